Background: an optimization exercise with open tools, aiming at small area. Do not read the settings as production practice.
Only simulation tests tie the RTL to the original design; equivalence was not proved.
The runs stand in the order in which they began. Some may have run side by side, so a run need not build on the results above it, and the first need not be the original design.
Some runs may be left out. An edit can pass the tests and still lose a function that they never use.
The clock port is modelled as an ideal driver; clocking choices that lean on that would not hold on a real chip.

==> design.v <==
module reram_activation_buffer #(
   parameter int NUM_NEURONS = 256,
   parameter int IDX_W       = 8,
   parameter int IN_W        = 16,
   parameter int OUT_W       = 8,
   parameter int SHIFT       = 4
) (
   input  logic                   clk,
   input  logic                   rst,
   input  logic                   in_valid,
   input  logic [IDX_W-1:0]       in_idx,
   input  logic signed [IN_W-1:0] in_value,
   output logic                   out_valid,
   input  logic                   out_ready,
   output logic [OUT_W-1:0]       out_data,
   output logic [IDX_W-1:0]       out_idx,
   output logic                   out_last,
   output logic                   frame_done,
   output logic                   drop_err,
   output logic                   dup_err,
   input  logic                   err_clear,
   output logic                   argmax_valid,
   output logic [IDX_W-1:0]       argmax_idx
);
   localparam logic [0:0] S_COLLECT = 1'b0;
   localparam logic [0:0] S_DRAIN   = 1'b1;
   localparam logic [IDX_W:0]         N_FULL = (IDX_W+1)'(NUM_NEURONS);
   localparam logic [IDX_W-1:0]       N_LAST = IDX_W'(NUM_NEURONS-1);
   localparam logic signed [IN_W-1:0] SAT    = IN_W'((2**OUT_W)-1);
   logic [0:0]             state;
   logic [IDX_W:0]         count;
   logic [IDX_W:0]         count_inc;
   logic [NUM_NEURONS-1:0] bitmap;
   logic [IDX_W-1:0]       rd_ptr;
   logic [OUT_W-1:0]       mem [NUM_NEURONS];
   logic                   idx_ok;
   logic                   is_dup;
   logic                   wr_en;
   logic                   enter_drain;
   logic                   hs;
   logic                   last_hs;
   logic signed [IN_W-1:0] shifted;
   logic [OUT_W-1:0]       act_val;
   assign shifted = in_value >>> SHIFT;
   always_comb begin
      act_val = shifted[OUT_W-1:0];
      if (in_value[IN_W-1])
         act_val = '0;
      else if (shifted > SAT)
         act_val = '1;
   end
   assign idx_ok      = ({1'b0, in_idx} < N_FULL);
   assign is_dup      = bitmap[in_idx];
   assign count_inc   = count + 1'b1;
   assign wr_en       = (state == S_COLLECT) && in_valid && idx_ok;
   assign enter_drain = wr_en && !is_dup && (count_inc == N_FULL);
   assign hs       = out_valid && out_ready;
   assign out_idx  = rd_ptr;
   assign out_last = out_valid && (rd_ptr == N_LAST);
   assign last_hs  = hs && out_last;
   always_ff @(posedge clk) begin
      if (wr_en)
         mem[in_idx] <= act_val;
   end
   always_ff @(posedge clk or posedge rst) begin
      if (rst) begin
         state      <= S_COLLECT;
         count      <= '0;
         bitmap     <= '0;
         rd_ptr     <= '0;
         out_valid  <= 1'b0;
         out_data   <= '0;
         frame_done <= 1'b0;
      end else begin
         frame_done <= 1'b0;
         if (state == S_COLLECT) begin
            if (wr_en) begin
               bitmap[in_idx] <= 1'b1;
               if (!is_dup)
                  count <= count_inc;
            end
            if (enter_drain) begin
               state  <= S_DRAIN;
               rd_ptr <= '0;
            end
         end else begin
            if (!out_valid) begin
               out_valid <= 1'b1;
               out_data  <= mem[rd_ptr];
            end else if (hs) begin
               if (out_last) begin
                  out_valid  <= 1'b0;
                  frame_done <= 1'b1;
                  state      <= S_COLLECT;
                  rd_ptr     <= '0;
                  count      <= '0;
                  bitmap     <= '0;
               end else begin
                  rd_ptr   <= rd_ptr + 1'b1;
                  out_data <= mem[rd_ptr + 1'b1];
               end
            end
         end
      end
   end
   always_ff @(posedge clk or posedge rst) begin
      if (rst) begin
         drop_err <= 1'b0;
         dup_err  <= 1'b0;
      end else if (err_clear) begin
         drop_err <= 1'b0;
         dup_err  <= 1'b0;
      end else begin
         if (in_valid && (state == S_DRAIN))
            drop_err <= 1'b1;
         if (in_valid && (state == S_COLLECT) && (!idx_ok || is_dup))
            dup_err <= 1'b1;
      end
   end
   localparam logic signed [IN_W-1:0] VAL_MIN = {1'b1, {(IN_W-1){1'b0}}};
   logic signed [IN_W-1:0] max_val;
   logic [IDX_W-1:0]       max_idx;
   logic                   am_valid;
   logic                   better;
   assign better = (in_value > max_val) ||
                   ((in_value == max_val) && (in_idx < max_idx));
   always_ff @(posedge clk or posedge rst) begin
      if (rst) begin
         max_val  <= VAL_MIN;
         max_idx  <= '1;
         am_valid <= 1'b0;
      end else if (last_hs) begin
         max_val  <= VAL_MIN;
         max_idx  <= '1;
         am_valid <= 1'b0;
      end else if (wr_en) begin
         if (better) begin
            max_val <= in_value;
            max_idx <= in_idx;
         end
         if (enter_drain)
            am_valid <= 1'b1;
      end
   end
   assign argmax_valid = am_valid;
   assign argmax_idx   = am_valid ? max_idx : '0;
endmodule
==> run.sh <==
#!/bin/bash
# synth_recipe.tcl (not shown) runs the flow's synth.tcl, then flattens the netlist and writes it again
# the make line also repeats each setting of config.mk as NAME=value (left out here)
make -C /OpenROAD-flow-scripts/flow DESIGN_CONFIG=/design/flow/config.mk WORK_HOME=/design/flow/orfs CLKGATE_MAP_FILE= SYNTH_SCRIPT=/design/flow/synth_recipe.tcl finish
==> config.mk <==
export PLATFORM = sky130hd
export DESIGN_NAME = reram_activation_buffer
export DESIGN_NICKNAME = reram_activation_buffer
export VERILOG_FILES = /design/flow/design.v
export SDC_FILE = /design/flow/constraint.sdc
export NUM_CORES = 4
export LEC_CHECK = 0
export CAP_MARGIN = 20
export CORE_MARGIN = 2
export CORE_UTILIZATION = 40
export SLEW_MARGIN = 20
==> constraint.sdc <==
create_clock -name core_clock -period 6.0 [get_ports {clk}]
set_input_delay 1.2000 -clock core_clock [delete_from_list [all_inputs] [get_ports {clk}]]
set_output_delay 1.2000 -clock core_clock [all_outputs]
set_load 0.01 [all_outputs]
==> results of run 1 <==
[routing by layer]
layer	up-vias	part of all wire
li1	26100	-
met1	35400	0.38
met2	3909	0.47
met3	671	0.11
met4	12	0.042
met5	-	0.00021
[cell usage after synthesis (all sizes together), types with 5 or more instances]
library cell | n | share of area
and2 | 20 | 0.0011
mux4 | 1247 | 0.25
nor2b | 14 | 0.00079
buf | 259 | 0.012
mux2 | 7 | 0.00071
nor2 | 687 | 0.023
inv | 33 | 0.0011
or3 | 7 | 0.00040
o221ai | 10 | 0.00079
clkbuf | 241 | 0.0082
xnor2 | 13 | 0.0011
nand2 | 338 | 0.011
o2111ai | 9 | 0.00071
o21ai | 29 | 0.0013
a41oi | 7 | 0.00055
a21oi | 294 | 0.013
o22ai | 23 | 0.0013
o22a | 5 | 0.00040
nand3 | 158 | 0.0072
ha | 30 | 0.0034
a31oi | 52 | 0.0029
a32oi | 21 | 0.0017
nor3 | 47 | 0.0021
dfrtp | 302 | 0.068
o32ai | 5 | 0.00040
nor4 | 10 | 0.00070
nand4 | 29 | 0.0016
a22oi | 40 | 0.0027
a21o | 10 | 0.00068
a211oi | 17 | 0.0012
mux2i | 90 | 0.0081
edfxtp | 2048 | 0.56
a221oi | 10 | 0.00079
a211o | 5 | 0.00040
and3 | 16 | 0.00090
dfstp | 9 | 0.0021
xor2 | 5 | 0.00040
nand2b | 6 | 0.00034
o211ai | 33 | 0.0022
[final cells by class]
cell class                      instances  share of cell area
Clock inverter                        145              0.0108
Timing Repair Buffer                  412              0.0307
Inverter                               37             0.00126
Multi-Input combinational cell       3341               0.314
Antenna cell                            4           0.0000800
Tap cell                             3705              0.0371
Clock buffer                          304              0.0519
Sequential cell                      2359               0.554
[path summary, 6_finish.rpt]
path	from	end	slack, ps	cells past startpoint
max	in_idx[4]	rd_ptr[5]	950	10
min	bitmap[31]	bitmap[31]	490	2
max reg2reg	rd_ptr[0]	out_data[6]	1040	12
min reg2reg	bitmap[31]	bitmap[31]	490	2
max in group asynchronous	rst	max_val[13]	4200	4
min in group asynchronous	rst	bitmap[248]	800	3
[flip-flops by register name, indices dropped and copies added (netlist names)]
name,cells
am_valid,1
bitmap,256
count,9
drop_err,1
dup_err,1
frame_done,1
max_idx,8
max_val,16
mem,2048
out_data,8
out_valid,1
rd_ptr,8
state,1
[worst max-delay path, cell delays in order]
cell and delay, ps:
clkdlybuf4s50_1 1200, clkinv_1 610, nand4_1 290, nor4_1 90, a41o_1 230, nor4b_1 680
nand3_1 370, nor4_4 620, nor2_2 170, mux2_1 350
[stage by stage]
| stage | instance area (um2) | hold WS (ps) | TNS, ps |
|---|---|---|---|
| 3_5_place_dp | 117000 | 480 | 0 |
| 4_1_cts | 125000 | 495 | 0 |
| 3_3_place_gp | 117000 | 470 | 0 |
| 5_1_grt | 125000 | 515 | 0 |
| 2_1_floorplan | 111000 | 457 | -2976320 |
| 6_report | 125000 | 491 | 0 |
[cells by family (layout without fill, tap and decap cells)]
kind of cell               count (synthesis)  count (layout)  synth area share
buffers and inverters                    537             898            0.0216
other                                      0               4                 0
muxes                                   1344            1344             0.263
and+or+nand+nor                         1352            1352            0.0516
adders and majority gates                 30              30           0.00339
AOI/OAI and AO/OA                        597             597            0.0336
xor gates and xnor gates                  18              18           0.00149
DFF                                     2359            2359             0.626
==> metrics.md, run 1 <==
| Metric | Value |
|---|---|
| DR vias | between 60k and 70k |
| Netlist Area Pre-Place | about 0.11 mm2 |
| Setup violators final | 0 |
| Share of post-route cells with drive strength above 1 | 0.308 |
| Met2 Use GR | 0.392 |
| Actual slew at the worst max-slew pin | about 1300 ps |
| Initial antenna violation count | 13 |
| Fin crit share | 0.842 |
| Place WS | approximately 160 ps |
| Slew headroom | 0.149 |
| Critical path class | primary input to flip-flop |
| Util after Layout | 0.453 |
| Synth Warn # | 1 |
| FP Rows | around 190 |
| Placer Congestion | ~0.89 |
| Synth cell types | 78 |
| Synth-to-layout area growth | 13.0% |
| Most common cell after layout, fill and taps aside | edfxtp_1 |
| CP Launch Type | primary input |
| Status | no timing/DRC/antenna violations |
| GRT Overall Usage | 0.247 |
| Die width | about 530 um |
| CP arrival | approximately 5800 ps |
| Clock transition at the registers of the reported paths | roughly 60 ps |
| Number of fill cells in the layout | about 23k |
| Crit path max fanout | 26 |
| Maximum clock insertion buffer count | 4 |
| FFs w/ async S/R, synth | 0.132 |
| Max-cap violations | 0 |
| Fin crit period | about 5000 ps |
| Root Driver | clkbuf_16 |
| DR DRC count | 0 |
| Grt peak-use layer | met2 |
| GRT met1 Usage | 0.334 |
| Clock Latency Late Sink | about 920 ps |
| Cts bufs inserted | 245 |
| Post-synth EDFFs | approximately 2.0k |
| Final slew viol count | 0 |
| Fin nets | ~6.5k |
| Hpwl dp | around 220000 um |
| PnR worst setup slack | around 950 ps |
| Post CTS Setup Buffer Count | 0 |
| Final setup skew | about 74 ps |
| H-tree depth | 4 |
| Maximum clock rate | 198 MHz |
| Final wirelength | about 350000 um |
| Multi-input logic area | about 0.039 mm2 |
| CP Capture Type | flip-flop |
| Avg WL per Cell | between 30 and 40 um |
| Core Region | about 0.28 mm2 |
| Hold Path Class | flip-flop to flip-flop |
| Syn Inst Count | ~6.2k |
| Sink Count | ~2.4k |
| I/O Pins | about 60 |
| GR Overflow Total | 0 |
| Synth Area per Inst | around 18 um2 |
| Post-CTS sizing | 0 |
| CTS tree | done |
| Hold Vio Cnt, Final | 0 |
| Pre-antenna DRT Iters | 6 |
| Yosys reg bits | approximately 2.4k |
| Synth Net Count | between 6k and 7k |
| Worst path required time | roughly 6800 ps |
| Die area | ~0.28 mm2 |
| # hold bufs at CTS | 0 |
| RSZ-0062 raised after global routing | no |
| Layout Cells excl Fill | approximately 10k |
| Largest net degree at the start of global routing | about 260 |
| Seq/Total Area, Yosys | 0.626 |
| Most used DFF post-synth | edfxtp_1 |
| Most frequent cells in the layout | edfxtp_1 (2048), mux4_2 (1247), nor2_1 (673), nand2_1 (320), buf_4 (307) |
| GR Util met3 | 0.0573 |
| Reg area | between 0.06 and 0.07 mm2 |
| First-pass GRT wire length | 497000 um |
| Vias in the first global route | 65.8k |
| Post-route ant nets | 0 |
| Iteration-0 DRC Markers | 9154 |
| Initial Util | 0.401 |
| Die Y | ~530 um |
| # placed instances | between 9k and 10k |
| IO buf count | 58 |
| DR vias/cell | roughly 6.4 |
Power of run 1 is not shown: the default activity estimate is doubtful for this run.
==> run 2: changes to the inputs <==
==> design.v (replaced) <==
module reram_activation_buffer #(
   parameter int NUM_NEURONS = 256,
   parameter int IDX_W       = 8,
   parameter int IN_W        = 16,
   parameter int OUT_W       = 8,
   parameter int SHIFT       = 4
) (
   input  logic                   clk,
   input  logic                   rst,
   input  logic                   in_valid,
   input  logic [IDX_W-1:0]       in_idx,
   input  logic signed [IN_W-1:0] in_value,
   output logic                   out_valid,
   input  logic                   out_ready,
   output logic [OUT_W-1:0]       out_data,
   output logic [IDX_W-1:0]       out_idx,
   output logic                   out_last,
   output logic                   frame_done,
   output logic                   drop_err,
   output logic                   dup_err,
   input  logic                   err_clear,
   output logic                   argmax_valid,
   output logic [IDX_W-1:0]       argmax_idx
);
   localparam int NW = NUM_NEURONS;
   logic                   drain;      
   logic [IDX_W-1:0]       cnt;        
   logic [NW-1:0]          bitmap;
   logic [OUT_W-1:0]       mem [NW];
   logic [IDX_W-1:0]       addr;
   logic                   port_en;
   logic [NW-1:0]          sel;
   logic [OUT_W-1:0]       rd_data;
   logic [OUT_W-1:0]       wr_data;
   logic                   wr_en;
   logic                   is_dup;
   logic                   enter_drain;
   logic                   hs;
   logic                   last_hs;
   logic signed [IN_W-1:0] shifted;
   logic [OUT_W-1:0]       act_val;
   assign shifted = in_value >>> SHIFT;
   always_comb begin
      act_val = shifted[OUT_W-1:0];
      if (in_value[IN_W-1])
         act_val = '0;
      else if (|shifted[IN_W-2:OUT_W])
         act_val = '1;
   end
   assign addr    = drain ? cnt : in_idx;
   assign port_en = drain | in_valid;
   always_comb begin
      for (int i = 0; i < NW; i++)
         sel[i] = port_en && (addr == IDX_W'(i));
   end
   always_comb begin
      rd_data = '0;
      is_dup  = 1'b0;
      for (int i = 0; i < NW; i++) begin
         rd_data = rd_data | (mem[i] & {OUT_W{sel[i]}});
         is_dup  = is_dup | (bitmap[i] & sel[i]);
      end
   end
   assign wr_data = drain ? rd_data : act_val;
   always_ff @(posedge clk) begin
      for (int i = 0; i < NW; i++)
         if (sel[i])
            mem[i] <= wr_data;
   end
   assign wr_en       = !drain && in_valid;
   assign enter_drain = wr_en && !is_dup && (cnt == IDX_W'(NW-1));
   assign hs       = out_valid && out_ready;
   assign out_idx  = cnt;
   assign out_data = rd_data;
   assign out_last = out_valid && (cnt == IDX_W'(NW-1));
   assign last_hs  = hs && out_last;
   always_ff @(posedge clk or posedge rst) begin
      if (rst)
         bitmap <= '0;
      else if (last_hs)
         bitmap <= '0;
      else
         bitmap <= bitmap | sel;
   end
   always_ff @(posedge clk or posedge rst) begin
      if (rst) begin
         drain      <= 1'b0;
         cnt        <= '0;
         out_valid  <= 1'b0;
         frame_done <= 1'b0;
      end else begin
         frame_done <= last_hs;
         if (!drain) begin
            if (wr_en && !is_dup)
               cnt <= cnt + 1'b1;
            if (enter_drain)
               drain <= 1'b1;
         end else begin
            if (!out_valid)
               out_valid <= 1'b1;
            else if (hs) begin
               cnt <= cnt + 1'b1;
               if (out_last) begin
                  out_valid <= 1'b0;
                  drain     <= 1'b0;
               end
            end
         end
      end
   end
   always_ff @(posedge clk or posedge rst) begin
      if (rst) begin
         drop_err <= 1'b0;
         dup_err  <= 1'b0;
      end else if (err_clear) begin
         drop_err <= 1'b0;
         dup_err  <= 1'b0;
      end else begin
         if (in_valid && drain)
            drop_err <= 1'b1;
         if (wr_en && is_dup)
            dup_err <= 1'b1;
      end
   end
   logic [IN_W+IDX_W-1:0] max_key;
   logic [IN_W+IDX_W-1:0] in_key;
   logic                  first;
   assign in_key = {~in_value[IN_W-1], in_value[IN_W-2:0], ~in_idx};
   assign first  = (cnt == '0);
   always_ff @(posedge clk) begin
      if (wr_en && (first || (in_key > max_key)))
         max_key <= in_key;
   end
   assign argmax_valid = drain;
   assign argmax_idx   = drain ? ~max_key[IDX_W-1:0] : '0;
endmodule
==> run 2 against run 1 <==
Net effect:
- now fails the layout checks on negative setup slack
- clock skew down 17 ps
- synthesized cell count down 14%
- worst setup slack worse by 1900 ps
==> metrics.md, run 2 <==
| Metric | Value |
|---|---|
| Sink Count | 2341 (was 2359) |
| Hpwl dp | 344000 um (was 224000 um) |
| # placed instances | 9977 (was 9851) |
| Failing Checks | negative setup slack |
| Die area | 0.225 mm2 (was 0.281 mm2) |
| Maximum clock insertion buffer count | 3 (was 4) |
| Buffers & Inverters on Critical Path | 10 (was 2) |
| Synth-to-layout area growth | 38.5% (was 13.0%) |
| Fin nets | 7467 (was 6455) |
| Synth area leader | edfxtp_1 (unchanged) |
| Synth cell types | 83 (was 78) |
| Largest register FFs | 2048 (unchanged) |
| Worst path required time | 4800 ps (was 6780 ps) |
| # hold bufs at CTS | 0 (unchanged) |
| First-pass GRT wire length | 594000 um (was 497000 um) |
| Setup violators final | 8 (was 0) |
| Placer Congestion | 1.05 (was 0.894) |
| Initial Util | 0.403 (was 0.401) |
| Hold Vio Cnt, Final | 0 (unchanged) |
| CP Capture Type | output port (was flip-flop) |
| Crit path cell chain | buf_6 > buf_6 > or3b_1 > and2_4 > buf_6 > buf_12 > buf_12 > nor4_2 > buf_12 > buf_12 > a222oi_1 > nand2_1 > nor4_4 > buf_4 > and3_4 > nand4_1 > buf_4 > buf_2 (was clkdlybuf4s50_1 > clkinv_1 > nand4_1 > nor4_1 > a41o_1 > nor4b_1 > nand3_1 > nor4_4 > nor2_2 > mux2_1) |
| Root Driver | clkbuf_16 (unchanged) |
| Avg WL per Cell | 42.9 um (was 34.0 um) |
| RSZ-0062 raised after global routing | yes (was no) |
| Most frequent cell after synthesis | edfxtp_1 (unchanged) |
| Most frequent cells in the layout | edfxtp_1 (2072), buf_4 (1529), nor2_1 (561), a22oi_1 (555), buf_12 (368) (was edfxtp_1 (2048), mux4_2 (1247), nor2_1 (673), nand2_1 (320), buf_4 (307)) |
| Syn Inst Count | 5375 (was 6237) |
| GRT Overall Usage | 0.400 (was 0.247) |
| H-tree depth | 4 (unchanged) |
| Crit path max fanout | 7 (was 26) |
| Largest registers | mem: 2048 flops, bitmap: 256 flops, max_key: 24 flops (was mem: 2048 flops, bitmap: 256 flops, max_val: 16 flops) |
| Share of post-route cells with drive strength above 1 | 0.377 (was 0.308) |
| CP arrival | 5760 ps (was 5830 ps) |
| Final slew viol count | 0 (unchanged) |
| Crit-path most repeated cell | buf_12 |
| Synth top area share | 0.702 (was 0.555) |
| Yosys reg bits | 2341 (was 2359) |
| DR vias/cell | 6.43 (was 6.41) |
| I/O Pins | 59 (unchanged) |
| DR DRC count | 0 (unchanged) |
| Vias in the first global route | 63.4k (was 65.8k) |
| Pre-antenna DRT Iters | 7 (was 6) |
| Clock Latency Late Sink | 930 ps (was 920 ps) |
| Multi-input logic area | 0.0213 mm2 (was 0.0393 mm2) |
| Synth Area per Inst | 16.5 um2 (was 17.8 um2) |
| Synth Net Count | 5430 (was 6296) |
| CTS tree | done (unchanged) |
| Netlist Area Pre-Place | 0.0886 mm2 (was 0.111 mm2) |
| Slew headroom | 0.138 (was 0.149) |
| Most common cell after layout, fill and taps aside | edfxtp_1 (unchanged) |
| Max-cap violations | 0 (unchanged) |
| Layout Cells excl Fill | 10.6k (was 10.3k) |
| DR vias | 68.1k (was 66.1k) |
| Fin crit share | 1.16 (was 0.842) |
| Maximum clock rate | 144 MHz (was 198 MHz) |
| Reg area | 0.0690 mm2 (was 0.0693 mm2) |
| Seq/Total Area, Yosys | 0.778 (was 0.626) |
| FP Rows | 172 (was 193) |
| Crit-path slowest cell | a222oi_1 (was clkdlybuf4s50_1) |
| Largest Register | mem (unchanged) |
| Largest net degree at the start of global routing | 124 (was 258) |
| CP delay by family, top | simple AND/OR/NAND/NOR gates (unchanged) |
| GR Overflow Total | 0 (unchanged) |
| PnR worst setup slack | -964 ps (was 948 ps) |
| Die width | 475 um (was 530 um) |
| Number of fill cells in the layout | 17.6k (was 23.5k) |
| Synth Warn # | 2 (was 1) |
| Die Y | 475 um (was 530 um) |
| Actual slew at the worst max-slew pin | 1290 ps (was 1270 ps) |
| Hold Path Class | flip-flop to flip-flop (unchanged) |
| Synth top cells by count | edfxtp_1 (2072), a22oi_1 (606), nor2_1 (577) (was edfxtp_1 (2048), mux4_2 (1247), nor2_1 (686)) |
| Util after Layout | 0.558 (was 0.453) |
| Fin crit period | 6960 ps (was 5050 ps) |
| Max stage delay on crit path | 890 ps (was 1200 ps) |
| Core Region | 0.220 mm2 (was 0.276 mm2) |
| Clock transition at the registers of the reported paths | 60 ps (about the same) |
| Status | complete, but fails checks (was no timing/DRC/antenna violations) |
| Initial antenna violation count | 26 (was 13) |
| Post-synth EDFFs | 2072 (was 2048) |
| CP Launch Type | flip-flop (was primary input) |
| Most used DFF post-synth | edfxtp_1 (unchanged) |
| Final setup skew | 57.2 ps (was 74.0 ps) |
| Iteration-0 DRC Markers | 12.2k (was 9154) |
| Final wirelength | 454000 um (was 350000 um) |
| Post-route ant nets | 0 (unchanged) |
| Cts bufs inserted | 237 (was 245) |
| FFs w/ async S/R, synth | 0.115 (was 0.132) |
| Synth area leaders | edfxtp_1 (70%), dfrtp_1 (7.6%), a22oi_1 (5.1%) (was edfxtp_1 (56%), mux4_2 (25%), dfrtp_1 (6.8%)) |
| Critical path class | flip-flop to output port (was primary input to flip-flop) |
| IO buf count | 58 (unchanged) |
run 2: cells by family (layout without fill, tap and decap cells):
group                    Yosys count  count (layout)  share of synthesized area
AO/OA/AOI/OAI                   1205            1205                      0.110
flip-flops                      2341            2341                      0.778
other                              0               9                          0
AND/OR/NAND/NOR                 1491            1491                     0.0916
buffers and inverters            302            2548                     0.0157
XOR/XNOR                           7               7                   0.000692
multiplexers                       3               3                   0.000353
adder cells (fa/ha/maj)           26              26                    0.00367
run 2: path summary, 6_finish.rpt:
check	from	endpoint	slack (ps)	depth (start not counted)
worst max-delay path	drain	out_data[6]	-960	18
worst min-delay path	bitmap[113]	bitmap[113]	490	2
worst max register to register	drain	mem[186][6]	40	20
worst min register to register	bitmap[113]	bitmap[113]	490	2
max in group asynchronous	rst	bitmap[22]	4310	3
min in group asynchronous	rst	bitmap[83]	850	3
run 2: worst min-delay path, stage by stage, from the launching register on:
cell and delay, ps:
dfrtp_1 340, nor2_1 50, nor2_1 70
run 2: metrics by stage:
stage	hold WS [ps]	area, um2	setup TNS, ps	setup slack [ps]
after CTS	494	122000	-5620	-815
after global placement	472	111000	-2313220	-2040
final	495	123000	-6210	-964
after floorplan	458	88700	-2036780	-2030
after global routing	504	123000	-5400	-765
after detailed placement	482	111000	-2055750	-2070
run 2: layout make-up:
cell class,instances,area share
Timing Repair Buffer,2064,0.169
Antenna cell,9,0.000184
Inverter,36,0.00119
Clock buffer,311,0.0518
Clock inverter,137,0.0117
Sequential cell,2341,0.562
Multi-Input combinational cell,2732,0.174
Tap cell,2958,0.0302
run 2: metal layers:
metal / vias up / wire length (um) / track usage
met3: 1268 / 53500 / 0.103
met4: 20 / 42200 / 0.296
met5: - / 126 / 0
met2: 5176 / 191000 / 0.573
li1: 26300 / - / -
met1: 35300 / 167000 / 0.524
run 2: timing repair:
item,in CTS,in global routing
endpoints found under the setup margin,1283,8
gates cloned,3,0
gates resized for setup,386,91
setup buffers,105,49
pin swaps,110,71
Power of run 2 is not shown: the default activity estimate is doubtful for this run.
==> run 3: changes to the inputs <==
--- a/design.v
+++ b/design.v
@@ -29,7 +29,4 @@
    logic [OUT_W-1:0]       mem [NW];
-   logic [IDX_W-1:0]       addr;
-   logic                   port_en;
-   logic [NW-1:0]          sel;
+   logic [IDX_W-1:0]       ra;
    logic [OUT_W-1:0]       rd_data;
-   logic [OUT_W-1:0]       wr_data;
    logic                   wr_en;
@@ -49,21 +46,8 @@
    end
-   assign addr    = drain ? cnt : in_idx;
-   assign port_en = drain | in_valid;
-   always_comb begin
-      for (int i = 0; i < NW; i++)
-         sel[i] = port_en && (addr == IDX_W'(i));
-   end
-   always_comb begin
-      rd_data = '0;
-      is_dup  = 1'b0;
-      for (int i = 0; i < NW; i++) begin
-         rd_data = rd_data | (mem[i] & {OUT_W{sel[i]}});
-         is_dup  = is_dup | (bitmap[i] & sel[i]);
-      end
-   end
-   assign wr_data = drain ? rd_data : act_val;
+   assign ra    = cnt + IDX_W'(out_valid);
+   assign is_dup = bitmap[in_idx];
+   assign rd_data = mem[ra];
    always_ff @(posedge clk) begin
-      for (int i = 0; i < NW; i++)
-         if (sel[i])
-            mem[i] <= wr_data;
+      if (wr_en)
+         mem[in_idx] <= act_val;
    end
@@ -73,3 +57,2 @@
    assign out_idx  = cnt;
-   assign out_data = rd_data;
    assign out_last = out_valid && (cnt == IDX_W'(NW-1));
@@ -81,4 +64,4 @@
          bitmap <= '0;
-      else
-         bitmap <= bitmap | sel;
+      else if (wr_en)
+         bitmap[in_idx] <= 1'b1;
    end
@@ -110,2 +93,6 @@
    end
+   always_ff @(posedge clk) begin
+      if (drain && (!out_valid || out_ready))
+         out_data <= rd_data;
+   end
    always_ff @(posedge clk or posedge rst) begin
==> run 3 against run 2 <==
Net effect:
- the run now finishes clean
- non-clock buffer count down 1778
- sequential share of layout area rose by 8.8 points
- count of clock-buffer cells in the layout down 32
- first-iteration DRC count down 58%
- cell area is 13% lower
- critical endpoint is now out_last
==> metrics.md, run 3 <==
| Metric | Value |
|---|---|
| Layout Cells excl Fill | 8031 (was 10.6k) |
| FFs w/ async S/R, synth | 0.115 (about the same) |
| Synth Net Count | 4617 (was 5430) |
| Vias in the first global route | 47.1k (was 63.4k) |
| H-tree depth | 4 (unchanged) |
| Final setup TNS | 0 ps (was -6210 ps) |
| # placed instances | 7585 (was 9977) |
| I/O Pins | 59 (unchanged) |
| Compound-Gate Fraction of Synth Area | 0.0201 (was 0.110) |
| Synth cell types | 52 (was 83) |
| Simple-gate share of the synthesized area | 0.0321 (was 0.0916) |
| Most common cell after layout, fill and taps aside | edfxtp_1 (unchanged) |
| DR DRC count | 0 (unchanged) |
| Max-cap violations | 0 (unchanged) |
| Post-synthesis xor/xnor area fraction | 0.00208 (was 0.000692) |
| GR Overflow Total | 0 (unchanged) |
| Synth Area per Inst | 20.4 um2 (was 16.5 um2) |
| FP Rows | 176 (was 172) |
| Final slew viol count | 0 (unchanged) |
| Slew headroom | 0.199 (was 0.138) |
| Seq/Total Area, Yosys | 0.745 (was 0.778) |
| Share of post-route cells with drive strength above 1 | 0.274 (was 0.377) |
| DR vias/cell | 5.73 (was 6.43) |
| Hold Path Class | flip-flop to flip-flop (unchanged) |
| Hold Vio Cnt, Final | 0 (unchanged) |
| Clock transition at the registers of the reported paths | 60 ps (about the same) |
| CTS tree | done (unchanged) |
| R2r setup slk | 1310 ps (was 40 ps) |
| Post-CTS sizing | 0 (was 386) |
| Yosys reg bits | 2349 (was 2341) |
| Synth top area share | 0.673 (was 0.702) |
| Initial antenna violation count | 6 (was 26) |
| Post-synthesis adder-cell area fraction | 0.00431 (was 0.00367) |
| Hold depth | 2 (unchanged) |
| Setup violators final | 0 (was 8) |
| Maximum clock insertion buffer count | 3 (unchanged) |
| Most frequent cells in the layout | edfxtp_1 (2080), mux4_2 (741), nor2_1 (582), dfrtp_1 (269), clkbuf_16 (238) (was edfxtp_1 (2072), buf_4 (1529), nor2_1 (561), a22oi_1 (555), buf_12 (368)) |
| Synth Warn # | 1 (was 2) |
| R2R Path End | out_data[0] (was mem[186][6]) |
| Fin nets | 4861 (was 7467) |
| Largest registers | mem: 2048 flops, bitmap: 256 flops, max_key: 24 flops (unchanged) |
| RSZ-0062 raised after global routing | no (was yes) |
| Largest Register | mem (unchanged) |
| Die area | 0.236 mm2 (was 0.225 mm2) |
| Synth area leaders | edfxtp_1 (67%), mux4_2 (18%), dfrtp_1 (7.3%) (was edfxtp_1 (70%), dfrtp_1 (7.6%), a22oi_1 (5.1%)) |
| GRT Overall Usage | 0.198 (was 0.400) |
| Most used DFF post-synth | edfxtp_1 (unchanged) |
| Initial Util | 0.403 (about the same) |
| IO buf count | 58 (unchanged) |
| Placer Congestion | 0.848 (was 1.05) |
| Largest net degree at the start of global routing | 260 (was 124) |
| DR vias | 46.0k (was 68.1k) |
| Fin crit period | 4790 ps (was 6960 ps) |
| Actual slew at the worst max-slew pin | 1200 ps (was 1290 ps) |
| Clock Latency Late Sink | 900 ps (was 930 ps) |
| Largest family of logic cells by synthesized area | multiplexers (was compound AO/OA/AOI/OAI gates) |
| Synth-to-layout area growth | 14.7% (was 38.5%) |
| Multiplexer share of the synthesized area | 0.182 (was 0.000353) |
| Post-route ant nets | 0 (unchanged) |
| Post-synth EDFFs | 2080 (was 2072) |
| Final setup skew | 98.5 ps (was 57.2 ps) |
| Root Driver | clkbuf_16 (unchanged) |
| Die width | 486 um (was 475 um) |
| Syn Inst Count | 4556 (was 5375) |
| CP Capture Type | output port (unchanged) |
| Avg WL per Cell | 29.1 um (was 42.9 um) |
| Sink Count | 2349 (was 2341) |
| Hpwl dp | 143000 um (was 344000 um) |
| Crit path max fanout | 7 (unchanged) |
| Die Y | 486 um (was 475 um) |
| Largest register FFs | 2048 (unchanged) |
| Core Region | 0.230 mm2 (was 0.220 mm2) |
| Cts bufs inserted | 236 (was 237) |
| Fin crit share | 0.799 (was 1.16) |
| Status | no timing/DRC/antenna violations (was complete, but fails checks) |
| Post CTS Setup Buffer Count | 0 (was 105) |
| Synth area leader | edfxtp_1 (unchanged) |
| Worst path required time | 4800 ps (about the same) |
| Most frequent cell after synthesis | edfxtp_1 (unchanged) |
| Placed cell area | 0.0986 mm2 (was 0.111 mm2) |
| Netlist Area Pre-Place | 0.0928 mm2 (was 0.0886 mm2) |
| CP arrival | 3590 ps (was 5760 ps) |
| Critical path class | flip-flop to output port (unchanged) |
| Maximum clock rate | 209 MHz (was 144 MHz) |
| Synth top cells by count | edfxtp_1 (2080), mux4_2 (741), nor2_1 (592) (was edfxtp_1 (2072), a22oi_1 (606), nor2_1 (577)) |
| Final wirelength | 234000 um (was 454000 um) |
| # hold bufs at CTS | 0 (unchanged) |
| HP Start | bitmap[58] (was bitmap[113]) |
| Hold Path End | bitmap[58] (was bitmap[113]) |
| R2R cell count | 6 (was 20) |
| Iteration-0 DRC Markers | 5135 (was 12.2k) |
| Design area | 0.107 mm2 (was 0.123 mm2) |
| CP Launch Type | flip-flop (unchanged) |
| Pre-antenna DRT Iters | 6 (was 7) |
| FF-to-FF Start | out_valid (was drain) |
| First-pass GRT wire length | 341000 um (was 594000 um) |
## run 3: changes by cell type after synthesis, sizes merged, moves of 44 or more
cell    previous run  this run
a22o             175         2
and3              58         6
mux4               0       741
nand4            179        11
a221oi           158         0
a222oi            73         0
nor4             114         5
nand2            130        51
a31oi              2        46
nor3             170        11
a22oi            607         7
nand3             86        22
a21oi             18       226
## run 3: worst max-delay path by stage
stage | startpoint | endpoint | slack, ps | cells past startpoint
after floorplan | in_value[15] | mem[0][0] | -590 | 5
after CTS | cnt[3] | out_last | 1080 | 5
after global placement | in_idx[6] | mem[104][4] | 1150 | 6
after global routing | cnt[3] | out_last | 940 | 5
final | cnt[3] | out_last | 1210 | 5
after detailed placement | in_idx[6] | mem[104][1] | 1170 | 6
## run 3: cell type report
cell class	instances	area, um2
sequential	2349	69200
clock inverter	160	1690
multi-input combinational	1889	22600
tap	3026	3790
inverter	38	146
timing repair buffer	286	2920
fill	19100	124000
antenna	4	10.0
clock buffer	279	6200
## run 3: per-stage QoR
stage,setup slack (ps),hold slack [ps],utilization
6_report,1210,487,0.462
5_1_grt,943,510,0.462
4_1_cts,1080,492,0.462
3_5_place_dp,1170,478,0.428
3_3_place_gp,1150,470,0.428
2_1_floorplan,-591,457,-
## run 3: metal layers
| metal | routed length (um) | GRT usage | up-vias |
|---|---|---|---|
| met5 | 0 | 0 | - |
| met4 | 4720 | 0.0443 | 0 |
| li1 | - | - | 19100 |
| met3 | 15900 | 0.0346 | 309 |
| met1 | 99300 | 0.284 | 25000 |
| met2 | 114000 | 0.318 | 1630 |
## run 3: cells by family (layout without fill, tap and decap cells)
kind of cell               after synthesis  after routing
AOI/OAI and AO/OA                      331            331
and+or+nand+nor                        739            739
buffers and inverters                  318            763
muxes                                  765            765
other                                    0              4
adders and majority gates               32             32
xor gates and xnor gates                22             22
DFF                                   2349           2349
## run 3: critical path, cell delays in order (launching register included)
cell             delay [ps]
dfrtp_1                 740
and3_1                  310
and3_1                  220
nand3_1                 390
nor2_1                  480
clkdlybuf4s50_1         630
Power of run 3 is not shown: the default activity estimate is doubtful for this run.
==> run 4: changes to the inputs <==
--- a/design.v
+++ b/design.v
@@ -47,4 +47,22 @@
    assign ra    = cnt + IDX_W'(out_valid);
-   assign is_dup = bitmap[in_idx];
-   assign rd_data = mem[ra];
+   localparam int NG = NW / 8;
+   logic [7:0]       ra_oh, wa_oh;
+   logic [OUT_W-1:0] grp_data [NG];
+   logic [NG-1:0]    grp_flag;
+   always_comb begin
+      for (int j = 0; j < 8; j++) begin
+         ra_oh[j] = (ra[2:0] == 3'(j));
+         wa_oh[j] = (in_idx[2:0] == 3'(j));
+      end
+      for (int g = 0; g < NG; g++) begin
+         grp_data[g] = '0;
+         grp_flag[g] = 1'b0;
+         for (int j = 0; j < 8; j++) begin
+            grp_data[g] = grp_data[g] | (mem[8*g+j] & {OUT_W{ra_oh[j]}});
+            grp_flag[g] = grp_flag[g] | (bitmap[8*g+j] & wa_oh[j]);
+         end
+      end
+   end
+   assign rd_data = grp_data[ra[IDX_W-1:3]];
+   assign is_dup  = grp_flag[in_idx[IDX_W-1:3]];
    always_ff @(posedge clk) begin
--- a/config.mk
+++ b/config.mk
@@ -10,2 +10,5 @@
 export CORE_UTILIZATION = 40
+export CTS_BUF_LIST = sky130_fd_sc_hd__clkbuf_8
+export CTS_CLUSTER_DIAMETER = 60
+export CTS_CLUSTER_SIZE = 16
 export SLEW_MARGIN = 20
==> run 4 against run 3 <==
Net effect:
- count of clock-buffer cells in the layout shrank 94
- synthesized cell count grew 36%
- die area shrank 0.88%
- sequential share of layout area grew 3.8 points
- critical path depth grew 5
- global-route usage grew 2.4 points
- critical path type is now flip-flop to flip-flop
- largest cell class unchanged
==> metrics.md, run 4 <==
| Metric | Value |
|---|---|
| Share of post-route cells with drive strength above 1 | 0.0943 (was 0.274) |
| Synth Net Count | 6257 (was 4617) |
| FFs w/ async S/R, synth | 0.115 (unchanged) |
| Synth Warn # | 2 (was 1) |
| GRT Overall Usage | 0.222 (was 0.198) |
| Fin crit period | 5070 ps (was 4790 ps) |
| CP Capture Type | flip-flop (was output port) |
| I/O Pins | 59 (unchanged) |
| Synth top area share | 0.679 (was 0.673) |
| Clock transition at the registers of the reported paths | 100 ps (was 60 ps) |
| Die area | 0.234 mm2 (was 0.236 mm2) |
| Root Driver | clkbuf_8 (was clkbuf_16) |
| Largest Register | mem (unchanged) |
| Die Y | 484 um (was 486 um) |
| Synth-to-layout area growth | 9.34% (was 14.7%) |
| Netlist Area Pre-Place | 0.0920 mm2 (was 0.0928 mm2) |
| Crit path max fanout | 50 (was 7) |
| Setup violators final | 0 (unchanged) |
| Sink Count | 2349 (unchanged) |
| Final slew viol count | 0 (unchanged) |
| Multi-input logic area | 0.0209 mm2 (was 0.0226 mm2) |
| Yosys reg bits | 2349 (unchanged) |
| Die width | 484 um (was 486 um) |
| Reg area | 0.0692 mm2 (unchanged) |
| Largest net degree at the start of global routing | 189 (was 260) |
| Synth Area per Inst | 14.9 um2 (was 20.4 um2) |
| Crit path cell chain | ha_4 > ha_4 > xor2_4 > and3_4 > buf_4 > a22oi_1 > a31oi_1 > nor4_1 > nand4_1 > o31a_1 (was and3_1 > and3_1 > nand3_1 > nor2_1 > clkdlybuf4s50_1) |
| Final wirelength | 266000 um (was 234000 um) |
| Iteration-0 DRC Markers | 7846 (was 5135) |
| GR Overflow Total | 0 (unchanged) |
| Crit-path slowest cell | and3_4 (was dfrtp_1) |
| Slew headroom | 0.210 (was 0.199) |
| Initial Util | 0.401 (was 0.403) |
| R2R cell count | 10 (was 6) |
| IO buf count | 58 (unchanged) |
| Clock Latency Late Sink | 1010 ps (was 900 ps) |
| Post-synth EDFFs | 2080 (unchanged) |
| Most used DFF post-synth | edfxtp_1 (unchanged) |
| Initial antenna violation count | 11 (was 6) |
| Syn Inst Count | 6192 (was 4556) |
| Placer Congestion | 0.878 (was 0.848) |
| Cts bufs inserted | 176 (was 236) |
| Synth area leaders | edfxtp_1 (68%), dfrtp_1 (7.3%), a22oi_1 (5.1%) (was edfxtp_1 (67%), mux4_2 (18%), dfrtp_1 (7.3%)) |
| DR vias | 56.5k (was 46.0k) |
| Crit-path most repeated cell | ha_4 (was and3_1) |
| Buffers & Inverters on Critical Path | 1 (unchanged) |
| Vias in the first global route | 54.8k (was 47.1k) |
| Fin nets | 6330 (was 4861) |
| Place WS | 746 ps (was 1170 ps) |
| PnR worst setup slack | 933 ps (was 1210 ps) |
| Pre-antenna DRT Iters | 6 (unchanged) |
| Hold Vio Cnt, Final | 0 (unchanged) |
| Hold Path Class | primary input to asynchronous set/reset pin (was flip-flop to flip-flop) |
| Worst path required time | 6870 ps (was 4800 ps) |
| CP delay by family, top | simple AND/OR/NAND/NOR gates (unchanged) |
| Largest register FFs | 2048 (unchanged) |
| Post CTS Setup Buffer Count | 0 (unchanged) |
| RSZ-0062 raised after global routing | no (unchanged) |
| Most frequent cells in the layout | edfxtp_1 (2080), a22oi_1 (620), nor2_1 (610), a31oi_1 (295), mux2i_1 (288) (was edfxtp_1 (2080), mux4_2 (741), nor2_1 (582), dfrtp_1 (269), clkbuf_16 (238)) |
| FF-to-FF Start | out_valid (unchanged) |
| Synth top cells by count | edfxtp_1 (2080), nor2_1 (622), a22oi_1 (620) (was edfxtp_1 (2080), mux4_2 (741), nor2_1 (592)) |
| First-pass GRT wire length | 387000 um (was 341000 um) |
| Maximum clock insertion buffer count | 3 (unchanged) |
| DR vias/cell | 6.03 (was 5.73) |
| Most common cell after layout, fill and taps aside | edfxtp_1 (unchanged) |
| R2r setup slk | 930 ps (was 1310 ps) |
| Max-cap violations | 0 (unchanged) |
| Post-CTS sizing | 0 (unchanged) |
| Maximum clock rate | 197 MHz (was 209 MHz) |
| FP Rows | 176 (unchanged) |
| H-tree depth | 4 (unchanged) |
| Avg WL per Cell | 28.4 um (was 29.1 um) |
| R2R Path End | out_data[1] (was out_data[0]) |
| Final setup skew | 72.5 ps (was 98.5 ps) |
| Hpwl dp | 164000 um (was 143000 um) |
| Synth cell types | 65 (was 52) |
| Max stage delay on crit path | 910 ps (was 740 ps) |
| Fin crit share | 0.845 (was 0.799) |
| DR DRC count | 0 (unchanged) |
| Placed cell area | 0.0976 mm2 (was 0.0986 mm2) |
| CTS tree | done (unchanged) |
| Most frequent cell after synthesis | edfxtp_1 (unchanged) |
| # hold bufs at CTS | 0 (unchanged) |
| CP arrival | 5940 ps (was 3590 ps) |
| Critical path class | flip-flop to flip-flop (was flip-flop to output port) |
| Number of fill cells in the layout | 20.4k (was 19.1k) |
| Synth area leader | edfxtp_1 (unchanged) |
| Seq/Total Area, Yosys | 0.752 (was 0.745) |
| Core Region | 0.229 mm2 (was 0.230 mm2) |
| Actual slew at the worst max-slew pin | 1170 ps (was 1200 ps) |
| Status | no timing/DRC/antenna violations (unchanged) |
| CP Launch Type | flip-flop (unchanged) |
| Design area | 0.101 mm2 (was 0.107 mm2) |
| Largest registers | mem: 2048 flops, bitmap: 256 flops, max_key: 24 flops (unchanged) |
| Post-route ant nets | 0 (unchanged) |
-- run 4: cell type report --
class | instances | area share
inverter | 41 | 0.00162
tap | 3026 | 0.0376
sequential | 2349 | 0.688
clock buffer | 185 | 0.0253
multi-input combinational | 3325 | 0.208
antenna | 4 | 0.0000995
clock inverter | 60 | 0.00481
timing repair buffer | 372 | 0.0349
-- run 4: worst max path at each step --
stage	startpoint	endpoint	slack [ps]	depth (start not counted)
2_1_floorplan	in_value[15]	mem[0][0]	-590	5
3_3_place_gp	in_idx[1]	cnt[1]	820	13
3_5_place_dp	in_idx[1]	cnt[1]	750	13
4_1_cts	out_valid	out_data[1]	1110	10
5_1_grt	out_valid	out_data[1]	900	10
6_report	out_valid	out_data[1]	930	10
-- run 4: cells by family (layout without fill, tap and decap cells) --
group | Yosys count | count (layout) | share of synthesized area
compound gates | 1654 | 1654 | 0.121
xor+xnor | 22 | 22 | 0.00226
fa+ha+maj | 36 | 36 | 0.00489
buf+inv | 518 | 658 | 0.0229
flops | 2349 | 2349 | 0.752
mux | 295 | 295 | 0.0322
other cells | 0 | 4 | 0
simple gates | 1318 | 1318 | 0.0650
-- run 4: layer usage --
metal	vias to the layer above	track usage	share of wire
met5	-	0	0.000098
met3	382	0.0376	0.091
met4	4	0.0640	0.027
met2	2841	0.348	0.46
li1	24300	-	-
met1	28900	0.319	0.42
-- run 4: metrics by stage --
stage	std cells	hold slack [ps]	util	TNS (ps)
2_1_floorplan	6192	457	-	-1210290
5_1_grt	9359	420	0.438	0
3_3_place_gp	9112	472	0.425	0
6_report	9362	451	0.438	0
4_1_cts	9358	374	0.438	0
3_5_place_dp	9113	477	0.425	0
Power of run 4 is not shown: the default activity estimate is doubtful for this run.
==> run 5: changes to the inputs <==
--- a/design.v
+++ b/design.v
@@ -47,22 +47,4 @@
    assign ra    = cnt + IDX_W'(out_valid);
-   localparam int NG = NW / 8;
-   logic [7:0]       ra_oh, wa_oh;
-   logic [OUT_W-1:0] grp_data [NG];
-   logic [NG-1:0]    grp_flag;
-   always_comb begin
-      for (int j = 0; j < 8; j++) begin
-         ra_oh[j] = (ra[2:0] == 3'(j));
-         wa_oh[j] = (in_idx[2:0] == 3'(j));
-      end
-      for (int g = 0; g < NG; g++) begin
-         grp_data[g] = '0;
-         grp_flag[g] = 1'b0;
-         for (int j = 0; j < 8; j++) begin
-            grp_data[g] = grp_data[g] | (mem[8*g+j] & {OUT_W{ra_oh[j]}});
-            grp_flag[g] = grp_flag[g] | (bitmap[8*g+j] & wa_oh[j]);
-         end
-      end
-   end
-   assign rd_data = grp_data[ra[IDX_W-1:3]];
-   assign is_dup  = grp_flag[in_idx[IDX_W-1:3]];
+   assign is_dup = bitmap[in_idx];
+   assign rd_data = mem[ra];
    always_ff @(posedge clk) begin
==> run 5 against run 4 <==
Net effect:
- via count decreased by 20%
- die area increased by 0.89%
- worst setup slack improved by 49 ps
- wire length decreased by 13%
- non-clock buffer count decreased by 86
- cell area increased by 1.2%
- cell count decreased by 16%
- highest routed layer unchanged
- sequential share of layout area decreased by 0.80 points
- global-route usage decreased by 2.5 points
- synthesized cell count decreased by 26%
==> metrics.md, run 5 <==
| Metric | Value |
|---|---|
| Die Y | 486 um (was 484 um) |
| Synth area leader | edfxtp_1 (unchanged) |
| Actual slew at the worst max-slew pin | 1230 ps (was 1170 ps) |
| Synth Net Count | 4617 (was 6257) |
| Most common cell after layout, fill and taps aside | edfxtp_1 (unchanged) |
| FP Rows | 176 (unchanged) |
| Core Region | 0.230 mm2 (was 0.229 mm2) |
| Most frequent cell after synthesis | edfxtp_1 (unchanged) |
| GRT met1 Usage | 0.281 (was 0.319) |
| FFs w/ async S/R, synth | 0.115 (unchanged) |
| DR DRC count | 0 (unchanged) |
| IO buf count | 58 (unchanged) |
| Synth Area per Inst | 20.4 um2 (was 14.9 um2) |
| DR vias | 45.4k (was 56.5k) |
| Number of fill cells in the layout | 19.5k (was 20.4k) |
| H-tree depth | 4 (unchanged) |
| Synth-to-layout area growth | 9.65% (was 9.34%) |
| R2r setup slk | 1310 ps (was 930 ps) |
| Die width | 486 um (was 484 um) |
| Sink Count | 2349 (unchanged) |
| Max-cap violations | 0 (unchanged) |
| Largest Register | mem (unchanged) |
| Synth cell types | 52 (was 65) |
| Syn Inst Count | 4556 (was 6192) |
| Fin nets | 4804 (was 6330) |
| Clock transition at the registers of the reported paths | 110 ps (was 100 ps) |
| Worst path required time | 4800 ps (was 6870 ps) |
| Largest net degree at the start of global routing | 260 (was 189) |
| CP Capture Type | output port (was flip-flop) |
| Setup violators final | 0 (unchanged) |
| Vias in the first global route | 46.4k (was 54.8k) |
| Largest registers | mem: 2048 flops, bitmap: 256 flops, max_key: 24 flops (unchanged) |
| Netlist Area Pre-Place | 0.0928 mm2 (was 0.0920 mm2) |
| Most frequent cells in the layout | edfxtp_1 (2080), mux4_2 (741), nor2_1 (582), dfrtp_1 (269), a21oi_1 (226) (was edfxtp_1 (2080), a22oi_1 (620), nor2_1 (610), a31oi_1 (295), mux2i_1 (288)) |
| Largest register FFs | 2048 (unchanged) |
| Maximum clock rate | 199 MHz (was 197 MHz) |
| Synth top cells by count | edfxtp_1 (2080), mux4_2 (741), nor2_1 (592) (was edfxtp_1 (2080), nor2_1 (622), a22oi_1 (620)) |
| Fin crit period | 5020 ps (was 5070 ps) |
| Avg WL per Cell | 29.5 um (was 28.4 um) |
| Root Driver | clkbuf_8 (unchanged) |
| Yosys reg bits | 2349 (unchanged) |
| Initial antenna violation count | 9 (was 11) |
| Critical path class | flip-flop to output port (was flip-flop to flip-flop) |
| Clock Latency Late Sink | 1010 ps (about the same) |
| Post-synth EDFFs | 2080 (unchanged) |
| Cts bufs inserted | 179 (was 176) |
| GR Util met3 | 0.0363 (was 0.0376) |
| Post-CTS sizing | 0 (unchanged) |
| CP arrival | 3820 ps (was 5940 ps) |
| Placer Congestion | 0.848 (was 0.878) |
| Post-route ant nets | 0 (unchanged) |
| Final slew viol count | 0 (unchanged) |
| Final setup skew | 57.8 ps (was 72.5 ps) |
| Fin crit share | 0.836 (was 0.845) |
| CP Launch Type | flip-flop (unchanged) |
| Design area | 0.102 mm2 (was 0.101 mm2) |
| Share of post-route cells with drive strength above 1 | 0.258 (was 0.0943) |
| DR vias/cell | 5.79 (was 6.03) |
| Grt peak-use layer | met2 (unchanged) |
| Seq/Total Area, Yosys | 0.745 (was 0.752) |
| Placed cell area | 0.0986 mm2 (was 0.0976 mm2) |
| I/O Pins | 59 (unchanged) |
| # hold bufs at CTS | 0 (unchanged) |
| Synth area leaders | edfxtp_1 (67%), mux4_2 (18%), dfrtp_1 (7.3%) (was edfxtp_1 (68%), dfrtp_1 (7.3%), a22oi_1 (5.1%)) |
| Die area | 0.236 mm2 (was 0.234 mm2) |
| Hold Vio Cnt, Final | 0 (unchanged) |
| Status | no timing/DRC/antenna violations (unchanged) |
| Slew headroom | 0.180 (was 0.210) |
| Maximum clock insertion buffer count | 3 (unchanged) |
| Iteration-0 DRC Markers | 5186 (was 7846) |
| Hold slack | 496 ps (was 451 ps) |
| Synth Warn # | 1 (was 2) |
| Crit path max fanout | 7 (was 50) |
| GRT Overall Usage | 0.197 (was 0.222) |
| CTS tree | done (unchanged) |
| Final setup TNS | 0 ps (unchanged) |
| Post CTS Setup Buffer Count | 0 (unchanged) |
| Most used DFF post-synth | edfxtp_1 (unchanged) |
| Initial Util | 0.403 (was 0.401) |
| Final wirelength | 232000 um (was 266000 um) |
| Hpwl dp | 143000 um (was 164000 um) |
| RSZ-0062 raised after global routing | no (unchanged) |
| Hold Path Class | primary input to asynchronous set/reset pin (unchanged) |
| Met2 Use GR | 0.316 (was 0.348) |
| Pre-antenna DRT Iters | 6 (unchanged) |
| Synth top area share | 0.673 (was 0.679) |
| First-pass GRT wire length | 338000 um (was 387000 um) |
| GR Overflow Total | 0 (unchanged) |
==> run 5: changes by cell type after synthesis, sizes merged, moves of 208 or more <==
cell	change
mux4	+741
a22oi	-613
mux2i	-268
a31oi	-249
o21ai	-242
nand3	-208
==> run 5: per-stage QoR <==
step / std cells / worst slack [ps] / util
floorplan: 4556 / -591 / -
global placement: 7585 / 1150 / 0.428
detailed placement: 7585 / 1170 / 0.428
CTS: 7849 / 837 / 0.442
global route: 7853 / 729 / 0.442
finish: 7853 / 982 / 0.442
==> run 5: area by class of cell <==
cell class,count,area (um2),share of cell area
flip-flops and latches,2349,69200,0.680
multi-input cells,1889,22600,0.222
well taps,3026,3790,0.0372
repair buffers,286,2920,0.0287
clock buffers,186,2560,0.0251
clock inverters,78,614,0.00603
inverters,38,146,0.00144
diodes,1,2.50,0.0000246
==> run 5: path summary, 6_finish.rpt <==
path,from,to,cells past startpoint
worst max-delay path,cnt[3],out_last,5
worst min-delay path,rst,bitmap[36],2
worst max register to register,out_valid,out_data[4],6
worst min register to register,bitmap[57],bitmap[57],2
max in group asynchronous,rst,bitmap[171],3
min in group core_clock,bitmap[57],bitmap[57],2
==> run 5: worst max-delay path, stage by stage, from the launching register on <==
cell,delay (ps)
dfrtp_1,790
and3_1,320
and3_1,220
nand3_1,400
nor2_1,470
clkdlybuf4s50_1,620
==> run 5: routing by layer <==
metal | part of all wire | vias up | routed length (um)
met5 | 0.00011 | - | 25
met4 | 0.021 | 4 | 4940
met3 | 0.070 | 287 | 16200
met2 | 0.49 | 1654 | 113000
met1 | 0.42 | 24700 | 97800
li1 | - | 18800 | -
==> run 5: kinds of logic (layout without fill, tap and decap cells) <==
kind of cell / count (synthesis) / in the layout / synth area share
xor+xnor: 22 / 22 / 0.00208
mux: 765 / 765 / 0.182
other cells: 0 / 1 / 0
simple gates: 739 / 739 / 0.0321
flops: 2349 / 2349 / 0.745
buf+inv: 318 / 588 / 0.0137
compound gates: 331 / 331 / 0.0201
fa+ha+maj: 32 / 32 / 0.00431
Power of run 5 is not shown: the default activity estimate is doubtful for this run.
==> run 6: changes to the inputs <==
--- a/design.v
+++ b/design.v
@@ -46,10 +46,30 @@
    end
+   assign wr_en = !drain && in_valid;
    assign ra    = cnt + IDX_W'(out_valid);
-   assign is_dup = bitmap[in_idx];
-   assign rd_data = mem[ra];
+   localparam int K  = 8;
+   localparam int KW = 3;             
+   localparam int NG = NW / K;
+   logic [K-1:0]     ra_oh;
+   logic [OUT_W-1:0] grp_data [NG];
+   always_comb begin
+      for (int j = 0; j < K; j++)
+         ra_oh[j] = (ra[KW-1:0] == KW'(j));
+      for (int g = 0; g < NG; g++) begin
+         grp_data[g] = '0;
+         for (int j = 0; j < K; j++)
+            grp_data[g] = grp_data[g] | (mem[K*g+j] & {OUT_W{ra_oh[j]}});
+      end
+   end
+   assign rd_data = grp_data[ra[IDX_W-1:KW]];
+   logic [NW-1:0] wsel;
+   always_comb begin
+      for (int i = 0; i < NW; i++)
+         wsel[i] = wr_en && (in_idx == IDX_W'(i));
+   end
+   assign is_dup = |(bitmap & wsel);
    always_ff @(posedge clk) begin
-      if (wr_en)
-         mem[in_idx] <= act_val;
+      for (int i = 0; i < NW; i++)
+         if (wsel[i])
+            mem[i] <= act_val;
    end
-   assign wr_en       = !drain && in_valid;
    assign enter_drain = wr_en && !is_dup && (cnt == IDX_W'(NW-1));
@@ -64,4 +84,4 @@
          bitmap <= '0;
-      else if (wr_en)
-         bitmap[in_idx] <= 1'b1;
+      else
+         bitmap <= bitmap | wsel;
    end
==> run 6 against run 5 <==
Net effect:
- fmax is 11% lower
- clock skew is 2.7 ps lower
- count of clock-buffer cells in the layout fell by 5
- cell count up 17%
- cell area decreased by 2.3%
- critical endpoint is now out_data[3]
==> metrics.md, run 6 <==
| Metric | Value |
|---|---|
| Status | no timing/DRC/antenna violations (unchanged) |
| Fin nets | 6150 (was 4804) |
| Initial Util | 0.403 (about the same) |
| FF-to-FF Start | out_valid (unchanged) |
| Post-synthesis xor/xnor area fraction | 0.00114 (was 0.00208) |
| Multi-input logic area | 0.0192 mm2 (was 0.0226 mm2) |
| Final setup TNS | 0 ps (unchanged) |
| Max stage delay on crit path | 800 ps (was 790 ps) |
| Design area | 0.0995 mm2 (was 0.102 mm2) |
| Initial antenna violation count | 13 (was 9) |
| GRT Overall Usage | 0.249 (was 0.197) |
| Largest registers | mem: 2048 flops, bitmap: 256 flops, max_key: 24 flops (unchanged) |
| Reg area | 0.0692 mm2 (unchanged) |
| Crit path cell chain | ha_1 > ha_1 > xnor2_2 > nor3b_2 > buf_4 > buf_4 > buf_4 > a22oi_1 > nand2_1 > o21ai_0 > nand4_1 > nor4_2 > nand3_1 > mux2_2 (was and3_1 > and3_1 > nand3_1 > nor2_1 > clkdlybuf4s50_1) |
| Post-synth EDFFs | 2080 (unchanged) |
| Hold slack | 499 ps (was 496 ps) |
| Hpwl dp | 194000 um (was 143000 um) |
| GR Overflow Total | 0 (unchanged) |
| Number of fill cells in the layout | 19.6k (was 19.5k) |
| CP Capture Type | flip-flop (was output port) |
| RSZ-0062 raised after global routing | no (unchanged) |
| CP arrival | 6380 ps (was 3820 ps) |
| Synth top cells by count | edfxtp_1 (2080), a22oi_1 (917), nor2_1 (494) (was edfxtp_1 (2080), mux4_2 (741), nor2_1 (592)) |
| Sink Count | 2349 (unchanged) |
| Share of post-route cells with drive strength above 1 | 0.116 (was 0.258) |
| Critical Path End | out_data[3] (was out_last) |
| Placer Congestion | 1.04 (was 0.848) |
| Setup violators final | 0 (unchanged) |
| Most frequent cells in the layout | edfxtp_1 (2080), a22oi_1 (916), nand2_1 (486), nor2_1 (469), buf_4 (340) (was edfxtp_1 (2080), mux4_2 (741), nor2_1 (582), dfrtp_1 (269), a21oi_1 (226)) |
| Critical path class | flip-flop to flip-flop (was flip-flop to output port) |
| R2R cell count | 14 (was 6) |
| Maximum clock rate | 177 MHz (was 199 MHz) |
| Fin crit share | 0.943 (was 0.836) |
| Largest register FFs | 2048 (unchanged) |
| Final wirelength | 291000 um (was 232000 um) |
| Post-route ant nets | 0 (unchanged) |
| Layout Cells excl Fill | 9182 (was 7853) |
| DR vias | 55.9k (was 45.4k) |
| Die area | 0.228 mm2 (was 0.236 mm2) |
| Core Region | 0.223 mm2 (was 0.230 mm2) |
| Most frequent cell after synthesis | edfxtp_1 (unchanged) |
| Most common cell after layout, fill and taps aside | edfxtp_1 (unchanged) |
| Vias in the first global route | 53.1k (was 46.4k) |
| # placed instances | 8886 (was 7585) |
| Worst path required time | 6720 ps (was 4800 ps) |
| # hold bufs at CTS | 0 (unchanged) |
| Die width | 478 um (was 486 um) |
| Cts bufs inserted | 176 (was 179) |
| Synth Net Count | 5910 (was 4617) |
| Multiplexer share of the synthesized area | 0.00460 (was 0.182) |
| Post-synthesis adder-cell area fraction | 0.00404 (was 0.00431) |
| Synth cell types | 86 (was 52) |
| Synth Warn # | 3 (was 1) |
| Most used DFF post-synth | edfxtp_1 (unchanged) |
| Largest net degree at the start of global routing | 153 (was 260) |
| Synth area leader | edfxtp_1 (unchanged) |
| Largest Register | mem (unchanged) |
| I/O Pins | 59 (unchanged) |
| Root Driver | clkbuf_8 (unchanged) |
| Avg WL per Cell | 31.7 um (was 29.5 um) |
| Slew headroom | 0.203 (was 0.180) |
| Synth top area share | 0.695 (was 0.673) |
| R2R Path End | out_data[3] (was out_data[4]) |
| Crit path max fanout | 34 (was 7) |
| Placed cell area | 0.0962 mm2 (was 0.0986 mm2) |
| Netlist Area Pre-Place | 0.0898 mm2 (was 0.0928 mm2) |
| H-tree depth | 4 (unchanged) |
| Yosys reg bits | 2349 (unchanged) |
| Synth-to-layout area growth | 10.7% (was 9.65%) |
| FP Rows | 173 (was 176) |
| Crit-path most repeated cell | buf_4 (was and3_1) |
| Simple-gate share of the synthesized area | 0.0705 (was 0.0321) |
| DR DRC count | 0 (unchanged) |
| IO buf count | 58 (unchanged) |
| Crit-path slowest cell | o21ai_0 (was dfrtp_1) |
| Final setup skew | 55.1 ps (was 57.8 ps) |
| Iteration-0 DRC Markers | 8366 (was 5186) |
| Hold Vio Cnt, Final | 0 (unchanged) |
| Actual slew at the worst max-slew pin | 1190 ps (was 1230 ps) |
| Pre-antenna DRT Iters | 6 (unchanged) |
| CP Launch Type | flip-flop (unchanged) |
| FFs w/ async S/R, synth | 0.115 (unchanged) |
| Seq/Total Area, Yosys | 0.770 (was 0.745) |
| Post CTS Setup Buffer Count | 0 (unchanged) |
| Fin crit period | 5660 ps (was 5020 ps) |
| Synth area leaders | edfxtp_1 (70%), a22oi_1 (7.7%), dfrtp_1 (7.5%) (was edfxtp_1 (67%), mux4_2 (18%), dfrtp_1 (7.3%)) |
| Compound-Gate Fraction of Synth Area | 0.130 (was 0.0201) |
| R2r setup slk | 340 ps (was 1310 ps) |
| CP Launch Point | out_valid (was cnt[3]) |
| Largest family of logic cells by synthesized area | compound AO/OA/AOI/OAI gates (was multiplexers) |
| Final slew viol count | 0 (unchanged) |
| Max-cap violations | 0 (unchanged) |
| Hold Path Class | flip-flop to flip-flop (was primary input to asynchronous set/reset pin) |
| Die Y | 478 um (was 486 um) |
| CTS tree | done (unchanged) |
| Maximum clock insertion buffer count | 3 (unchanged) |
| Clock Latency Late Sink | 1010 ps (about the same) |
| Synth Area per Inst | 15.4 um2 (was 20.4 um2) |
| Post-CTS sizing | 0 (unchanged) |
| Clock transition at the registers of the reported paths | 100 ps (was 110 ps) |
| Syn Inst Count | 5852 (was 4556) |
| First-pass GRT wire length | 409000 um (was 338000 um) |
| DR vias/cell | 6.09 (was 5.79) |
## run 6: stage by stage
stage                     setup WS [ps]  utilization
after global routing                195        0.447
after global placement             61.2        0.432
final                               341        0.447
after floorplan                    -591            -
after CTS                           512        0.446
after detailed placement            492        0.432
## run 6: how the worst min path moves through the flow
stage / from / endpoint / slack, ps / cells after the start
after floorplan: bitmap[117] / bitmap[117] / 460 / 1
after global placement: bitmap[21] / bitmap[21] / 470 / 1
after detailed placement: bitmap[250] / bitmap[250] / 480 / 1
after CTS: bitmap[167] / bitmap[167] / 500 / 1
after global routing: bitmap[250] / bitmap[250] / 510 / 1
final: bitmap[250] / bitmap[250] / 500 / 1
## run 6: cell families after synthesis
group,count (synthesis)
AO/OA/AOI/OAI,1606
XOR/XNOR,10
adder cells (fa/ha/maj),29
buffers and inverters,430
flip-flops,2349
multiplexers,39
AND/OR/NAND/NOR,1389
## run 6: final cells by class
type / instances / area share
multi-input combinational: 3073 / 0.193
antenna: 7 / 0.000176
tap: 2975 / 0.0374
sequential: 2349 / 0.696
clock buffer: 181 / 0.0250
clock inverter: 105 / 0.00696
timing repair buffer: 443 / 0.0400
inverter: 49 / 0.00191
## run 6: routing by layer
metal | global-route usage | up-vias | routed length, um
met4 | 0.0894 | 10 | 11100
met5 | 0 | - | 61
li1 | - | 23400 | -
met2 | 0.377 | 2949 | 131000
met1 | 0.358 | 29100 | 121000
met3 | 0.0486 | 434 | 27800
## run 6: worst max-delay path: cells and delay by family (launching register included)
kind | cells | cell delay [ps]
flip-flops | 1 | 590
multiplexers | 1 | 370
XOR/XNOR | 1 | 220
AND/OR/NAND/NOR | 5 | 1730
adder cells (fa/ha/maj) | 2 | 760
buffers and inverters | 3 | 650
AO/OA/AOI/OAI | 2 | 1040
Power of run 6 is not shown: the default activity estimate is doubtful for this run.
==> run 7: changes to the inputs <==
--- a/config.mk
+++ b/config.mk
@@ -9,3 +9,3 @@
 export CORE_MARGIN = 2
-export CORE_UTILIZATION = 40
+export CORE_UTILIZATION = 60
 export CTS_BUF_LIST = sky130_fd_sc_hd__clkbuf_8
@@ -13,2 +13,3 @@
 export CTS_CLUSTER_SIZE = 16
+export PLACE_DENSITY = 0.72
 export SLEW_MARGIN = 20
==> run 7 against run 6 <==
Net effect:
- register-to-register slack hardly changed
- critical path type unchanged
- flip-flop and latch count stayed put
- wire length is 4.3% lower
- still clean
- critical endpoint is now out_data[2]
==> metrics.md, run 7 <==
| Metric | Value |
|---|---|
| Die area | 0.153 mm2 (was 0.228 mm2) |
| Die Y | 391 um (was 478 um) |
| DR vias | 56.4k (was 55.9k) |
| GRT Overall Usage | 0.365 (was 0.249) |
| CP arrival | 6410 ps (was 6380 ps) |
| Largest family of logic cells by synthesized area | compound AO/OA/AOI/OAI gates (unchanged) |
| Core Region | 0.149 mm2 (was 0.223 mm2) |
| Synth top area share | 0.695 (unchanged) |
| Fin crit period | 5660 ps (about the same) |
| FP Rows | 142 (was 173) |
| Most frequent cell after synthesis | edfxtp_1 (unchanged) |
| CTS tree | done (unchanged) |
| Multiplexer share of the synthesized area | 0.00460 (unchanged) |
| H-tree depth | 4 (unchanged) |
| Setup violators final | 0 (unchanged) |
| Vias in the first global route | 52.8k (was 53.1k) |
| # placed instances | 7829 (was 8886) |
| Maximum clock insertion buffer count | 3 (unchanged) |
| Post-synthesis xor/xnor area fraction | 0.00114 (unchanged) |
| GR Overflow Total | 0 (unchanged) |
| Simple-gate share of the synthesized area | 0.0705 (unchanged) |
| Clock Latency Late Sink | 1010 ps (about the same) |
| Post-route ant nets | 0 (unchanged) |
| Placer Congestion | 1.05 (was 1.04) |
| Iteration-0 DRC Markers | 8996 (was 8366) |
| Actual slew at the worst max-slew pin | 1240 ps (was 1190 ps) |
| Synth Area per Inst | 15.4 um2 (unchanged) |
| Layout Cells excl Fill | 8091 (was 9182) |
| Post CTS Setup Buffer Count | 0 (unchanged) |
| Initial antenna violation count | 26 (was 13) |
| Most used DFF post-synth | edfxtp_1 (unchanged) |
| R2r setup slk | 340 ps (about the same) |
| RSZ-0062 raised after global routing | no (unchanged) |
| Pre-antenna DRT Iters | 6 (unchanged) |
| Status | no timing/DRC/antenna violations (unchanged) |
| First-pass GRT wire length | 393000 um (was 409000 um) |
| Slew headroom | 0.172 (was 0.203) |
| Hpwl dp | 190000 um (was 194000 um) |
| Share of post-route cells with drive strength above 1 | 0.112 (was 0.116) |
| Fin crit share | 0.944 (was 0.943) |
| Yosys reg bits | 2349 (unchanged) |
| Largest registers | mem: 2048 flops, bitmap: 256 flops, max_key: 24 flops (unchanged) |
| Most common cell after layout, fill and taps aside | edfxtp_1 (unchanged) |
| Fin nets | 6123 (was 6150) |
| Final setup skew | 49.6 ps (was 55.1 ps) |
| Compound-Gate Fraction of Synth Area | 0.130 (unchanged) |
| R2R cell count | 13 (was 14) |
| Max-cap violations | 0 (unchanged) |
| Hold Path Class | primary input to asynchronous set/reset pin (was flip-flop to flip-flop) |
| Crit-path slowest cell | o21ai_0 (unchanged) |
| # hold bufs at CTS | 0 (unchanged) |
| Worst path required time | 6750 ps (was 6720 ps) |
| Netlist Area Pre-Place | 0.0898 mm2 (unchanged) |
| Initial Util | 0.602 (was 0.403) |
| DR vias/cell | 6.97 (was 6.09) |
| Maximum clock rate | 177 MHz (about the same) |
| Synth area leader | edfxtp_1 (unchanged) |
| DR DRC count | 0 (unchanged) |
| R2R Path End | out_data[2] (was out_data[3]) |
| Synth-to-layout area growth | 8.86% (was 10.7%) |
| Largest register FFs | 2048 (unchanged) |
| Largest net degree at the start of global routing | 147 (was 153) |
| Seq/Total Area, Yosys | 0.770 (unchanged) |
| Syn Inst Count | 5852 (unchanged) |
| Die width | 391 um (was 478 um) |
| Number of fill cells in the layout | 10.4k (was 19.6k) |
| Critical path class | flip-flop to flip-flop (unchanged) |
| Final slew viol count | 0 (unchanged) |
| Max stage delay on crit path | 770 ps (was 800 ps) |
| Crit path max fanout | 29 (was 34) |
| Synth cell types | 86 (unchanged) |
| IO buf count | 58 (unchanged) |
| Sink Count | 2349 (unchanged) |
| CP Launch Type | flip-flop (unchanged) |
| Buffers & Inverters on Critical Path | 2 (was 3) |
| Most frequent cells in the layout | edfxtp_1 (2080), a22oi_1 (916), nand2_1 (486), nor2_1 (457), buf_4 (319) (was edfxtp_1 (2080), a22oi_1 (916), nand2_1 (486), nor2_1 (469), buf_4 (340)) |
| Hold slack | 475 ps (was 499 ps) |
| Avg WL per Cell | 34.5 um (was 31.7 um) |
| Largest Register | mem (unchanged) |
| Clock transition at the registers of the reported paths | 100 ps (about the same) |
| Cts bufs inserted | 173 (was 176) |
| FFs w/ async S/R, synth | 0.115 (unchanged) |
| I/O Pins | 59 (unchanged) |
| CP Capture Type | flip-flop (unchanged) |
| Final wirelength | 279000 um (was 291000 um) |
| Post-synth EDFFs | 2080 (unchanged) |
| Synth Warn # | 3 (unchanged) |
| CP delay by family, top | simple AND/OR/NAND/NOR gates (unchanged) |
| FF-to-FF Start | out_valid (unchanged) |
| Synth area leaders | edfxtp_1 (70%), a22oi_1 (7.7%), dfrtp_1 (7.5%) (unchanged) |
| Root Driver | clkbuf_8 (unchanged) |
| Hold Vio Cnt, Final | 0 (unchanged) |
| Post-synthesis adder-cell area fraction | 0.00404 (unchanged) |
| Synth Net Count | 5910 (unchanged) |
| Synth top cells by count | edfxtp_1 (2080), a22oi_1 (917), nor2_1 (494) (unchanged) |
| Crit path cell chain | ha_1 > ha_1 > xor2_2 > and2_4 > buf_4 > buf_4 > a22oi_1 > nand2_1 > o21ai_0 > nand3_1 > nor4_1 > nand3_1 > mux2_2 (was ha_1 > ha_1 > xnor2_2 > nor3b_2 > buf_4 > buf_4 > buf_4 > a22oi_1 > nand2_1 > o21ai_0 > nand4_1 > nor4_2 > nand3_1 > mux2_2) |
-- run 7: changes by cell type in the layout (fill, tap and decap cells not counted), sizes merged --
cell	change
bufinv	+1
diode	-4
clkinv	-12
buf	-24
inv	-14
clkinvlp	-7
-- run 7: timing repair --
action                                  CTS  global route
gates resized for setup                   0             1
endpoints found under the setup margin    0             1
endpoints found under the hold margin     0             0
-- run 7: how the worst max path moves through the flow --
stage / startpoint / end / slack (ps) / cells past startpoint
final: out_valid / out_data[2] / 340 / 13
after global routing: out_valid / out_data[7] / 200 / 12
after CTS: out_valid / out_data[7] / 310 / 14
after detailed placement: out_valid / out_data[7] / 340 / 14
after global placement: out_valid / out_data[7] / 440 / 14
after floorplan: in_value[15] / mem[0][0] / -590 / 5
-- run 7: logic make-up after synthesis --
family	count (synthesis)
multiplexers	39
flip-flops	2349
XOR/XNOR	10
adder cells (fa/ha/maj)	29
buffers and inverters	430
AO/OA/AOI/OAI	1606
AND/OR/NAND/NOR	1389
-- run 7: routing by layer --
metal	GRT usage	wire length [um]	up-vias
met5	0	273	-
met4	0.123	10400	40
met3	0.110	38200	556
met2	0.528	122000	3829
met1	0.535	108000	28700
li1	-	-	23300
-- run 7: final cells by class --
cell class              count  area, um2  area share
multi-input cells        3073      19200       0.196
clock buffers             181       2490      0.0255
diodes                      3       7.51   0.0000768
flip-flops and latches   2349      69200       0.707
clock inverters            73        512     0.00523
inverters                  49        190     0.00194
repair buffers            419       3780      0.0387
well taps                1944       2430      0.0249
-- run 7: through the flow --
stage                     instance area, um2  setup TNS (ps)  worst slack [ps]   util
final                                  97800               0               337  0.655
after global routing                   97800               0               198  0.655
after CTS                              97700               0               305  0.655
after detailed placement               94700               0               339  0.634
after global placement                 94600               0               440  0.634
after floorplan                        89900        -1210290              -591      -
Power of run 7 is not shown: the default activity estimate is doubtful for this run.
==> run 8: changes to the inputs <==
==> flow/run.sh (new file) <==
#!/bin/bash
set -euo pipefail
export CTS_ARGS="-sink_clustering_enable -repair_clock_nets -dont_use_dummy_load -buf_list sky130_fd_sc_hd__clkbuf_8 -sink_clustering_size 16 -sink_clustering_max_diameter 60"
export BUFFER_PORTS_ARGS="-buffer_cell sky130_fd_sc_hd__buf_1"
bash standard.sh > standard.log 2>&1
==> standard.sh (new file) <==
#!/bin/bash
# synth_recipe.tcl (not shown) runs the flow's synth.tcl, then flattens the netlist and writes it again
# the make line also repeats each setting of config.mk as NAME=value (left out here)
make -C /OpenROAD-flow-scripts/flow DESIGN_CONFIG=/design/flow/config.mk WORK_HOME=/design/flow/orfs CLKGATE_MAP_FILE= SYNTH_SCRIPT=/design/flow/synth_recipe.tcl "${@:-finish}"
removed: run.sh
==> run 8 against run 7 <==
Net effect:
- flip-flop and latch count stayed put
- fmax up 0.76%
- cell count is 1.2% lower
- register-to-register slack gained 40 ps
- non-clock buffer count decreased by 20
- area after synthesis unchanged
- critical path depth unchanged
- global-route usage grew 0.21 points
- worst setup slack gained 43 ps
- die area is the same
- clock skew increased by 83 ps
- first-iteration DRC count grew 5.4%
- highest routed layer unchanged
==> metrics.md, run 8 <==
| Metric | Value |
|---|---|
| Most common cell after layout, fill and taps aside | edfxtp_1 (unchanged) |
| Most frequent cells in the layout | edfxtp_1 (2080), a22oi_1 (917), nand2_1 (486), nor2_1 (459), buf_4 (292) (was edfxtp_1 (2080), a22oi_1 (916), nand2_1 (486), nor2_1 (457), buf_4 (319)) |
| Routed wl met3 | 41000 um (was 38200 um) |
| Initial antenna violation count | 22 (was 26) |
| Root Driver | clkbuf_8 (unchanged) |
| Largest registers | mem: 2048 flops, bitmap: 256 flops, max_key: 24 flops (unchanged) |
| IO buf count | 58 (unchanged) |
| Most used DFF post-synth | edfxtp_1 (unchanged) |
| Initial Util | 0.602 (unchanged) |
| Post CTS Setup Buffer Count | 0 (unchanged) |
| Hpwl dp | 192000 um (was 190000 um) |
| Placer Congestion | 1.10 (was 1.05) |
| FP Rows | 142 (unchanged) |
| RSZ-0062 raised after global routing | no (unchanged) |
| DR vias/cell | 7.07 (was 6.97) |
| R2R cell count | 13 (unchanged) |
| DRT met1 WL | 107000 um (was 108000 um) |
| Synth top cells by count | edfxtp_1 (2080), a22oi_1 (917), nor2_1 (494) (unchanged) |
| Iteration-0 DRC Markers | 9481 (was 8996) |
| GR Overflow Total | 0 (unchanged) |
| Share of post-route cells with drive strength above 1 | 0.105 (was 0.112) |
| Synth top area share | 0.695 (unchanged) |
| Hold slack | 388 ps (was 475 ps) |
| First-pass GRT wire length | 394000 um (was 393000 um) |
| Maximum clock rate | 178 MHz (was 177 MHz) |
| Avg WL per Cell | 35.1 um (was 34.5 um) |
| FFs w/ async S/R, synth | 0.115 (unchanged) |
| Cts bufs inserted | 171 (was 173) |
| DR vias | 56.5k (was 56.4k) |
| Place WS | 526 ps (was 339 ps) |
| Crit path max fanout | 39 (was 29) |
| R2R Path End | out_data[2] (unchanged) |
| Top Layer Used | met5 (unchanged) |
| Fin nets | 6101 (was 6123) |
| CP arrival | 6340 ps (was 6410 ps) |
| I/O Pins | 59 (unchanged) |
| Synth Area per Inst | 15.4 um2 (unchanged) |
| Max-cap violations | 0 (unchanged) |
| CP Capture Type | flip-flop (unchanged) |
| Yosys reg bits | 2349 (unchanged) |
| Fin crit share | 0.937 (was 0.944) |
| Synth area leaders | edfxtp_1 (70%), a22oi_1 (7.7%), dfrtp_1 (7.5%) (unchanged) |
| Hold Vio Cnt, Final | 0 (unchanged) |
| Final slew viol count | 0 (unchanged) |
| Actual slew at the worst max-slew pin | 1240 ps (about the same) |
| Synth Warn # | 3 (unchanged) |
| Post-route ant nets | 0 (unchanged) |
| Core Region | 0.149 mm2 (unchanged) |
| Post-CTS sizing | 0 (unchanged) |
| Worst path required time | 6720 ps (was 6750 ps) |
| Seq/Total Area, Yosys | 0.770 (unchanged) |
| Largest Register | mem (unchanged) |
| Largest net degree at the start of global routing | 203 (was 147) |
| R2r setup slk | 380 ps (was 340 ps) |
| GRT Overall Usage | 0.367 (was 0.365) |
| Vias in the first global route | 52.5k (was 52.8k) |
| Die width | 391 um (unchanged) |
| Critical path class | flip-flop to flip-flop (unchanged) |
| Clock Latency Late Sink | 1000 ps (was 1010 ps) |
| Post-synth EDFFs | 2080 (unchanged) |
| Sink Count | 2349 (unchanged) |
| DR DRC count | 0 (unchanged) |
| Critical Path End | out_data[2] (unchanged) |
| Die Y | 391 um (unchanged) |
| Largest register FFs | 2048 (unchanged) |
| Syn Inst Count | 5852 (unchanged) |
| Status | no timing/DRC/antenna violations (unchanged) |
| Fin crit period | 5620 ps (was 5660 ps) |
| FF-to-FF Start | out_valid (unchanged) |
| Pre-antenna DRT Iters | 6 (unchanged) |
| CP Launch Type | flip-flop (unchanged) |
| Die area | 0.153 mm2 (unchanged) |
| Synth area leader | edfxtp_1 (unchanged) |
| Maximum clock insertion buffer count | 3 (unchanged) |
| Synth-to-layout area growth | 7.67% (was 8.86%) |
| Most frequent cell after synthesis | edfxtp_1 (unchanged) |
| Final wirelength | 281000 um (was 279000 um) |
| Setup violators final | 0 (unchanged) |
| H-tree depth | 4 (unchanged) |
| Hold Path Class | primary input to asynchronous set/reset pin (unchanged) |
| Netlist Area Pre-Place | 0.0898 mm2 (unchanged) |
| Routed wl met2 | 122000 um (about the same) |
| PnR worst setup slack | 379 ps (was 337 ps) |
| Slew headroom | 0.169 (was 0.172) |
| CTS tree | done (unchanged) |
| Synth Net Count | 5910 (unchanged) |
| # hold bufs at CTS | 0 (unchanged) |
| Synth cell types | 86 (unchanged) |
| CP Launch Point | out_valid (unchanged) |
| Final setup skew | 132 ps (was 49.6 ps) |
| Clock transition at the registers of the reported paths | 100 ps (about the same) |
## run 8: cell counts after synthesis
No cell type changed its count.
## run 8: cell type report
type                            instances  area [um2]
Antenna cell                            7        17.5
Clock buffer                          171        2350
Fill cell                           10400       52500
Inverter                               49         190
Multi-Input combinational cell       3073       19200
Sequential cell                      2349       69200
Tap cell                             1944        2430
Timing Repair Buffer                  399        3380
## run 8: worst min-delay path by stage
stage	startpoint	end	slack [ps]	depth (start not counted)
after global placement	bitmap[126]	bitmap[126]	470	1
after floorplan	bitmap[117]	bitmap[117]	460	1
after CTS	in_value[1]	max_key[9]	350	1
after detailed placement	bitmap[180]	bitmap[180]	480	1
after global routing	in_value[1]	max_key[9]	380	1
final	rst	bitmap[251]	390	3
## run 8: layer usage
metal,up-vias,GRT usage
met5,-,0
met4,10,0.116
met3,570,0.113
met2,4088,0.528
met1,28600,0.542
li1,23200,-
## run 8: kinds of logic after synthesis
group / synth area share
AND/OR/NAND/NOR: 0.0705
XOR/XNOR: 0.00114
adder cells (fa/ha/maj): 0.00404
multiplexers: 0.00460
AO/OA/AOI/OAI: 0.130
flip-flops: 0.770
buffers and inverters: 0.0197
## run 8: through the flow
step | TNS [ps] | util | area, um2 | instances
6_report | 0 | 0.648 | 96700 | 7992
5_1_grt | 0 | 0.648 | 96700 | 7986
4_1_cts | 0 | 0.647 | 96600 | 7980
3_3_place_gp | 0 | 0.631 | 94200 | 7806
3_5_place_dp | 0 | 0.632 | 94300 | 7809
2_1_floorplan | -1210290 | - | 89900 | 5852
## run 8: critical path, cell delays in order, from the launching register on
cell and delay [ps]:
dfrtp_1 570, ha_1 360, ha_1 440, xor2_2 200
and2_4 430, buf_4 320, buf_4 250, a22oi_1 210
nand2_1 160, o21ai_0 730, nand3_1 260, nor4_1 830
nand3_1 250, mux2_2 330
Power of run 8 is not shown: the default activity estimate is doubtful for this run.
==> run 9: changes to the inputs <==
--- a/design.v
+++ b/design.v
@@ -62,3 +62,10 @@
    end
-   assign rd_data = grp_data[ra[IDX_W-1:KW]];
+   logic [NG-1:0]    rg_oh;
+   always_comb begin
+      for (int g = 0; g < NG; g++)
+         rg_oh[g] = (ra[IDX_W-1:KW] == (IDX_W-KW)'(g));
+      rd_data = '0;
+      for (int g = 0; g < NG; g++)
+         rd_data = rd_data | (grp_data[g] & {OUT_W{rg_oh[g]}});
+   end
    logic [NW-1:0] wsel;
==> run 9 against run 8 <==
Net effect:
- wire length grew 5.2%
- flip-flop and latch count is the same
- count of clock-buffer cells in the layout up 2
- critical path type unchanged
- critical endpoint is now out_data[7]
==> metrics.md, run 9 <==
| Metric | Value |
|---|---|
| # placed instances | 7397 (was 7809) |
| Avg WL per Cell | 39.0 um (was 35.1 um) |
| Maximum clock insertion buffer count | 3 (unchanged) |
| DR vias | 54.8k (was 56.5k) |
| Place WS | 288 ps (was 526 ps) |
| PnR worst setup slack | 415 ps (was 379 ps) |
| DR vias/cell | 7.23 (was 7.07) |
| Share of post-route cells with drive strength above 1 | 0.108 (was 0.105) |
| Hold Vio Cnt, Final | 0 (unchanged) |
| Synth area leaders | edfxtp_1 (70%), dfrtp_1 (7.6%), a22oi_1 (5.4%) (was edfxtp_1 (70%), a22oi_1 (7.7%), dfrtp_1 (7.5%)) |
| Max-cap violations | 0 (unchanged) |
| Critical path class | flip-flop to flip-flop (unchanged) |
| Actual slew at the worst max-slew pin | 1290 ps (was 1240 ps) |
| First-pass GRT wire length | 407000 um (was 394000 um) |
| Status | no timing/DRC/antenna violations (unchanged) |
| Final setup skew | 68.7 ps (was 132 ps) |
| Crit path max fanout | 51 (was 39) |
| DRT met1 WL | 109000 um (was 107000 um) |
| Syn Inst Count | 5442 (was 5852) |
| Fin nets | 5703 (was 6101) |
| Final slew viol count | 0 (unchanged) |
| Post CTS Setup Buffer Count | 0 (unchanged) |
| Final wirelength | 295000 um (was 281000 um) |
| Die Y | 389 um (was 391 um) |
| Yosys reg bits | 2349 (unchanged) |
| Most common cell after layout, fill and taps aside | edfxtp_1 (unchanged) |
| Largest register FFs | 2048 (unchanged) |
| # hold bufs at CTS | 0 (unchanged) |
| Synth cell types | 78 (was 86) |
| Iteration-0 DRC Markers | 8894 (was 9481) |
| Most frequent cell after synthesis | edfxtp_1 (unchanged) |
| Post-route ant nets | 0 (unchanged) |
| Top Layer Used | met5 (unchanged) |
| Synth top cells by count | edfxtp_1 (2080), a22oi_1 (642), nor2_1 (550) (was edfxtp_1 (2080), a22oi_1 (917), nor2_1 (494)) |
| Placer Congestion | 1.06 (was 1.10) |
| FFs w/ async S/R, synth | 0.115 (unchanged) |
| Worst path required time | 6670 ps (was 6720 ps) |
| Initial Util | 0.603 (was 0.602) |
| Seq/Total Area, Yosys | 0.780 (was 0.770) |
| Most used DFF post-synth | edfxtp_1 (unchanged) |
| Final setup TNS | 0 ps (unchanged) |
| Die area | 0.151 mm2 (was 0.153 mm2) |
| Routed wl met3 | 37400 um (was 41000 um) |
| Die width | 389 um (was 391 um) |
| Core Region | 0.147 mm2 (was 0.149 mm2) |
| H-tree depth | 4 (unchanged) |
| Pre-antenna DRT Iters | 9 (was 6) |
| Sink Count | 2349 (unchanged) |
| I/O Pins | 59 (unchanged) |
| Synth Net Count | 5500 (was 5910) |
| GR Overflow Total | 0 (unchanged) |
| Fin crit period | 5580 ps (was 5620 ps) |
| Largest registers | mem: 2048 flops, bitmap: 256 flops, max_key: 24 flops (unchanged) |
| Hold slack | 349 ps (was 388 ps) |
| Synth Warn # | 3 (unchanged) |
| Synth-to-layout area growth | 7.73% (was 7.67%) |
| IO buf count | 58 (unchanged) |
| Hold Path Class | primary input to asynchronous set/reset pin (unchanged) |
| CTS tree | done (unchanged) |
| Most frequent cells in the layout | edfxtp_1 (2080), a22oi_1 (642), nor2_1 (497), buf_4 (292), nand3_1 (280) (was edfxtp_1 (2080), a22oi_1 (917), nand2_1 (486), nor2_1 (459), buf_4 (292)) |
| Clock Latency Late Sink | 940 ps (was 1000 ps) |
| Netlist Area Pre-Place | 0.0888 mm2 (was 0.0898 mm2) |
| CP Capture Type | flip-flop (unchanged) |
| Synth area leader | edfxtp_1 (unchanged) |
| Post-synth EDFFs | 2080 (unchanged) |
| Vias in the first global route | 51.4k (was 52.5k) |
| Slew headroom | 0.136 (was 0.169) |
| Number of fill cells in the layout | 10.2k (was 10.4k) |
| DR DRC count | 0 (unchanged) |
| GRT Overall Usage | 0.391 (was 0.367) |
| Fin crit share | 0.931 (was 0.937) |
| Initial antenna violation count | 16 (was 22) |
| Post-CTS sizing | 0 (unchanged) |
| Root Driver | clkbuf_8 (unchanged) |
| Largest Register | mem (unchanged) |
| Cts bufs inserted | 173 (was 171) |
| CP Launch Type | flip-flop (unchanged) |
| Routed wl met2 | 130000 um (was 122000 um) |
| Largest net degree at the start of global routing | 163 (was 203) |
| RSZ-0062 raised after global routing | no (unchanged) |
| Hpwl dp | 199000 um (was 192000 um) |
| Clock transition at the registers of the reported paths | 100 ps (about the same) |
| FP Rows | 141 (was 142) |
| Synth top area share | 0.704 (was 0.695) |
| Synth Area per Inst | 16.3 um2 (was 15.4 um2) |
| Maximum clock rate | 179 MHz (was 178 MHz) |
| CP arrival | 6260 ps (was 6340 ps) |
| Setup violators final | 0 (unchanged) |
| Layout Cells excl Fill | 7577 (was 7992) |
| R2r setup slk | 420 ps (was 380 ps) |
==> run 9: changes by cell type in the layout (fill, tap and decap cells not counted), sizes merged, moves of 20 or more <==
cell,previous run,this run
a221oi,62,261
a22o,65,261
a22oi,917,642
nand2,488,59
nand3,110,282
nor2,494,550
nor4,29,9
o21a,163,137
o21ai,210,9
==> run 9: area by class of cell <==
cell class	count	area, um2	area share
diodes	4	10.0	0.000105
clock buffers	173	2380	0.0249
inverters	46	179	0.00187
multi-input cells	2687	18300	0.191
flip-flops and latches	2349	69200	0.724
well taps	1930	2410	0.0253
repair buffers	388	3180	0.0332
==> run 9: cell families after synthesis <==
| kind of cell | synth area share |
|---|---|
| AND/OR/NAND/NOR | 0.0608 |
| AO/OA/AOI/OAI | 0.130 |
| buffers and inverters | 0.0179 |
| XOR/XNOR | 0.00168 |
| adder cells (fa/ha/maj) | 0.00409 |
| multiplexers | 0.00610 |
| flip-flops | 0.780 |
==> run 9: worst max-delay path: stages (launching register included) <==
cell and delay [ps]:
dfrtp_1 500, ha_1 270, ha_1 300, xnor2_1 600, nor3_2 180, buf_12 220, buf_4 320, a22o_1 220
a221oi_1 310, nand3_1 250, a22oi_1 770, nand4_1 590, or4_1 680
==> run 9: per-stage QoR <==
stage           util  area [um2]
4_1_cts        0.649       95600
6_report       0.649       95600
2_1_floorplan      -       88800
3_5_place_dp   0.633       93200
5_1_grt        0.649       95600
3_3_place_gp   0.632       93100
==> run 9: layer usage <==
layer  vias to the layer above  track usage
li1                      22200            -
met1                     27900        0.546
met2                      3985        0.574
met3                       692        0.102
met4                        14        0.197
met5                         -      0.00447
==> run 9: final timing paths <==
| check | to | cells past startpoint | start |
|---|---|---|---|
| max | out_data[7] | 12 | cnt[0] |
| min | bitmap[229] | 2 | rst |
| max reg2reg | out_data[7] | 12 | cnt[0] |
| min reg2reg | bitmap[170] | 1 | bitmap[170] |
| max in group asynchronous | bitmap[176] | 3 | rst |
| min in group core_clock | max_key[10] | 1 | in_value[2] |
Power of run 9 is not shown: the default activity estimate is doubtful for this run.
==> run 10: changes to the inputs <==
--- a/design.v
+++ b/design.v
@@ -75,3 +75,3 @@
    end
-   assign is_dup = |(bitmap & wsel);
+   assign is_dup = !fresh && |(bitmap & wsel);
    always_ff @(posedge clk) begin
@@ -86,7 +86,12 @@
    assign last_hs  = hs && out_last;
+   logic fresh;
    always_ff @(posedge clk or posedge rst) begin
       if (rst)
-         bitmap <= '0;
-      else if (last_hs)
-         bitmap <= '0;
+         fresh <= 1'b1;
+      else
+         fresh <= 1'b0;
+   end
+   always_ff @(posedge clk) begin
+      if (fresh || last_hs)
+         bitmap <= wsel;
       else
==> run 10 against run 9 <==
Net effect:
- non-clock buffer count decreased by 20
- fmax increased by 4.4%
- die area decreased by 0.86%
- global-route usage decreased by 3.9 points
- first-iteration DRC count decreased by 0.21%
- via count decreased by 1.9%
==> metrics.md, run 10 <==
| Metric | Value |
|---|---|
| Status | no timing/DRC/antenna violations (unchanged) |
| Synth Area per Inst | 16.1 um2 (was 16.3 um2) |
| DR vias/cell | 7.09 (was 7.23) |
| Actual slew at the worst max-slew pin | 1310 ps (was 1290 ps) |
| Fin nets | 5722 (was 5703) |
| Maximum clock rate | 187 MHz (was 179 MHz) |
| Initial antenna violation count | 13 (was 16) |
| Reg area | 0.0679 mm2 (was 0.0692 mm2) |
| GR Overflow Total | 0 (unchanged) |
| Avg WL per Cell | 35.0 um (was 39.0 um) |
| Synth top cells by count | edfxtp_1 (2080), a22oi_1 (764), nor2_1 (312) (was edfxtp_1 (2080), a22oi_1 (642), nor2_1 (550)) |
| Die width | 387 um (was 389 um) |
| I/O Pins | 59 (unchanged) |
| Post-route ant nets | 0 (unchanged) |
| CP Capture Type | flip-flop (unchanged) |
| Worst path required time | 6630 ps (was 6670 ps) |
| Critical path class | flip-flop to flip-flop (unchanged) |
| Max-cap violations | 0 (unchanged) |
| Most used DFF post-synth | edfxtp_1 (unchanged) |
| Hold Path Class | primary input to asynchronous set/reset pin (unchanged) |
| Final slew viol count | 0 (unchanged) |
| GRT Overall Usage | 0.352 (was 0.391) |
| Largest Register | mem (unchanged) |
| First-pass GRT wire length | 374000 um (was 407000 um) |
| Clock transition at the registers of the reported paths | 100 ps (about the same) |
| IO buf count | 58 (unchanged) |
| Final wirelength | 266000 um (was 295000 um) |
| Initial Util | 0.604 (was 0.603) |
| Synth area leader | edfxtp_1 (unchanged) |
| Post-CTS sizing | 0 (unchanged) |
| RSZ-0062 raised after global routing | no (unchanged) |
| Die area | 0.150 mm2 (was 0.151 mm2) |
| Placed cell area | 0.0921 mm2 (was 0.0932 mm2) |
| FFs w/ async S/R, synth | 0.00596 (was 0.115) |
| Sink Count | 2350 (was 2349) |
| Most frequent cells in the layout | edfxtp_1 (2080), a22oi_1 (764), nand2_1 (290), nor2_1 (278), a21o_1 (268) (was edfxtp_1 (2080), a22oi_1 (642), nor2_1 (497), buf_4 (292), nand3_1 (280)) |
| FP Rows | 140 (was 141) |
| CP arrival | 5980 ps (was 6260 ps) |
| Core Region | 0.146 mm2 (was 0.147 mm2) |
| Crit path max fanout | 38 (was 51) |
| Final setup skew | 112 ps (was 68.7 ps) |
| Largest net degree at the start of global routing | 161 (was 163) |
| Cts bufs inserted | 170 (was 173) |
| Design area | 0.0945 mm2 (was 0.0956 mm2) |
| Hold slack | 378 ps (was 349 ps) |
| Placer Congestion | 1.05 (was 1.06) |
| Synth cell types | 91 (was 78) |
| Final setup TNS | 0 ps (unchanged) |
| CTS tree | done (unchanged) |
| Synth-to-layout area growth | 7.37% (was 7.73%) |
| Die Y | 387 um (was 389 um) |
| Maximum clock insertion buffer count | 3 (unchanged) |
| Largest registers | mem: 2048 flops, bitmap: 256 flops, max_key: 24 flops (unchanged) |
| Setup violators final | 0 (unchanged) |
| Fin crit share | 0.892 (was 0.931) |
| PnR worst setup slack | 651 ps (was 415 ps) |
| Synth top area share | 0.710 (was 0.704) |
| Place WS | 861 ps (was 288 ps) |
| Number of fill cells in the layout | 10.0k (was 10.2k) |
| Vias in the first global route | 50.3k (was 51.4k) |
| Syn Inst Count | 5477 (was 5442) |
| Hpwl dp | 178000 um (was 199000 um) |
| Post-synth EDFFs | 2080 (unchanged) |
| Synth Net Count | 5535 (was 5500) |
| Slew headroom | 0.123 (was 0.136) |
| H-tree depth | 4 (unchanged) |
| Most frequent cell after synthesis | edfxtp_1 (unchanged) |
| Yosys reg bits | 2350 (was 2349) |
| # hold bufs at CTS | 0 (unchanged) |
| Share of post-route cells with drive strength above 1 | 0.112 (was 0.108) |
| Netlist Area Pre-Place | 0.0880 mm2 (was 0.0888 mm2) |
| Synth area leaders | edfxtp_1 (71%), a22oi_1 (6.5%), dfxtp_1 (5.8%) (was edfxtp_1 (70%), dfrtp_1 (7.6%), a22oi_1 (5.4%)) |
| Seq/Total Area, Yosys | 0.772 (was 0.780) |
| Fin crit period | 5350 ps (was 5580 ps) |
| Most common cell after layout, fill and taps aside | edfxtp_1 (unchanged) |
| Hold Vio Cnt, Final | 0 (unchanged) |
| CP Launch Type | flip-flop (unchanged) |
| Largest register FFs | 2048 (unchanged) |
| Multi-input logic area | 0.0186 mm2 (was 0.0183 mm2) |
| Pre-antenna DRT Iters | 6 (was 9) |
| Clock Latency Late Sink | 970 ps (was 940 ps) |
| Synth Warn # | 3 (unchanged) |
| Post CTS Setup Buffer Count | 0 (unchanged) |
| DR DRC count | 0 (unchanged) |
| Root Driver | clkbuf_8 (unchanged) |
| DR vias | 53.7k (was 54.8k) |
| Iteration-0 DRC Markers | 8875 (was 8894) |
==> run 10: layout make-up <==
cell class,instances,area share
diodes,4,0.000106
clock buffers,170,0.0248
inverters,40,0.00159
multi-input cells,2734,0.196
flip-flops and latches,2350,0.719
well taps,1917,0.0254
repair buffers,368,0.0326
==> run 10: cells by family (layout without fill, tap and decap cells) <==
group / count (synthesis) / count (layout) / synth area share
buffers and inverters: 393 / 578 / 0.0198
multiplexers: 42 / 42 / 0.00562
XOR/XNOR: 12 / 12 / 0.00137
other: 1 / 5 / 0.0000426
AO/OA/AOI/OAI: 1685 / 1685 / 0.144
flip-flops: 2350 / 2350 / 0.772
adder cells (fa/ha/maj): 29 / 29 / 0.00412
AND/OR/NAND/NOR: 965 / 965 / 0.0532
==> run 10: metrics by stage <==
stage                     instances  utilization
final                          7583        0.649
after global routing           7580        0.649
after CTS                      7578        0.649
after detailed placement       7408        0.633
after global placement         7405        0.632
after floorplan                5477            -
==> run 10: worst max-delay path: stages, from the launching register on <==
cell and delay (ps):
dfrtp_1 450, ha_1 270, ha_1 330, xnor2_1 470, nor3b_2 170, buf_12 230
buf_4 310, buf_4 310, a22oi_1 170, nand2_1 80, o21ai_0 840, o21ai_0 290
nor4_2 750, nand4_1 260
==> run 10: per-layer routing <==
metal  global-route usage  part of all wire
met1                0.512              0.38
met2                0.520              0.44
met3               0.0854              0.13
met4                0.132             0.043
met5                    0           0.00035
==> run 10: path summary, 6_finish.rpt <==
| path | to | startpoint | slack (ps) | cells past startpoint |
|---|---|---|---|---|
| setup reg to reg | out_data[6] | cnt[0] | 650 | 13 |
| max in group asynchronous | cnt[6] | rst | 5080 | 2 |
| min in group core_clock | bitmap[9] | bitmap[9] | 460 | 1 |
| hold reg to reg | bitmap[9] | bitmap[9] | 460 | 1 |
| setup / recovery | out_data[6] | cnt[0] | 650 | 13 |
| hold / removal | dup_err | rst | 380 | 2 |
Power of run 10 is not shown: the default activity estimate is doubtful for this run.
==> run 11: changes to the inputs <==
--- a/design.v
+++ b/design.v
@@ -28,3 +28,3 @@
    logic [NW-1:0]          bitmap;
-   logic [OUT_W-1:0]       mem [NW];
+   logic [NW-1:0][OUT_W-1:0] mem;
    logic [IDX_W-1:0]       ra;
@@ -73,9 +73,14 @@
       for (int i = 0; i < NW; i++)
-         wsel[i] = wr_en && (in_idx == IDX_W'(i));
+         wsel[i] = wr_en && (in_idx[7:4] == 4'(i >> 4)) && (in_idx[3:0] == 4'(i & 15));
    end
    assign is_dup = !fresh && |(bitmap & wsel);
+   logic [NW-1:0] whold;
+   always_comb begin
+      for (int i = 0; i < NW; i++)
+         whold[i] = !wr_en || (in_idx[7:5] != 3'(i >> 5)) ||
+                    (in_idx[4:2] != 3'((i >> 2) & 7)) || (in_idx[1:0] != 2'(i & 3));
+   end
    always_ff @(posedge clk) begin
       for (int i = 0; i < NW; i++)
-         if (wsel[i])
-            mem[i] <= act_val;
+         mem[i] <= (mem[i] & {OUT_W{whold[i]}}) | (act_val & {OUT_W{wsel[i]}});
    end
==> run 11 against run 10 <==
Net effect:
- critical path type unchanged
- count of clock-buffer cells in the layout is the same
- still clean on timing, DRC and antenna
- synthesized cell count grew 77%
- worst setup slack lost 410 ps
- die area shrank 0.73%
- sequential share of layout area shrank 21 points
- wire length grew 45%
- non-clock buffer count grew 38
- flip-flop and latch count is the same
==> metrics.md, run 11 <==
| Metric | Value |
|---|---|
| R2r setup slk | 240 ps (was 650 ps) |
| Most used DFF post-synth | dfxtp_1 (was edfxtp_1) |
| Slew headroom | 0.0847 (was 0.123) |
| RSZ-0062 raised after global routing | no (unchanged) |
| Sink Count | 2350 (unchanged) |
| Largest registers | mem: 2048 flops, bitmap: 256 flops, max_key: 24 flops (unchanged) |
| Critical path class | flip-flop to flip-flop (unchanged) |
| Initial Util | 0.602 (was 0.604) |
| R2R Path End | out_data[1] (was out_data[6]) |
| FP Rows | 140 (unchanged) |
| Maximum clock insertion buffer count | 3 (unchanged) |
| Buffers & Inverters on Critical Path | 2 (was 3) |
| Share of post-route cells with drive strength above 1 | 0.0659 (was 0.112) |
| Synth top cells by count | nand2_1 (2474), dfxtp_1 (2304), o21ai_0 (1608) (was edfxtp_1 (2080), a22oi_1 (764), nor2_1 (312)) |
| Clock Latency Late Sink | 970 ps (about the same) |
| Synth Net Count | 9767 (was 5535) |
| DR vias/cell | 7.01 (was 7.09) |
| Setup violators final | 0 (unchanged) |
| R2R cell count | 12 (was 13) |
| CTS tree | done (unchanged) |
| Final slew viol count | 0 (unchanged) |
| Hold Vio Cnt, Final | 0 (unchanged) |
| Post-synth EDFFs | 32 (was 2080) |
| Die area | 0.149 mm2 (was 0.150 mm2) |
| Clock transition at the registers of the reported paths | 110 ps (was 100 ps) |
| Post-CTS sizing | 0 (unchanged) |
| Largest register FFs | 2048 (unchanged) |
| DR vias | 81.2k (was 53.7k) |
| Multi-input logic area | 0.0376 mm2 (was 0.0186 mm2) |
| GR Overflow Total | 0 (unchanged) |
| Number of fill cells in the layout | 12.2k (was 10.0k) |
| IO buf count | 58 (unchanged) |
| Synth cell types | 86 (was 91) |
| Final wirelength | 385000 um (was 266000 um) |
| Die width | 386 um (was 387 um) |
| Final setup skew | 102 ps (was 112 ps) |
| Cts bufs inserted | 170 (unchanged) |
| FF-to-FF Start | out_valid (was cnt[0]) |
| Vias in the first global route | 72.7k (was 50.3k) |
| Worst path required time | 6640 ps (was 6630 ps) |
| Syn Inst Count | 9709 (was 5477) |
| Fin crit share | 0.959 (was 0.892) |
| Crit-path slowest cell | nor4_1 (was o21ai_0) |
| Most common cell after layout, fill and taps aside | nand2_1 (was edfxtp_1) |
| Largest net degree at the start of global routing | 143 (was 161) |
| Fin crit period | 5760 ps (was 5350 ps) |
| Largest Register | mem (unchanged) |
| FFs w/ async S/R, synth | 0.00596 (unchanged) |
| Avg WL per Cell | 33.2 um (was 35.0 um) |
| Status | no timing/DRC/antenna violations (unchanged) |
| H-tree depth | 4 (unchanged) |
| Netlist Area Pre-Place | 0.0873 mm2 (was 0.0880 mm2) |
| CP Launch Type | flip-flop (unchanged) |
| First-pass GRT wire length | 536000 um (was 374000 um) |
| Post CTS Setup Buffer Count | 0 (unchanged) |
| Hold Path Class | primary input to asynchronous set/reset pin (unchanged) |
| Synth Warn # | 2 (was 3) |
| Most frequent cells in the layout | nand2_1 (2474), dfxtp_1 (2304), o21ai_0 (1578), a22o_1 (817), a22oi_1 (756) (was edfxtp_1 (2080), a22oi_1 (764), nand2_1 (290), nor2_1 (278), a21o_1 (268)) |
| Post-route ant nets | 0 (unchanged) |
| Stages on worst setup path | 12 (was 13) |
| Max-cap violations | 0 (unchanged) |
| I/O Pins | 59 (unchanged) |
| Actual slew at the worst max-slew pin | 1370 ps (was 1310 ps) |
| Core Region | 0.145 mm2 (was 0.146 mm2) |
| Max stage delay on crit path | 1230 ps (was 840 ps) |
| Synth top area share | 0.528 (was 0.710) |
| Die Y | 386 um (was 387 um) |
| Crit path cell chain | ha_1 > ha_1 > xnor2_2 > nor3_2 > buf_12 > buf_4 > a22oi_1 > nand2_1 > o21ai_0 > nand3_1 > nor4_1 > nand2_1 (was ha_1 > ha_1 > xnor2_1 > nor3b_2 > buf_12 > buf_4 > buf_4 > a22oi_1 > nand2_1 > o21ai_0 > o21ai_0 > nor4_2 > nand4_1) |
| DR DRC count | 0 (unchanged) |
| Seq/Total Area, Yosys | 0.543 (was 0.772) |
| Yosys reg bits | 2350 (unchanged) |
| Crit path max fanout | 103 (was 38) |
| Fin nets | 9704 (was 5722) |
| Iteration-0 DRC Markers | 12.4k (was 8875) |
| Reg area | 0.0474 mm2 (was 0.0679 mm2) |
| Synth area leader | dfxtp_1 (was edfxtp_1) |
| # hold bufs at CTS | 0 (unchanged) |
| Initial antenna violation count | 41 (was 13) |
| Synth-to-layout area growth | 6.96% (was 7.37%) |
| Synth Area per Inst | 9.00 um2 (was 16.1 um2) |
| CP Capture Type | flip-flop (unchanged) |
| Placer Congestion | 1.18 (was 1.05) |
| Most frequent cell after synthesis | nand2_1 (was edfxtp_1) |
| Maximum clock rate | 174 MHz (was 187 MHz) |
| Hold slack | 300 ps (was 378 ps) |
| CP delay by family, top | simple AND/OR/NAND/NOR gates (was compound AO/OA/AOI/OAI gates) |
| Root Driver | clkbuf_8 (unchanged) |
| Synth area leaders | dfxtp_1 (53%), nand2_1 (11%), o21ai_0 (9.2%) (was edfxtp_1 (71%), a22oi_1 (6.5%), dfxtp_1 (5.8%)) |
| Hpwl dp | 270000 um (was 178000 um) |
| Pre-antenna DRT Iters | 8 (was 6) |
| CP arrival | 6400 ps (was 5980 ps) |
| Final setup TNS | 0 ps (unchanged) |
| GRT Overall Usage | 0.502 (was 0.352) |
==> run 11: stage by stage <==
stage,instance area (um2),std cells,setup slack [ps],utilization
floorplan,87300,9709,1700,-
global placement,90900,11400,826,0.627
detailed placement,91000,11400,850,0.627
CTS,93300,11600,839,0.643
global route,93300,11600,516,0.644
finish,93400,11600,245,0.644
==> run 11: layout make-up <==
class,count,share of cell area
Inverter,41,0.00165
Timing Repair Buffer,406,0.0365
Clock buffer,170,0.0250
Sequential cell,2350,0.508
Tap cell,1917,0.0257
Multi-Input combinational cell,6677,0.403
Antenna cell,29,0.000777
==> run 11: worst max path at each step <==
stage                          from     endpoint  slack [ps]
final                     out_valid  out_data[1]         240
after global routing      out_valid  out_data[1]         520
after CTS                 out_valid  out_data[1]         840
after detailed placement  out_valid  out_data[1]         850
after global placement    out_valid  out_data[1]         830
after floorplan           in_idx[1]   max_key[0]        1700
==> run 11: worst register-to-register path, cell delays in order (launching register included) <==
cell and delay (ps):
dfrtp_1 470, ha_1 260, ha_1 280, xnor2_2 390
nor3_2 260, buf_12 290, buf_4 630, a22oi_1 230
nand2_1 110, o21ai_0 650, nand3_1 560, nor4_1 1230
nand2_1 130
==> run 11: logic make-up (layout without fill, tap and decap cells) <==
kind of cell               after synthesis  after routing  share of synthesized area
muxes                                   64             64                    0.00746
xor gates and xnor gates                16             16                    0.00178
DFF                                   2350           2350                      0.543
and+or+nand+nor                       3024           3024                      0.139
buffers and inverters                  682            617                     0.0313
AOI/OAI and AO/OA                     3543           3543                      0.273
other                                    1             30                  0.0000429
adders and majority gates               29             29                    0.00415
==> run 11: layer usage <==
metal,vias up,wire length (um),track usage
met5,-,219,0
li1,34600,-,-
met3,1365,56700,0.182
met1,39100,139000,0.635
met2,6066,154000,0.703
met4,32,34000,0.364
Power of run 11 is not shown: the default activity estimate is doubtful for this run.
==> run 12: changes to the inputs <==
--- a/design.v
+++ b/design.v
@@ -28,3 +28,3 @@
    logic [NW-1:0]          bitmap;
-   logic [NW-1:0][OUT_W-1:0] mem;
+   logic [OUT_W-1:0]       mem [NW];
    logic [IDX_W-1:0]       ra;
@@ -73,14 +73,26 @@
       for (int i = 0; i < NW; i++)
-         wsel[i] = wr_en && (in_idx[7:4] == 4'(i >> 4)) && (in_idx[3:0] == 4'(i & 15));
+         wsel[i] = wr_en && (in_idx == IDX_W'(i));
    end
-   assign is_dup = !fresh && |(bitmap & wsel);
-   logic [NW-1:0] whold;
+   logic [K-1:0]  wa_oh;
+   logic [NG-1:0] wg_oh;
+   logic [NG-1:0] grp_flag;
+   logic          flag_rd;
    always_comb begin
-      for (int i = 0; i < NW; i++)
-         whold[i] = !wr_en || (in_idx[7:5] != 3'(i >> 5)) ||
-                    (in_idx[4:2] != 3'((i >> 2) & 7)) || (in_idx[1:0] != 2'(i & 3));
+      for (int j = 0; j < K; j++)
+         wa_oh[j] = (in_idx[KW-1:0] == KW'(j));
+      for (int g = 0; g < NG; g++)
+         wg_oh[g] = (in_idx[IDX_W-1:KW] == (IDX_W-KW)'(g));
+      flag_rd = 1'b0;
+      for (int g = 0; g < NG; g++) begin
+         grp_flag[g] = 1'b0;
+         for (int j = 0; j < K; j++)
+            grp_flag[g] = grp_flag[g] | (bitmap[K*g+j] & wa_oh[j]);
+         flag_rd = flag_rd | (grp_flag[g] & wg_oh[g]);
+      end
    end
+   assign is_dup = !fresh && flag_rd;
    always_ff @(posedge clk) begin
       for (int i = 0; i < NW; i++)
-         mem[i] <= (mem[i] & {OUT_W{whold[i]}}) | (act_val & {OUT_W{wsel[i]}});
+         if (wsel[i])
+            mem[i] <= act_val;
    end
==> run 12 against run 11 <==
Net effect:
- die area shrank 0.62%
- cell count fell by 38%
- clock skew down 6.5 ps
- flip-flop and latch count did not move
- highest routed layer unchanged
- critical path depth decreased by 1
- hold slack lost 35 ps
- non-clock buffer count shrank 88
- still clean on timing, DRC and antenna
- synthesized cell count decreased by 47%
- critical endpoint is now out_data[0]
- worst setup slack gained 220 ps
- fmax up 3.9%
==> metrics.md, run 12 <==
| Metric | Value |
|---|---|
| Status | no timing/DRC/antenna violations (unchanged) |
| Largest Register | mem (unchanged) |
| # hold bufs at CTS | 0 (unchanged) |
| Iteration-0 DRC Markers | 9837 (was 12.4k) |
| Largest net degree at the start of global routing | 143 (unchanged) |
| DR vias/cell | 7.32 (was 7.01) |
| Post-route ant nets | 0 (unchanged) |
| Initial antenna violation count | 20 (was 41) |
| Final setup skew | 95.8 ps (was 102 ps) |
| Setup violators final | 0 (unchanged) |
| Synth cell types | 77 (was 86) |
| Fin crit period | 5540 ps (was 5760 ps) |
| Vias in the first global route | 49.7k (was 72.7k) |
| Synth Net Count | 5231 (was 9767) |
| Largest register FFs | 2048 (unchanged) |
| Synth Warn # | 3 (was 2) |
| FFs w/ async S/R, synth | 0.00596 (unchanged) |
| Most used DFF post-synth | edfxtp_1 (was dfxtp_1) |
| Die Y | 384 um (was 386 um) |
| Initial Util | 0.604 (was 0.602) |
| IO buf count | 58 (unchanged) |
| RSZ-0062 raised after global routing | no (unchanged) |
| Sink Count | 2350 (unchanged) |
| Yosys reg bits | 2350 (unchanged) |
| Fin nets | 5384 (was 9704) |
| Most frequent cell after synthesis | edfxtp_1 (was nand2_1) |
| Post-synth EDFFs | 2080 (was 32) |
| CP Capture Type | flip-flop (unchanged) |
| Multi-input logic area | 0.0175 mm2 (was 0.0376 mm2) |
| CTS tree | done (unchanged) |
| CP arrival | 6250 ps (was 6400 ps) |
| I/O Pins | 59 (unchanged) |
| Fin crit share | 0.923 (was 0.959) |
| Number of fill cells in the layout | 9894 (was 12.2k) |
| DR vias | 53.0k (was 81.2k) |
| Largest registers | mem: 2048 flops, bitmap: 256 flops, max_key: 24 flops (unchanged) |
| Synth area leader | edfxtp_1 (was dfxtp_1) |
| Post-CTS sizing | 0 (unchanged) |
| Crit path max fanout | 106 (was 103) |
| Actual slew at the worst max-slew pin | 1290 ps (was 1370 ps) |
| Clock Latency Late Sink | 960 ps (was 970 ps) |
| PnR worst setup slack | 460 ps (was 245 ps) |
| Root Driver | clkbuf_8 (unchanged) |
| Synth-to-layout area growth | 7.07% (was 6.96%) |
| Critical path class | flip-flop to flip-flop (unchanged) |
| Synth top cells by count | edfxtp_1 (2080), a22oi_1 (1027), nor2_1 (335) (was nand2_1 (2474), dfxtp_1 (2304), o21ai_0 (1608)) |
| First-pass GRT wire length | 370000 um (was 536000 um) |
| Core Region | 0.144 mm2 (was 0.145 mm2) |
| Hold Path Class | primary input to asynchronous set/reset pin (unchanged) |
| Clock transition at the registers of the reported paths | 100 ps (was 110 ps) |
| Worst path required time | 6710 ps (was 6640 ps) |
| FP Rows | 139 (was 140) |
| R2r setup slk | 460 ps (was 240 ps) |
| Maximum clock rate | 181 MHz (was 174 MHz) |
| Die area | 0.148 mm2 (was 0.149 mm2) |
| Seq/Total Area, Yosys | 0.783 (was 0.543) |
| Most common cell after layout, fill and taps aside | edfxtp_1 (was nand2_1) |
| Reg area | 0.0679 mm2 (was 0.0474 mm2) |
| Most frequent cells in the layout | edfxtp_1 (2080), a22oi_1 (1027), nor2_1 (305), a21o_1 (259), nand4_1 (258) (was nand2_1 (2474), dfxtp_1 (2304), o21ai_0 (1578), a22o_1 (817), a22oi_1 (756)) |
| Place WS | 799 ps (was 850 ps) |
| Max-cap violations | 0 (unchanged) |
| Synth top area share | 0.720 (was 0.528) |
| Die width | 384 um (was 386 um) |
| GR Overflow Total | 0 (unchanged) |
| CP Launch Type | flip-flop (unchanged) |
| Pre-antenna DRT Iters | 20 (was 8) |
| Synth area leaders | edfxtp_1 (72%), a22oi_1 (8.9%), dfxtp_1 (5.9%) (was dfxtp_1 (53%), nand2_1 (11%), o21ai_0 (9.2%)) |
| Placer Congestion | 1.06 (was 1.18) |
| Final slew viol count | 0 (unchanged) |
| Synth Area per Inst | 16.8 um2 (was 9.00 um2) |
| Slew headroom | 0.137 (was 0.0847) |
| GRT Overall Usage | 0.357 (was 0.502) |
| Netlist Area Pre-Place | 0.0868 mm2 (was 0.0873 mm2) |
| Post CTS Setup Buffer Count | 0 (unchanged) |
| Avg WL per Cell | 36.3 um (was 33.2 um) |
| Hold Vio Cnt, Final | 0 (unchanged) |
| Cts bufs inserted | 169 (was 170) |
| Share of post-route cells with drive strength above 1 | 0.101 (was 0.0659) |
| H-tree depth | 4 (unchanged) |
| Maximum clock insertion buffer count | 3 (unchanged) |
| Syn Inst Count | 5174 (was 9709) |
| Hpwl dp | 164000 um (was 270000 um) |
| DR DRC count | 0 (unchanged) |
| Final wirelength | 263000 um (was 385000 um) |
run 12: routing by layer:
| metal | routed length, um | share of wire | global-route usage | vias up |
|---|---|---|---|---|
| li1 | - | - | - | 21300 |
| met1 | 90300 | 0.34 | 0.472 | 26500 |
| met2 | 114000 | 0.43 | 0.505 | 4342 |
| met3 | 40800 | 0.15 | 0.142 | 877 |
| met4 | 17700 | 0.067 | 0.194 | 22 |
| met5 | 778 | 0.0030 | 0.0273 | - |
run 12: area by class of cell:
type / instances / share of cell area
flip-flops and latches: 2350 / 0.731
multi-input cells: 2450 / 0.188
repair buffers: 318 / 0.0282
well taps: 1903 / 0.0256
clock buffers: 169 / 0.0250
inverters: 38 / 0.00153
diodes: 14 / 0.000377
run 12: logic make-up (layout without fill, tap and decap cells):
family	count (synthesis)	count (layout)	share of synthesized area
and+or+nand+nor	787	787	0.0451
DFF	2350	2350	0.783
xor gates and xnor gates	16	16	0.00161
muxes	88	88	0.0169
adders and majority gates	28	28	0.00404
AOI/OAI and AO/OA	1530	1530	0.132
other	1	15	0.0000432
buffers and inverters	374	525	0.0180
run 12: final timing paths:
kind                                   from          end  cells after the start
worst max-delay path              out_valid  out_data[0]                     11
worst max register to register    out_valid  out_data[0]                     11
worst min register to register  bitmap[135]  bitmap[135]                      1
worst min-delay path                    rst       cnt[6]                      2
max in group asynchronous               rst        fresh                      2
min in group core_clock           err_clear     drop_err                      2
run 12: metrics by stage:
step / TNS (ps) / hold slack, ps / area, um2 / utilization / instances
3_3_place_gp: 0 / 425 / 90500 / 0.630 / 7056
6_report: 0 / 265 / 92900 / 0.647 / 7242
5_1_grt: 0 / 290 / 92900 / 0.647 / 7234
2_1_floorplan: -1210290 / 418 / 86800 / - / 5174
3_5_place_dp: 0 / 431 / 90600 / 0.630 / 7059
4_1_cts: 0 / 212 / 92900 / 0.647 / 7228
run 12: worst max-delay path: stages, from the launching register on:
cell and delay [ps]:
dfrtp_1 500, ha_1 300, ha_1 300, xnor2_1 700, nor2_4 340, buf_12 350
buf_4 370, a22oi_1 300, nand4_1 390, a22oi_1 710, nand4_1 320, or4_1 590
Power of run 12 is not shown: the default activity estimate is doubtful for this run.
==> run 13: changes to the inputs <==
--- a/config.mk
+++ b/config.mk
@@ -9,3 +9,3 @@
 export CORE_MARGIN = 2
-export CORE_UTILIZATION = 60
+export CORE_UTILIZATION = 65
 export CTS_BUF_LIST = sky130_fd_sc_hd__clkbuf_8
@@ -13,3 +13,3 @@
 export CTS_CLUSTER_SIZE = 16
-export PLACE_DENSITY = 0.72
+export PLACE_DENSITY = 0.76
 export SLEW_MARGIN = 20
==> run 13 against run 12 <==
Net effect:
- via count fell by 0.49%
- non-clock buffer count did not move
- flip-flop and latch count did not move
- synthesized cell count did not move
- global-route usage rose by 2.2 points
- critical endpoint is now out_data[7]
- cell count fell by 2.0%
- largest cell class unchanged
- register-to-register slack improved by 310 ps
- utilization rose by 5.1 points
- worst setup slack improved by 310 ps
- count of clock-buffer cells in the layout fell by 1
- clock skew rose by 8.7 ps
==> metrics.md, run 13 <==
| Metric | Value |
|---|---|
| Status | no timing/DRC/antenna violations (unchanged) |
| CP Launch Type | flip-flop (unchanged) |
| Critical path class | flip-flop to flip-flop (unchanged) |
| Vias in the first global route | 49.3k (was 49.7k) |
| Initial antenna violation count | 13 (was 20) |
| Worst path required time | 6650 ps (was 6710 ps) |
| Synth top area share | 0.720 (unchanged) |
| Yosys reg bits | 2350 (unchanged) |
| Root Driver | clkbuf_8 (unchanged) |
| Placed cell area | 0.0904 mm2 (was 0.0906 mm2) |
| Maximum clock rate | 191 MHz (was 181 MHz) |
| Maximum clock insertion buffer count | 3 (unchanged) |
| Final slew viol count | 0 (unchanged) |
| Final setup skew | 104 ps (was 95.8 ps) |
| Largest registers | mem: 2048 flops, bitmap: 256 flops, max_key: 24 flops (unchanged) |
| Cts bufs inserted | 168 (was 169) |
| Synth area leader | edfxtp_1 (unchanged) |
| Largest register FFs | 2048 (unchanged) |
| CTS tree | done (unchanged) |
| Synth-to-layout area growth | 6.88% (was 7.07%) |
| Synth Warn # | 3 (unchanged) |
| CP Launch Point | out_valid (unchanged) |
| Post-synth EDFFs | 2080 (unchanged) |
| Fin crit share | 0.871 (was 0.923) |
| Synth area leaders | edfxtp_1 (72%), a22oi_1 (8.9%), dfxtp_1 (5.9%) (unchanged) |
| Synth top cells by count | edfxtp_1 (2080), a22oi_1 (1027), nor2_1 (335) (unchanged) |
| FP Rows | 134 (was 139) |
| H-tree depth | 4 (unchanged) |
| Crit path max fanout | 75 (was 106) |
| Share of post-route cells with drive strength above 1 | 0.0994 (was 0.101) |
| Fin crit period | 5230 ps (was 5540 ps) |
| Final wirelength | 258000 um (was 263000 um) |
| Largest Register | mem (unchanged) |
| RSZ-0062 raised after global routing | no (unchanged) |
| Core Region | 0.133 mm2 (was 0.144 mm2) |
| Seq/Total Area, Yosys | 0.783 (unchanged) |
| Initial Util | 0.653 (was 0.604) |
| DR vias/cell | 7.43 (was 7.32) |
| Hold Vio Cnt, Final | 0 (unchanged) |
| Synth cell types | 77 (unchanged) |
| Fin nets | 5383 (was 5384) |
| Slew headroom | 0.137 (about the same) |
| GR Overflow Total | 0 (unchanged) |
| Sink Count | 2350 (unchanged) |
| DR DRC count | 0 (unchanged) |
| Most common cell after layout, fill and taps aside | edfxtp_1 (unchanged) |
| Synth Net Count | 5231 (unchanged) |
| Pre-antenna DRT Iters | 8 (was 20) |
| # hold bufs at CTS | 0 (unchanged) |
| Iteration-0 DRC Markers | 9798 (was 9837) |
| Largest net degree at the start of global routing | 153 (was 143) |
| Avg WL per Cell | 36.3 um (about the same) |
| Clock Latency Late Sink | 1020 ps (was 960 ps) |
| Post CTS Setup Buffer Count | 0 (unchanged) |
| Most used DFF post-synth | edfxtp_1 (unchanged) |
| First-pass GRT wire length | 363000 um (was 370000 um) |
| IO buf count | 58 (unchanged) |
| Synth Area per Inst | 16.8 um2 (unchanged) |
| Die area | 0.136 mm2 (was 0.148 mm2) |
| Design area | 0.0928 mm2 (was 0.0929 mm2) |
| Syn Inst Count | 5174 (unchanged) |
| FFs w/ async S/R, synth | 0.00596 (unchanged) |
| Actual slew at the worst max-slew pin | 1290 ps (about the same) |
| I/O Pins | 59 (unchanged) |
| Max-cap violations | 0 (unchanged) |
| Most frequent cell after synthesis | edfxtp_1 (unchanged) |
| CP arrival | 5880 ps (was 6250 ps) |
| Setup violators final | 0 (unchanged) |
| FF-to-FF Start | out_valid (unchanged) |
| Post-CTS sizing | 0 (unchanged) |
| Netlist Area Pre-Place | 0.0868 mm2 (unchanged) |
| CP Capture Type | flip-flop (unchanged) |
| Die Y | 369 um (was 384 um) |
| Die width | 369 um (was 384 um) |
| Post-route ant nets | 0 (unchanged) |
| Clock transition at the registers of the reported paths | 100 ps (about the same) |
| Hold Path Class | primary input to asynchronous set/reset pin (unchanged) |
| GRT Overall Usage | 0.379 (was 0.357) |
| Most frequent cells in the layout | edfxtp_1 (2080), a22oi_1 (1027), nor2_1 (308), a21o_1 (259), nand4_1 (258) (was edfxtp_1 (2080), a22oi_1 (1027), nor2_1 (305), a21o_1 (259), nand4_1 (258)) |
| Placer Congestion | 1.06 (about the same) |
| Hpwl dp | 160000 um (was 164000 um) |
| DR vias | 52.7k (was 53.0k) |
## run 13: cell type report
class,instances,area [um2]
clock buffers,168,2310
diodes,3,7.51
well taps,1768,2210
flip-flops and latches,2350,67900
fillers,8340,40200
multi-input cells,2450,17500
repair buffers,318,2670
inverters,38,143
## run 13: metrics by stage
stage | hold slack, ps | utilization | instances | TNS, ps | worst slack (ps)
3_3_place_gp | 425 | 0.680 | 6920 | 0 | 1110
5_1_grt | 243 | 0.698 | 7093 | 0 | 717
4_1_cts | 200 | 0.697 | 7090 | 0 | 1000
2_1_floorplan | 418 | - | 5174 | -1210290 | -591
3_5_place_dp | 433 | 0.680 | 6922 | 0 | 1030
6_report | 232 | 0.698 | 7095 | 0 | 772
## run 13: critical path: stages (launching register included)
cell and delay, ps:
dfrtp_1 530, ha_1 270, ha_1 350, xor2_1 640, nor2_4 280, buf_12 290
buf_12 340, a22oi_1 220, nand4_1 230, a21oi_1 640, nand4_1 370, or4_1 580
## run 13: cell families after synthesis
kind of cell / after synthesis / share of synthesized area
and+or+nand+nor: 787 / 0.0451
other: 1 / 0.0000432
xor gates and xnor gates: 16 / 0.00161
muxes: 88 / 0.0169
buffers and inverters: 374 / 0.0180
AOI/OAI and AO/OA: 1530 / 0.132
DFF: 2350 / 0.783
adders and majority gates: 28 / 0.00404
## run 13: metal layers
layer,track usage,part of all wire
met3,0.137,0.16
met2,0.538,0.43
met1,0.518,0.34
met5,0.00641,0.00088
met4,0.197,0.062
## run 13: worst paths after layout
check                               to  slack (ps)  depth (start not counted)
max                        out_data[7]         770                         11
max in group asynchronous        fresh        5410                          2
min                              drain         230                          2
min in group core_clock        dup_err         410                          2
max reg2reg                out_data[7]         770                         11
min reg2reg                 bitmap[95]         450                          1
Power of run 13 is not shown: the default activity estimate is doubtful for this run.
==> run 14: changes to the inputs <==
==> flow/run.sh (replaced) <==
#!/bin/bash
set -euo pipefail
export CTS_ARGS="-sink_clustering_enable -repair_clock_nets -dont_use_dummy_load -buf_list sky130_fd_sc_hd__clkbuf_8 -sink_clustering_size 18 -sink_clustering_max_diameter 60"
export BUFFER_PORTS_ARGS="-buffer_cell sky130_fd_sc_hd__buf_1"
bash standard.sh > standard.log 2>&1
--- a/config.mk
+++ b/config.mk
@@ -9,7 +9,7 @@
 export CORE_MARGIN = 2
-export CORE_UTILIZATION = 65
+export CORE_UTILIZATION = 60
 export CTS_BUF_LIST = sky130_fd_sc_hd__clkbuf_8
 export CTS_CLUSTER_DIAMETER = 60
-export CTS_CLUSTER_SIZE = 16
-export PLACE_DENSITY = 0.76
+export CTS_CLUSTER_SIZE = 18
+export PLACE_DENSITY = 0.72
 export SLEW_MARGIN = 20
==> run 14 against run 13 <==
Net effect:
- sequential share of layout area is essentially flat
- die area grew 8.2%
- highest routed layer unchanged
- critical path depth is the same
- largest cell class unchanged
- utilization shrank 5.2 points
- hold slack gained 41 ps
==> metrics.md, run 14 <==
| Metric | Value |
|---|---|
| Status | no timing/DRC/antenna violations (unchanged) |
| Most used DFF post-synth | edfxtp_1 (unchanged) |
| Final setup skew | 93.0 ps (was 104 ps) |
| Synth cell types | 77 (unchanged) |
| Maximum clock insertion buffer count | 3 (unchanged) |
| GRT Overall Usage | 0.355 (was 0.379) |
| Hpwl dp | 164000 um (was 160000 um) |
| Sink Count | 2350 (unchanged) |
| Synth-to-layout area growth | 6.90% (was 6.88%) |
| Max-cap violations | 0 (unchanged) |
| Largest register FFs | 2048 (unchanged) |
| Clock Latency Late Sink | 970 ps (was 1020 ps) |
| Die Y | 384 um (was 369 um) |
| Largest Register | mem (unchanged) |
| Post-synth EDFFs | 2080 (unchanged) |
| DR vias/cell | 7.30 (was 7.43) |
| R2r setup slk | 480 ps (was 770 ps) |
| Syn Inst Count | 5174 (unchanged) |
| Max stage delay on crit path | 850 ps (was 640 ps) |
| Initial antenna violation count | 17 (was 13) |
| Fin crit share | 0.921 (was 0.871) |
| Synth area leader | edfxtp_1 (unchanged) |
| Crit path cell chain | ha_1 > ha_1 > xnor2_1 > nor2_4 > buf_12 > buf_4 > a22oi_1 > nand4_1 > a22oi_1 > nand4_1 > or4_1 (was ha_1 > ha_1 > xor2_1 > nor2_4 > buf_12 > buf_12 > a22oi_1 > nand4_1 > a21oi_1 > nand4_1 > or4_1) |
| DR vias | 52.8k (was 52.7k) |
| Netlist Area Pre-Place | 0.0868 mm2 (unchanged) |
| H-tree depth | 4 (unchanged) |
| Multi-input logic area | 0.0175 mm2 (about the same) |
| Final wirelength | 262000 um (was 258000 um) |
| Crit-path slowest cell | a22oi_1 (was xor2_1) |
| Core Region | 0.144 mm2 (was 0.133 mm2) |
| Post CTS Setup Buffer Count | 0 (unchanged) |
| Clock transition at the registers of the reported paths | 100 ps (about the same) |
| # hold bufs at CTS | 0 (unchanged) |
| Most frequent cell after synthesis | edfxtp_1 (unchanged) |
| Most common cell after layout, fill and taps aside | edfxtp_1 (unchanged) |
| CP arrival | 6140 ps (was 5880 ps) |
| Largest net degree at the start of global routing | 143 (was 153) |
| Hold Path Class | primary input to asynchronous set/reset pin (unchanged) |
| Post-route ant nets | 0 (unchanged) |
| Fin crit period | 5520 ps (was 5230 ps) |
| Die area | 0.148 mm2 (was 0.136 mm2) |
| Avg WL per Cell | 36.3 um (about the same) |
| Maximum clock rate | 181 MHz (was 191 MHz) |
| Synth Warn # | 3 (unchanged) |
| Slew headroom | 0.0788 (was 0.137) |
| CP Launch Type | flip-flop (unchanged) |
| Largest registers | mem: 2048 flops, bitmap: 256 flops, max_key: 24 flops (unchanged) |
| Hold Vio Cnt, Final | 0 (unchanged) |
| Seq/Total Area, Yosys | 0.783 (unchanged) |
| Initial Util | 0.604 (was 0.653) |
| Number of fill cells in the layout | 9899 (was 8340) |
| CP Capture Type | flip-flop (unchanged) |
| Synth Area per Inst | 16.8 um2 (unchanged) |
| Synth top area share | 0.720 (unchanged) |
| RSZ-0062 raised after global routing | no (unchanged) |
| First-pass GRT wire length | 369000 um (was 363000 um) |
| FFs w/ async S/R, synth | 0.00596 (unchanged) |
| Most frequent cells in the layout | edfxtp_1 (2080), a22oi_1 (1027), nor2_1 (306), a21o_1 (259), nand4_1 (258) (was edfxtp_1 (2080), a22oi_1 (1027), nor2_1 (308), a21o_1 (259), nand4_1 (258)) |
| Placer Congestion | 1.06 (about the same) |
| Synth Net Count | 5231 (unchanged) |
| Setup violators final | 0 (unchanged) |
| Reg area | 0.0679 mm2 (unchanged) |
| GR Overflow Total | 0 (unchanged) |
| Crit path max fanout | 95 (was 75) |
| Synth area leaders | edfxtp_1 (72%), a22oi_1 (8.9%), dfxtp_1 (5.9%) (unchanged) |
| Die width | 384 um (was 369 um) |
| Vias in the first global route | 49.7k (was 49.3k) |
| Actual slew at the worst max-slew pin | 1370 ps (was 1290 ps) |
| Pre-antenna DRT Iters | 22 (was 8) |
| Share of post-route cells with drive strength above 1 | 0.0986 (was 0.0994) |
| Synth top cells by count | edfxtp_1 (2080), a22oi_1 (1027), nor2_1 (335) (unchanged) |
| Root Driver | clkbuf_8 (unchanged) |
| DR DRC count | 0 (unchanged) |
| Cts bufs inserted | 157 (was 168) |
| Fin nets | 5373 (was 5383) |
| Final slew viol count | 0 (unchanged) |
| Yosys reg bits | 2350 (unchanged) |
| IO buf count | 58 (unchanged) |
| Iteration-0 DRC Markers | 9550 (was 9798) |
| Worst path required time | 6620 ps (was 6650 ps) |
| I/O Pins | 59 (unchanged) |
| Util after Layout | 0.646 (was 0.698) |
| Critical path class | flip-flop to flip-flop (unchanged) |
| FP Rows | 139 (was 134) |
| Post-CTS sizing | 0 (unchanged) |
| CTS tree | done (unchanged) |
==> run 14: cell counts after synthesis <==
No cell type changed its count.
==> run 14: worst paths after layout <==
path                            start          end  cells past startpoint
max                         out_valid  out_data[5]                     11
min                               rst       cnt[5]                      2
max reg2reg                 out_valid  out_data[5]                     11
min reg2reg                bitmap[85]   bitmap[85]                      1
max in group asynchronous         rst        fresh                      2
min in group core_clock     err_clear      dup_err                      2
==> run 14: layout make-up <==
class / count / share of cell area
antenna: 19 / 0.000512
clock buffer: 157 / 0.0233
inverter: 38 / 0.00154
multi-input combinational: 2450 / 0.188
sequential: 2350 / 0.732
tap: 1903 / 0.0257
timing repair buffer: 319 / 0.0283
==> run 14: layer usage <==
metal	GRT usage	share of wire
met5	0.0322	0.0029
met4	0.194	0.069
met3	0.136	0.15
met2	0.505	0.43
met1	0.473	0.35
==> run 14: worst max-delay path: cells and delay by family, from the launching register on <==
family                     cells  cell delay, ps
and+or+nand+nor                4            1370
buffers and inverters          2             740
DFF                            1             500
AOI/OAI and AO/OA              2            1110
xor gates and xnor gates       1             680
adders and majority gates      2             610
==> run 14: kinds of logic (layout without fill, tap and decap cells) <==
group                    after synthesis  after routing  share of synthesized area
flip-flops                          2350           2350                      0.783
AO/OA/AOI/OAI                       1530           1530                      0.132
AND/OR/NAND/NOR                      787            787                     0.0451
buffers and inverters                374            514                     0.0180
multiplexers                          88             88                     0.0169
adder cells (fa/ha/maj)               28             28                    0.00404
XOR/XNOR                              16             16                    0.00161
other                                  1             20                  0.0000432
==> run 14: through the flow <==
step | TNS [ps] | instance area [um2] | cells | hold slack (ps) | setup WS [ps]
global route | 0 | 92800 | 7226 | 285 | 554
finish | 0 | 92800 | 7236 | 273 | 476
global placement | 0 | 90500 | 7056 | 425 | 805
floorplan | -1210290 | 86800 | 5174 | 418 | -591
CTS | 0 | 92700 | 7216 | 221 | 827
detailed placement | 0 | 90600 | 7059 | 431 | 799
Power of run 14 is not shown: the default activity estimate is doubtful for this run.

afterwards: timing with drivers on the ports:
The results above use ideal ports. As a check the final layouts listed here were re-extracted and re-timed, cells and wires unchanged.
Step 1 (the two cells are an assumption about what drives the block):
set clk [get_ports {clk}]
set_driving_cell -lib_cell sky130_fd_sc_hd__clkbuf_16 $clk
set_driving_cell -lib_cell sky130_fd_sc_hd__buf_2 [delete_from_list [all_inputs] $clk]
Step 2, shift: input delay + t, output delay - t, t = (earliest + latest rising clock arrival at the registers) / 2. This alone moves slack from input paths to output paths.
Three values: ideal, step 1, step 2; two values: the first two.
run	t (ns)	slack for setup (ns)	worst register clock-pin slew, ns	worst data-port slew with drivers (ns)	cell pins on the clock port's net
run 1	0.997	0.948 / 1.019 / 0.022	0.07 / 0.07	0.22	1
run 2	1.004	-0.964 / -1.069 / -0.931	0.07 / 0.07	0.07	1
run 3	0.948	1.208 / 1.113 / 1.051	0.07 / 0.07	0.09	1
run 4	1.054	0.933 / 0.933 / 0.674	0.11 / 0.11	0.03	1
run 5	1.057	0.982 / 0.905 / 1.043	0.11 / 0.11	0.10	1
run 6	1.044	0.341 / 0.341 / 0.306	0.12 / 0.12	0.14	1
run 7	1.065	0.337 / 0.337 / 0.337	0.11 / 0.11	0.10	1
run 8	1.012	0.379 / 0.379 / 0.379	0.11 / 0.11	0.13	1
run 9	1.013	0.415 / 0.415 / 0.000	0.11 / 0.11	0.08	1
run 10	1.003	0.651 / 0.651 / 0.651	0.11 / 0.11	0.13	1
run 11	1.004	0.244 / 0.244 / 0.244	0.12 / 0.12	0.19	1
run 12	0.995	0.460 / 0.460 / 0.312	0.11 / 0.11	0.13	1
run 13	1.022	0.772 / 0.772 / 0.772	0.11 / 0.11	0.16	1
run 14	0.993	0.476 / 0.476 / 0.095	0.12 / 0.12	0.13	1
For run 1, which loses most, drivers alone change the setup slack by +0.071 ns; drivers and shift together by -0.926 ns.
